What follows belongs to an exercise in optimizing a design on an open flow for small area, a short achievable clock period and few clock cycles per item; a production flow would make more cautious choices.
The RTL was checked by simulation tests, not by an equivalence proof against the original design.
Runs are listed by start time; runs that overlapped did not see each other's results, and the first one shown may already differ from the original design.
Not every run is shown, and edits may drop behaviour that the tests do not exercise.
Power figures rest on the tool's default switching activity, not on a simulated workload.

[run.sh]
#!/bin/bash
# synth_recipe.tcl (not shown) runs the flow's synth.tcl, then flattens the netlist and writes it again
# the make line also repeats each setting of config.mk as NAME=value (left out here)
make -C /OpenROAD-flow-scripts/flow DESIGN_CONFIG=/design/flow/config.mk WORK_HOME=/design/flow/orfs CLKGATE_MAP_FILE= SYNTH_SCRIPT=/design/flow/synth_recipe.tcl finish
[config.mk]
export PLATFORM = sky130hd
export DESIGN_NAME = port_range_table_core
export DESIGN_NICKNAME = port_range_table_core
export VERILOG_FILES = /design/flow/design.v
export SDC_FILE = /design/flow/constraint.sdc
export NUM_CORES = 4
export LEC_CHECK = 0
export CAP_MARGIN = 20
export CORE_MARGIN = 2
export CORE_UTILIZATION = 40
export SLEW_MARGIN = 20
[constraint.sdc]
create_clock -name core_clock -period 5.0 [get_ports {clock}]
set_input_delay 1.0000 -clock core_clock [delete_from_list [all_inputs] [get_ports {clock}]]
set_output_delay 1.0000 -clock core_clock [all_outputs]
set_load 0.01 [all_outputs]
[design.v]
package prt_pkg;
   localparam int TABLE_DEPTH_DEF = 16;
   localparam logic [1:0] CMD_ADD    = 2'd0;
   localparam logic [1:0] CMD_DELETE = 2'd1;
   localparam logic [1:0] CMD_COLL   = 2'd2;
   localparam logic [1:0] CMD_EXISTS = 2'd3;
   localparam logic [2:0] ST_OK       = 3'd0;
   localparam logic [2:0] ST_INVALID  = 3'd1;
   localparam logic [2:0] ST_COLLIDE  = 3'd2;
   localparam logic [2:0] ST_FULL     = 3'd3;
   localparam logic [2:0] ST_NOTFOUND = 3'd4;
   typedef struct packed {
      logic [1:0]  command;
      logic [15:0] first_port;
      logic [15:0] range_size;
      logic        protocol;
   } req_type;
   typedef struct packed {
      logic [2:0] status;
      logic       hit;
      logic [4:0] entries_used;
   } rsp_type;
   typedef struct packed {
      logic        proto;
      logic [15:0] start;
      logic [15:0] last_port;
   } entry_type;
   typedef struct packed {
      logic overlap;
      logic exact;
   } match_type;
endpackage
module prt_cmp (
   input  prt_pkg::entry_type key,
   input  prt_pkg::entry_type entry,
   input  logic               live,
   output prt_pkg::match_type match
);
   logic same_proto;
   assign same_proto    = live && (entry.proto == key.proto);
   assign match.overlap = same_proto && (entry.start <= key.last_port)
                          && (key.start <= entry.last_port);
   assign match.exact   = same_proto && (entry.start == key.start)
                          && (entry.last_port == key.last_port);
endmodule
module prt_table #(
   parameter int DEPTH = prt_pkg::TABLE_DEPTH_DEF
) (
   input  logic                 clock,
   input  logic                 reset,
   input  prt_pkg::entry_type   key,
   input  logic                 add_en,      
   input  logic                 del_en,      
   output logic [DEPTH-1:0]     overlap,
   output logic [DEPTH-1:0]     exact,
   output logic                 full
);
   logic [32:0]        mem [DEPTH];    
   logic [DEPTH-1:0]   valid_ff, valid_in;
   logic [DEPTH-1:0]   first_free;
   for (genvar i = 0; i < DEPTH; i++) begin : g_ent
      prt_pkg::match_type m;
      prt_pkg::entry_type ent;
      assign ent = mem[i];
      prt_cmp u_cmp (
         .key   (key),
         .entry (ent),
         .live  (valid_ff[i]),
         .match (m)
      );
      assign overlap[i] = m.overlap;
      assign exact[i]   = m.exact;
      always_ff @(posedge clock) begin
         if (!valid_ff[i]) begin
            mem[i] <= key;
         end
      end
   end
   always_comb begin
      logic seen;
      seen = 1'b0;
      for (int i = 0; i < DEPTH; i++) begin
         first_free[i] = !valid_ff[i] && !seen;
         seen          = seen || !valid_ff[i];
      end
   end
   assign full = &valid_ff;
   always_comb begin
      valid_in = valid_ff;
      if (add_en) valid_in = valid_in | first_free;
      if (del_en) valid_in = valid_in & ~exact;
   end
   always_ff @(posedge clock) begin
      if (reset) begin
         valid_ff <= '0;
      end else begin
         valid_ff <= valid_in;
      end
   end
endmodule
module port_range_table_core #(
   parameter int DEPTH = prt_pkg::TABLE_DEPTH_DEF
) (
   input  logic        clock,
   input  logic        reset,
   input  logic        req_valid,
   output logic        req_ready,
   input  logic [1:0]  req_command,
   input  logic [15:0] req_first_port,
   input  logic [15:0] req_range_size,
   input  logic        req_protocol,
   output logic        rsp_valid,
   input  logic        rsp_ready,
   output logic [2:0]  rsp_status,
   output logic        rsp_hit,
   output logic [4:0]  rsp_entries_used
);
   localparam int CNT_W = $clog2(DEPTH + 1);
   logic               v1_ff;
   logic [1:0]         cmd1_ff;
   logic               bad1_ff;
   prt_pkg::entry_type key1_ff;
   logic               v2_ff;
   logic [2:0]         status_ff;
   logic               hit_ff;
   logic [CNT_W-1:0]   used_ff;
   logic [16:0]        port_sum;
   logic               adv;
   logic [DEPTH-1:0]   overlap, exact;
   logic               any_overlap, any_exact, full;
   logic               add_ok, del_ok;
   logic [2:0]         status_in;
   logic               hit_in;
   assign port_sum  = {1'b0, req_first_port} + {1'b0, req_range_size};
   assign adv       = v1_ff && (!v2_ff || rsp_ready);
   assign req_ready = !v1_ff || !v2_ff || rsp_ready;
   always_ff @(posedge clock) begin
      if (reset) begin
         v1_ff <= 1'b0;
      end else begin
         v1_ff <= (req_valid && req_ready) || (v1_ff && !adv);
      end
   end
   always_ff @(posedge clock) begin
      if (req_ready) begin
         cmd1_ff           <= req_command;
         bad1_ff           <= (req_range_size == 16'd0) || port_sum[16];
         key1_ff.proto     <= req_protocol;
         key1_ff.start     <= req_first_port;
         key1_ff.last_port <= port_sum[15:0] - 16'd1;
      end
   end
   prt_table #(
      .DEPTH(DEPTH)
   ) u_table (
      .clock   (clock),
      .reset   (reset),
      .key     (key1_ff),
      .add_en  (add_ok),
      .del_en  (del_ok),
      .overlap (overlap),
      .exact   (exact),
      .full    (full)
   );
   assign any_overlap = |overlap;
   assign any_exact   = |exact;
   assign add_ok = adv && !bad1_ff && (cmd1_ff == prt_pkg::CMD_ADD) && !any_overlap && !full;
   assign del_ok = adv && !bad1_ff && (cmd1_ff == prt_pkg::CMD_DELETE) && any_exact;
   always_comb begin
      status_in = prt_pkg::ST_OK;
      hit_in    = 1'b0;
      if (bad1_ff) begin
         status_in = prt_pkg::ST_INVALID;
      end else begin
         case (cmd1_ff)
            prt_pkg::CMD_ADD: begin
               if (any_overlap)  status_in = prt_pkg::ST_COLLIDE;
               else if (full)    status_in = prt_pkg::ST_FULL;
            end
            prt_pkg::CMD_DELETE: begin
               if (!any_exact)   status_in = prt_pkg::ST_NOTFOUND;
            end
            prt_pkg::CMD_COLL:   hit_in = any_overlap;
            default:             hit_in = any_exact;
         endcase
      end
   end
   always_ff @(posedge clock) begin
      if (reset) begin
         v2_ff   <= 1'b0;
         used_ff <= '0;
      end else begin
         v2_ff <= v1_ff || (v2_ff && !rsp_ready);
         if (add_ok) begin
            used_ff <= used_ff + CNT_W'(1);
         end else if (del_ok) begin
            used_ff <= used_ff - CNT_W'(1);
         end
      end
   end
   always_ff @(posedge clock) begin
      if (adv) begin
         status_ff <= status_in;
         hit_ff    <= hit_in;
      end
   end
   assign rsp_valid        = v2_ff;
   assign rsp_status       = status_ff;
   assign rsp_hit          = hit_ff;
   assign rsp_entries_used = 5'(used_ff);
endmodule
==> reports/results.txt, run 1 <==
Cts repair resizes: 0
GPL Wtd Cong: 0.900
Syn Nets: 3839
Pleak: 17.0 nW
Average cell area after synthesis: 11.6 um^2
Fillers: 8565
Core area: 93500 um^2
Slew HR: 0.388
WHS: 0.513 ns
Area grow syn2layout: 13.4%
H-Tree Depth: 3
Multi-input gate area: 18600 um^2
Most common library cell in the layout ignoring fill and taps: edfxtp_1
Largest net degree at the start of global routing: 49
Max Fclk: 214 MHz
Tcrit/Tclk final: 0.936
Rows: 112
Register area share after synthesis: 0.463
Port bufs: 49
Yosys warns: 3
Clock sink count: 591
Die X: 311 um
Flip-flop and latch area: 17500 um^2
Clk buf depth: 3
Crit Path Max Fanout: 12
CTS hold repair buffers: 0
Commonest non-fill, non-tap cells in the layout: 568 x edfxtp_1, 545 x xnor2_1, 532 x ha_1, 315 x inv_1, 231 x nand4_1
Slew Limit Fails: 0
RSZ-0062 raised after global routing: false
Setup violators final: 0
Vias: 27.0k
Global route total overflow: 0
ANT nets after route: 0
Fraction of registers with async set/reset: 0
Post-CTS Setup Inserts: 0
# IOs: 50
Synthesized instance count: 3266
Avg Vias per Cell: 5.67
Clk Latency, worst-skew pair: 0.63 ns
Max Clock Skew: 0.0216 ns
Hold WC Path Type: reg -> reg
#FFs+latches synth: 591
CP required: 5.49 ns
Minimum clock period: 4.68 ns
WP data arrival: 5.17 ns
Die Y-Extent: 311 um
Nets: 4023
Power Dens Cells: 410 nW/um^2
Clock-pin slew on the worst setup and hold paths: 0.06 ns
Vias in the first global route: 26.2k
Number of enable flip-flop cells after synthesis: 568
# DRC: 0
Synth cell types: 73
Fin. Hold Viols: 0
Setup TNS: 0 ns
Mapped Area: 37800 um^2
Startpoint Class: flop
First-pass GRT wire length: 178 mm
WL per Instance: 25.8 um
GR Util All Layers: 0.250
Critical path class: reg -> reg
Dpl ws: 0.365 ns
1st-pass router iterations: 6
Starting Density: 0.405
Die ar.: 97000 um^2
Antenna violations before repair: 2
Post-Route WL: 123 mm
Worst VDD drop: 0.251 mV
Least-Margin Pin Slew: 0.910 ns
Setup slack after layout: 0.319 ns
CTS tree: done
Share of layout cells above drive strength 1: 0.0693
Post-DP HPWL: 84.0 mm
TritonCTS buffer count: 70
Top_reg_cell synth: edfxtp_1
Max-Cap Viols: 0
DR iter-0 viols: 2668
Status: timing/DRC/antenna clean
Root buf cell: clkbuf_16
Nature of the critical path endpoint: flop
-- synth_stat cells, drive strengths merged (5+ instances only) --
cell	count	area, um^2
a2111oi	9	105
a211oi	34	280
a21boi	9	67.6
a21o	59	443
a21oi	190	951
a221oi	6	52.6
a31oi	5	31.3
and2	5	31.3
and4	13	114
buf	70	549
dfxtp	23	460
edfxtp	568	17100
ha	532	6660
inv	316	1190
nand2	115	432
nand2b	9	56.3
nand3	72	365
nand4	232	1470
nor2	98	375
nor2b	33	206
nor3	58	290
nor4	39	256
o211ai	37	278
o21a	17	128
o21ai	67	335
o21bai	6	45.0
o2bb2ai	5	43.8
o31ai	5	37.5
or3	7	43.8
or4	16	120
xnor2	545	4770
xor2	11	96.3
-- worst max-delay path, stage by stage (launching register included) --
cell and delay (ns):
edfxtp_1 0.43, inv_1 0.38, buf_4 0.30, ha_1 0.20
nand4_1 0.12, or4_1 0.51, a21oi_1 0.13, or4_1 0.12
o31ai_1 0.15, a2111oi_4 0.37, nand4_4 0.20, nor2_4 0.37
inv_2 0.09, ha_1 0.33, a21o_1 0.17, a21oi_1 0.18
nor3b_1 0.26, o21ai_0 0.10, nor3b_1 0.15
-- kinds of logic (layout without fill, tap and decap cells) --
group,after synthesis,in the layout,synth area share
flip-flops,591,591,0.463
AND/OR/NAND/NOR,711,711,0.102
buffers and inverters,388,626,0.0461
XOR/XNOR,556,556,0.129
AO/OA/AOI/OAI,486,486,0.0824
other,0,1,0
adder cells (fa/ha/maj),534,534,0.177
-- where the power goes --
part	leakage, nW	switching (mW)	internal (mW)
Clock	1.09	2.15	3.02
Sequential	6.18	0.540	6.30
Combinational	9.77	3.33	2.26
-- worst paths after layout --
kind / slack [ns] / to / cells after the start / from
hold reg to reg: 0.51 / v2_ff$_SDFF_PP0_ / 2 / v1_ff$_SDFF_PP0_
setup reg to reg: 0.32 / used_ff[4]$_SDFFE_PP0P_ / 18 / key1_ff[11]$_DFFE_PN_
setup / recovery: 0.32 / used_ff[4]$_SDFFE_PP0P_ / 18 / key1_ff[11]$_DFFE_PN_
hold / removal: 0.51 / v2_ff$_SDFF_PP0_ / 2 / v1_ff$_SDFF_PP0_
-- state kept, by name (all words and copies together), names as in the netlist, 2 cells and up --
| name | flops |
|---|---|
| key1_ff | 33 |
| status_ff | 3 |
| u_table.valid_ff | 16 |
| used_ff | 5 |
| u_table.mem | 528 |
| cmd1_ff | 2 |
-- per-layer routing --
metal | track usage | vias to the layer above | share of wire
met1 | 0.342 | 13300 | 0.44
met4 | 0.0975 | 2 | 0.038
met5 | 0 | - | 0.00014
met2 | 0.402 | 1066 | 0.45
li1 | - | 12400 | -
met3 | 0.0331 | 241 | 0.070
-- metrics by stage --
stage	std cells	cell area, um^2	total power [mW]	utilization
final	4759	42900	17.6	0.459
after global routing	4758	42900	18.5	0.459
after CTS	4758	42900	17.6	0.459
after detailed placement	4632	40700	12.4	0.435
after global placement	4632	40700	12.4	0.435
after floorplan	3266	37800	10.5	-
-- area by class of cell --
cell class,count,area share
inverter,316,0.0277
sequential,591,0.408
antenna,1,0.0000583
timing repair buffer,184,0.0426
multi-input combinational,2287,0.432
clock buffer,94,0.0449
tap,1254,0.0366
clock inverter,32,0.00735
Testbench counts, summed over its fixed seeds: cycles 12,016, items 12,000.
==> run 2, diff against run 1 <==
==> design.v (replaced) <==
package prt_pkg;
   localparam int TABLE_DEPTH_DEF = 16;
   localparam logic [1:0] CMD_ADD    = 2'd0;
   localparam logic [1:0] CMD_DELETE = 2'd1;
   localparam logic [1:0] CMD_COLL   = 2'd2;
   localparam logic [1:0] CMD_EXISTS = 2'd3;
   localparam logic [2:0] ST_OK       = 3'd0;
   localparam logic [2:0] ST_INVALID  = 3'd1;
   localparam logic [2:0] ST_COLLIDE  = 3'd2;
   localparam logic [2:0] ST_FULL     = 3'd3;
   localparam logic [2:0] ST_NOTFOUND = 3'd4;
   typedef struct packed {
      logic        proto;
      logic [15:0] start;
      logic [15:0] stop;
   } entry_type;
   typedef struct packed {
      logic overlap;
      logic exact;
   } match_type;
endpackage
module prt_cmp (
   input  prt_pkg::entry_type key,
   input  prt_pkg::entry_type entry,
   output prt_pkg::match_type match
);
   function automatic logic lt16(input logic [15:0] a, input logic [15:0] b);
      logic [15:0] lt, eq;
      lt = ~a & b;
      eq = ~(a ^ b);
      for (int w = 1; w < 16; w = w * 2) begin
         for (int i = 0; i < 16; i = i + 2 * w) begin
            lt[i] = lt[i + w] | (eq[i + w] & lt[i]);
            eq[i] = eq[i + w] & eq[i];
         end
      end
      lt16 = lt[0];
   endfunction
   logic same_proto;
   assign same_proto    = (entry.proto == key.proto);
   assign match.overlap = same_proto && lt16(entry.start, key.stop) && lt16(key.start, entry.stop);
   assign match.exact   = same_proto && (entry.start == key.start) && (entry.stop == key.stop);
endmodule
module prt_cmp_inv (
   input  prt_pkg::entry_type key,
   input  prt_pkg::entry_type entry,    
   output prt_pkg::match_type match
);
   prt_pkg::entry_type ent;
   assign ent = {entry.proto, ~entry.start, entry.stop};
   prt_cmp u_cmp (
      .key   (key),
      .entry (ent),
      .match (match)
   );
endmodule
module prt_table #(
   parameter int DEPTH = prt_pkg::TABLE_DEPTH_DEF
) (
   input  logic                 clock,
   input  logic                 reset,
   input  prt_pkg::entry_type   key1,        
   input  prt_pkg::entry_type   key2,        
   input  logic [DEPTH-1:0]     del_vec,     
   input  logic                 add_en,      
   input  logic                 del_en,      
   input  logic                 one_free,    
   output logic [DEPTH-1:0]     overlap,     
   output logic [DEPTH-1:0]     exact,       
   output logic [DEPTH-1:0]     first_free,
   output logic [DEPTH-1:0]     valid,
   output logic                 full
);
   logic [32:0]        mem [DEPTH];    
   prt_pkg::entry_type key2_st;
   assign key2_st = {key2.proto, ~key2.start, key2.stop};
   logic [DEPTH-1:0]   valid_ff, valid_in;
   logic               full_ff;
   for (genvar i = 0; i < DEPTH; i++) begin : g_ent
      prt_pkg::match_type m;
      prt_pkg::entry_type ent;
      assign ent = mem[i];
      prt_cmp_inv u_cmp (
         .key   (key1),
         .entry (ent),
         .match (m)
      );
      assign overlap[i] = m.overlap && valid_ff[i];
      assign exact[i]   = m.exact && valid_ff[i];
      always_ff @(posedge clock) begin
         if (!valid_ff[i]) begin
            mem[i] <= key2_st;
         end
      end
   end
   always_comb begin
      logic seen;
      seen = 1'b0;
      for (int i = 0; i < DEPTH; i++) begin
         first_free[i] = !valid_ff[i] && !seen;
         seen          = seen || !valid_ff[i];
      end
   end
   assign full  = full_ff;
   assign valid = valid_ff;
   always_comb begin
      valid_in = valid_ff & ~del_vec;
      if (add_en) valid_in = valid_in | first_free;
   end
   always_ff @(posedge clock) begin
      if (reset) begin
         valid_ff <= '0;
         full_ff  <= 1'b0;
      end else begin
         valid_ff <= valid_in;
         full_ff  <= (full_ff && !del_en) || (add_en && one_free);
      end
   end
endmodule
module port_range_table_core #(
   parameter int DEPTH = prt_pkg::TABLE_DEPTH_DEF
) (
   input  logic        clock,
   input  logic        reset,
   input  logic        req_valid,
   output logic        req_ready,
   input  logic [1:0]  req_command,
   input  logic [15:0] req_first_port,
   input  logic [15:0] req_range_size,
   input  logic        req_protocol,
   output logic        rsp_valid,
   input  logic        rsp_ready,
   output logic [2:0]  rsp_status,
   output logic        rsp_hit,
   output logic [4:0]  rsp_entries_used
);
   localparam int CNT_W = $clog2(DEPTH + 1);
   localparam int QD    = 4;
   logic [16:0]        port_sum;
   logic               accept, pop;
   logic               v1_ff;
   logic [1:0]         cmd1_ff;
   logic               bad1_ff;
   prt_pkg::entry_type key1_ff;
   logic [DEPTH-1:0]   ov1;
   prt_pkg::match_type byp1;
   logic               bad2_ff;
   logic [1:0]         cmd2_ff;
   logic               is_add2_ff, is_del2_ff, is_rsp2_ff;
   prt_pkg::entry_type key2_ff;
   logic [DEPTH-1:0]   ov2_ff;
   logic               byp_ov2_ff, byp_ex2_ff;
   logic [DEPTH-1:0]   prev_add_ff;    
   logic [DEPTH-1:0]   valid, ov2, del_vec, first_free;
   logic               added_ff, ov_byp, ex_byp;
   logic [DEPTH-1:0]   ex1, ex2_ff, ex2;
   logic               any_ov, any_ex, full;
   logic               add_ok, del_ok;
   logic [2:0]         status_in;
   logic               hit_in;
   logic [CNT_W-1:0]   used_ff, used_in, used_up, used_dn;
   logic [8:0]         q_mem [QD];
   logic [8:0]         q_in;
   logic [2:0]         q_cnt_ff;       
   logic               q_nonempty_ff;
   logic [2:0]         inflight_ff;    
   logic               ready_ff;
   assign accept    = req_valid && req_ready;
   assign pop       = rsp_valid && rsp_ready;
   assign port_sum  = {1'b0, req_first_port} + {1'b0, req_range_size};
   always_ff @(posedge clock) begin
      if (reset) begin
         v1_ff       <= 1'b0;
         is_rsp2_ff  <= 1'b0;
         is_add2_ff  <= 1'b0;
         is_del2_ff  <= 1'b0;
         prev_add_ff <= '0;
         added_ff    <= 1'b0;
      end else begin
         v1_ff       <= accept;
         is_rsp2_ff  <= v1_ff;
         is_add2_ff  <= v1_ff && !bad1_ff && (cmd1_ff == prt_pkg::CMD_ADD);
         is_del2_ff  <= v1_ff && !bad1_ff && (cmd1_ff == prt_pkg::CMD_DELETE);
         prev_add_ff <= first_free & {DEPTH{add_ok}};
         added_ff    <= add_ok;
      end
   end
   always_ff @(posedge clock) begin
      cmd1_ff       <= req_command;
      bad1_ff       <= (req_range_size == 16'd0) || port_sum[16];
      key1_ff.proto <= req_protocol;
      key1_ff.start <= req_first_port;
      key1_ff.stop  <= port_sum[15:0];
   end
   prt_table #(
      .DEPTH(DEPTH)
   ) u_table (
      .clock      (clock),
      .reset      (reset),
      .key1       (key1_ff),
      .key2       (key2_ff),
      .del_vec    (del_vec),
      .add_en     (add_ok),
      .del_en     (del_ok),
      .one_free   (used_ff == CNT_W'(DEPTH - 1)),
      .overlap    (ov1),
      .exact      (ex1),
      .first_free (first_free),
      .valid      (valid),
      .full       (full)
   );
   prt_cmp u_byp (
      .key   (key1_ff),
      .entry (key2_ff),
      .match (byp1)
   );
   always_ff @(posedge clock) begin
      bad2_ff    <= bad1_ff;
      cmd2_ff    <= cmd1_ff;
      key2_ff    <= key1_ff;
      ov2_ff     <= ov1;
      ex2_ff     <= ex1;
      byp_ov2_ff <= byp1.overlap;
      byp_ex2_ff <= byp1.exact;
   end
   assign ov2     = ov2_ff & valid;
   assign ex2     = ex2_ff & valid;
   assign ov_byp  = byp_ov2_ff && added_ff;
   assign ex_byp  = byp_ex2_ff && added_ff;
   assign any_ov  = (|ov2) || ov_byp;
   assign any_ex  = (|ex2) || ex_byp;
   assign add_ok  = is_add2_ff && !any_ov && !full;
   assign del_ok  = is_del2_ff && any_ex;
   assign del_vec = (ex2 | (prev_add_ff & {DEPTH{byp_ex2_ff}})) & {DEPTH{is_del2_ff}};
   always_comb begin
      status_in = prt_pkg::ST_OK;
      hit_in    = 1'b0;
      if (bad2_ff) begin
         status_in = prt_pkg::ST_INVALID;
      end else begin
         case (cmd2_ff)
            prt_pkg::CMD_ADD: begin
               if (any_ov)     status_in = prt_pkg::ST_COLLIDE;
               else if (full)  status_in = prt_pkg::ST_FULL;
            end
            prt_pkg::CMD_DELETE: begin
               if (!any_ex)    status_in = prt_pkg::ST_NOTFOUND;
            end
            prt_pkg::CMD_COLL: hit_in = any_ov;
            default:           hit_in = any_ex;
         endcase
      end
   end
   assign used_up = used_ff + CNT_W'(1);
   assign used_dn = used_ff - CNT_W'(1);
   always_comb begin
      used_in = used_ff;
      if (add_ok) begin
         used_in = used_up;
      end else if (del_ok) begin
         used_in = used_dn;
      end
   end
   always_ff @(posedge clock) begin
      if (reset) begin
         used_ff <= '0;
      end else begin
         used_ff <= used_in;
      end
   end
   assign q_in = {status_in, hit_in, 5'(used_in)};
   always_ff @(posedge clock) begin
      for (int i = 0; i < QD; i++) begin
         if (pop) begin
            if (32'(i + 1) < 32'(q_cnt_ff)) begin
               q_mem[i] <= q_mem[i + 1 < QD ? i + 1 : i];
            end else if (32'(i + 1) == 32'(q_cnt_ff)) begin
               q_mem[i] <= q_in;
            end
         end else if (32'(i) >= 32'(q_cnt_ff)) begin
            q_mem[i] <= q_in;
         end
      end
   end
   always_ff @(posedge clock) begin
      if (reset) begin
         q_cnt_ff      <= '0;
         q_nonempty_ff <= 1'b0;
         inflight_ff   <= '0;
         ready_ff      <= 1'b0;
      end else begin
         q_cnt_ff      <= q_cnt_ff + 3'(is_rsp2_ff) - 3'(pop);
         q_nonempty_ff <= (q_cnt_ff + 3'(is_rsp2_ff) - 3'(pop)) != 3'd0;
         inflight_ff   <= inflight_ff + 3'(accept) - 3'(pop);
         ready_ff      <= (inflight_ff + 3'(accept) - 3'(pop)) < 3'(QD);
      end
   end
   assign req_ready = ready_ff;
   assign rsp_valid = q_nonempty_ff;
   assign {rsp_status, rsp_hit, rsp_entries_used} = q_mem[0];
endmodule
--- a/config.mk
+++ b/config.mk
@@ -8,4 +8,8 @@
 export CAP_MARGIN = 20
 export CORE_MARGIN = 2
-export CORE_UTILIZATION = 40
+export CORE_UTILIZATION = 70
+export CTS_BUF_LIST = sky130_fd_sc_hd__clkbuf_8 sky130_fd_sc_hd__clkbuf_16
+export CTS_CLUSTER_DIAMETER = 60
+export CTS_CLUSTER_SIZE = 20
+export SETUP_SLACK_MARGIN = 2.8
 export SLEW_MARGIN = 20
==> reports/results.txt, run 2 <==
Antenna violations before repair: 18 (+16)
Post-Route WL: 166 mm (+35%)
Setup TNS: 0 ns (unchanged)
Fraction of registers with async set/reset: 0 (unchanged)
Die ar.: 59300 um^2 (-39%)
Minimum clock period: 2.52 ns (-2.16 ns)
Fillers: 2929 (-66%)
Max reg flops: 528 (unchanged)
CTS tree: done
Crit path largest cell delay: 0.45 ns (-0.06 ns)
Setup violators final: 0 (unchanged)
# IOs: 50 (unchanged)
Post-DP HPWL: 91.5 mm (+9.0%)
Max Fclk: 397 MHz (+86%)
Slew HR: 0.333 (-0.0551)
Clock-pin slew on the worst setup and hold paths: 0.10 ns (+0.04 ns)
Fin. Hold Viols: 0 (unchanged)
Mapped Area: 40200 um^2 (+6.3%)
Max Clock Skew: 0.0492 ns (+0.0276 ns)
Pleak: 18.9 nW (+11%)
WP data arrival: 3.07 ns (-2.10 ns)
Most common library cell in the layout ignoring fill and taps: edfxtp_1
Vias in the first global route: 32.0k (+22%)
Rows: 87 (-22%)
Biggest regs: u_table.mem (528), q_mem (36)
Worst hold path startpoint: cmd1_ff[0]$_DFF_P_
Die Y-Extent: 244 um (-22%)
Post-Route Utilization: 0.833 (+0.375)
Critical path class: reg -> reg
Syn Nets: 3823 (-0.42%)
Core area: 56600 um^2 (-39%)
GPL Wtd Cong: 1.02 (+14%)
Die X: 244 um (-22%)
First-pass GRT wire length: 219 mm (+23%)
DR iter-0 viols: 5498 (+110%)
Flop-to-flop setup slack: 2.48 ns (+2.16 ns)
Share of layout cells above drive strength 1: 0.189 (+0.120)
Cell Count, Final, Fillers Out: 4350 (-8.6%)
Avg Vias per Cell: 7.76 (+37%)
Overall power: 19.0 mW (+8.0%)
Root buf cell: clkbuf_16
Hold WC Path Type: reg -> reg
Synth area leaders: edfxtp_1 42%, ha_1 17%, dfxtp_1 7.8%
Power Dens Cells: 403 nW/um^2 (-1.8%)
Max-Cap Viols: 0 (unchanged)
Slew Limit Fails: 0 (unchanged)
Startpoint Class: flop
Nature of the critical path endpoint: flop
# DRC: 0 (unchanged)
Crit path max-delay cell type: dfxtp_4
Crit Path Max Fanout: 5 (-7)
Worst VDD drop: 0.426 mV (+70%)
Port bufs: 49 (unchanged)
Clk buf depth: 3 (unchanged)
Average cell area after synthesis: 12.4 um^2 (+7.0%)
R2R Path End: ex2_ff[15]$_DFF_P_
Global route total overflow: 0 (unchanged)
Register area share after synthesis: 0.500 (+0.0364)
ANT nets after route: 0 (unchanged)
Vias: 33.7k (+25%)
Reg2Reg Depth: 8 (-10)
Hold EP: cmd2_ff[0]$_DFF_P_
Largest net degree at the start of global routing: 38 (-22%)
Number of enable flip-flop cells after synthesis: 564 (-0.70%)
Status: timing/DRC/antenna clean
WL per Instance: 38.2 um (+48%)
Synth cell types: 74 (+1.4%)
1st-pass router iterations: 8 (+2)
Reg-to-Reg Start: key1_ff[11]$_DFF_P_
RSZ-0062 raised after global routing: true
Commonest non-fill, non-tap cells in the layout: 564 x edfxtp_1, 500 x ha_1, 299 x xnor2_1, 276 x xor2_1, 204 x buf_4
Hold Path Cell Cnt: 0 (-2)
CP required: 5.55 ns (+0.06 ns)
Crit path cell chain: buf_6, buf_4, buf_4, xnor2_1, nand4_1, nor4_1, nand4_1, nor4_4
H-Tree Depth: 2 (-1)
Nets: 4106 (+2.1%)
Post-synth top cells: 564 x edfxtp_1, 537 x ha_1, 301 x xnor2_1
#FFs+latches synth: 721 (+22%)
Clk Latency, worst-skew pair: 0.67 ns (+0.04 ns)
Top_reg_cell synth: edfxtp_1
Most flops, register: u_table.mem
DP Cell Count: 4076 (-12%)
Top-area cell type share of the netlist area: 0.421 (-0.0296)
Starting Density: 0.710 (+0.305)
Yosys warns: 5 (+2)
Synthesized instance count: 3244 (-0.67%)
GR Util All Layers: 0.522 (+0.272)
Least-Margin Pin Slew: 1.00 ns (+0.0910 ns)
Area grow syn2layout: 17.4%
Clock sink count: 721 (+22%)
Cell with the most instances after synthesis: edfxtp_1
WHS: 0.363 ns (-0.150 ns)
TritonCTS buffer count: 49 (-30%)
Area leader, netlist: edfxtp_1
Tcrit/Tclk final: 0.504 (-0.432)
-- run 2: cell types whose count changed after synthesis, sizes merged, moves of 34 or more --
cell / delta
xor2: +266
xnor2: -244
inv: -227
dfxtp: +134
nand4: -107
nor4: +92
a21o: +63
o21ai: +47
clkbuf: +40
nor3: -34
-- run 2: cells by family (layout without fill, tap and decap cells) --
group                    after synthesis  after routing  synth area share
other                                  0             26                 0
multiplexers                           2              2          0.000498
XOR/XNOR                             578            578             0.126
adder cells (fa/ha/maj)              540            540             0.169
AND/OR/NAND/NOR                      576            577            0.0805
buffers and inverters                189            512            0.0199
AO/OA/AOI/OAI                        638            638             0.105
flip-flops                           721            721             0.500
-- run 2: stage by stage --
stage / cell area (um^2) / worst slack [ns]
final: 47200 / 2.48
after detailed placement: 42500 / 1.53
after global routing: 47100 / 2.62
after global placement: 42500 / 1.64
after CTS: 45800 / 2.70
after floorplan: 40600 / 2.37
-- run 2: area by class of cell --
cell class / count / area [um^2] / share of cell area
inverter: 91 / 419 / 0.00888
sequential: 721 / 20200 / 0.428
timing repair buffer: 329 / 3120 / 0.0662
clock inverter: 35 / 234 / 0.00496
clock buffer: 57 / 1380 / 0.0293
multi-input combinational: 2335 / 20800 / 0.441
antenna: 26 / 65.1 / 0.00138
tap: 756 / 946 / 0.0200
-- run 2: what timing repair did --
action | 4_1_cts | 5_1_grt
gates resized for setup | 284 | 188
endpoints found under the setup margin | 165 | 100
pin swaps | 76 | 107
setup buffers | 105 | 49
gates cloned | 1 | 1
hold buffers | 0 | 0
-- run 2: worst max-delay path, delay by kind of cell (launching register included) --
family / cells / cell delay, ns
buffers and inverters: 3 / 0.70
xor gates and xnor gates: 1 / 0.15
DFF: 1 / 0.45
and+or+nand+nor: 4 / 1.11
-- run 2: worst max path at each step --
stage | startpoint | to | slack, ns | cells past startpoint
after detailed placement | rsp_ready | q_mem[1][6]$_DFFE_PP_ | 1.53 | 6
after floorplan | req_first_port[0] | bad1_ff$_DFF_P_ | 2.37 | 9
final | key1_ff[11]$_DFF_P_ | ex2_ff[15]$_DFF_P_ | 2.48 | 8
after CTS | key1_ff[17]$_DFF_P_ | ov2_ff[3]$_DFF_P_ | 2.70 | 10
after global placement | rsp_ready | q_mem[1][1]$_DFFE_PP_ | 1.64 | 6
after global routing | key1_ff[1]$_DFF_P_ | ov2_ff[3]$_DFF_P_ | 2.62 | 10
-- run 2: report_power, final --
part | internal, mW | total (mW) | leakage, nW | switching (mW)
combinational | 2.49 | 6.30 | 10.8 | 3.81
clock | 2.03 | 4.33 | 0.849 | 2.29
sequential | 7.45 | 8.38 | 7.28 | 0.933
total | 12.0 | 19.0 | 18.9 | 7.03
-- run 2: layer usage --
| layer | share of wire | track usage |
|---|---|---|
| met1 | 0.31 | 0.639 |
| met2 | 0.39 | 0.727 |
| met3 | 0.18 | 0.208 |
| met4 | 0.11 | 0.430 |
| met5 | 0.0022 | 0 |
Testbench counts for the RTL of run 2, summed over its fixed seeds: cycles 12,024, items 12,000.
==> run 3, diff against run 2 <==
--- a/config.mk
+++ b/config.mk
@@ -8,5 +8,5 @@
 export CAP_MARGIN = 20
 export CORE_MARGIN = 2
-export CORE_UTILIZATION = 70
+export CORE_UTILIZATION = 55
 export CTS_BUF_LIST = sky130_fd_sc_hd__clkbuf_8 sky130_fd_sc_hd__clkbuf_16
 export CTS_CLUSTER_DIAMETER = 60
==> reports/results.txt, run 3 <==
# IOs: 50 (unchanged)
Comb pwr share: 0.303 (-0.029)
Crit Path Max Fanout: 26 (+21)
Area leader, netlist: edfxtp_1
Yosys warns: 5 (unchanged)
Crit path max-delay cell type: dfxtp_4
Setup violators final: 0 (unchanged)
Clock-pin slew on the worst setup and hold paths: 0.08 ns (-0.02 ns)
Area grow syn2layout: 17.8%
Internal power: 12.3 mW (+2.6%)
Placed Area: 42600 um^2 (+0.27%)
Net Sw Frac: 0.359 (-0.0108)
Biggest regs: u_table.mem (528), q_mem (36)
Avg Vias per Cell: 6.78 (-13%)
Post-synth top cells: 564 x edfxtp_1, 537 x ha_1, 301 x xnor2_1
Synth cell types: 74 (unchanged)
Slew Limit Fails: 0 (unchanged)
Overall power: 19.2 mW (+0.86%)
Top-area cell type share of the netlist area: 0.421 (unchanged)
Syn Nets: 3823 (unchanged)
Largest net degree at the start of global routing: 36 (-5.3%)
Register area share after synthesis: 0.500 (unchanged)
Port bufs: 49 (unchanged)
CP required: 5.53 ns (-0.02 ns)
Fraction of registers with async set/reset: 0 (unchanged)
Clk buf depth: 3 (unchanged)
Root buf cell: clkbuf_16
1st-pass router iterations: 5 (-3)
Number of enable flip-flop cells after synthesis: 564 (unchanged)
H-Tree Depth: 2 (unchanged)
Multi-input gate area: 20400 um^2 (-1.7%)
Tcrit/Tclk final: 0.463 (-0.0407)
Global route total overflow: 0 (unchanged)
NetSw: 6.89 mW (-2.1%)
Flip-flop and latch area: 20200 um^2 (about the same)
Crit path largest cell delay: 0.53 ns (+0.08 ns)
Design area: 47400 um^2 (+0.37%)
Die ar.: 75200 um^2 (+27%)
GR Util All Layers: 0.417 (-0.105)
WHS: 0.382 ns (+0.0190 ns)
Share of layout cells above drive strength 1: 0.178 (-0.0113)
TritonCTS buffer count: 60 (+22%)
WP data arrival: 2.85 ns (-0.22 ns)
Die X: 274 um (+13%)
Hold WC Path Type: reg -> reg
Starting Density: 0.554 (-0.156)
Vias: 30.6k (-9.3%)
Post-Route WL: 159 mm (-4.5%)
Slew HR: 0.324 (-0.00870)
Synth area leaders: edfxtp_1 42%, ha_1 17%, dfxtp_1 7.8%
Most flops, register: u_table.mem
Vias in the first global route: 29.7k (-7.3%)
CTS hold repair buffers: 0 (unchanged)
Worst VDD drop: 0.344 mV (-19%)
First-pass GRT wire length: 218 mm (-0.17%)
Seq pwr share: 0.429 (-0.012)
Top_reg_cell synth: edfxtp_1
Fillers: 5455 (+86%)
Max-Cap Viols: 0 (unchanged)
Max reg flops: 528 (unchanged)
DR iter-0 viols: 4080 (-26%)
#FFs+latches synth: 721 (unchanged)
Cell with the most instances after synthesis: edfxtp_1
GPL Wtd Cong: 0.975 (-4.6%)
CP top delay family: compound AO/OA/AOI/OAI gates
Nature of the critical path endpoint: flop
Crit path cell chain: buf_12, ha_1, a21o_1, a21oi_1, o211ai_1, a211oi_1, a2111oi_0
Die Y-Extent: 274 um (+13%)
Setup TNS: 0 ns (unchanged)
Minimum clock period: 2.32 ns (-0.204 ns)
Clk Latency, worst-skew pair: 0.67 ns (about the same)
Antenna violations before repair: 7 (-11)
Post-DP HPWL: 94.3 mm (+3.0%)
Commonest non-fill, non-tap cells in the layout: 564 x edfxtp_1, 509 x ha_1, 299 x xnor2_1, 277 x xor2_1, 171 x buf_4
Clock sink count: 721 (unchanged)
CTS tree: done
Synthesized instance count: 3244 (unchanged)
Clock power share: 0.268 (+0.040)
# DRC: 0 (unchanged)
Pleak: 18.9 nW (-0.11%)
WL per Instance: 35.1 um (-8.0%)
Most common library cell in the layout ignoring fill and taps: edfxtp_1
RSZ-0062 raised after global routing: true
Max Clock Skew: 0.0376 ns (-0.0116 ns)
Max Fclk: 432 MHz (+8.8%)
Fin. Hold Viols: 0 (unchanged)
CP Buf/Inv Count: 1 (-2)
Nets: 4082 (-0.58%)
Rows: 99 (+14%)
Core area: 72600 um^2 (+28%)
Least-Margin Pin Slew: 1.01 ns (+0.0116 ns)
Mapped Area: 40200 um^2 (unchanged)
Power Dens Cells: 405 nW/um^2 (+0.49%)
ANT nets after route: 0 (unchanged)
Status: timing/DRC/antenna clean
Average cell area after synthesis: 12.4 um^2 (unchanged)
Critical path class: reg -> reg
Startpoint Class: flop
==> run 3: cell counts after synthesis <==
Identical to the previous run, type by type.
==> run 3: area by class of cell <==
cell class              instances  share of cell area
clock buffers                  61              0.0322
well taps                     959              0.0253
repair buffers                294              0.0624
inverters                      91             0.00914
diodes                          5            0.000264
flip-flops and latches        721               0.427
clock inverters                51              0.0121
multi-input cells            2335               0.432
==> run 3: logic make-up after synthesis <==
family,Yosys count,synth area share
fa+ha+maj,540,0.169
mux,2,0.000498
flops,721,0.500
compound gates,638,0.105
xor+xnor,578,0.126
buf+inv,189,0.0199
simple gates,576,0.0805
==> run 3: through the flow <==
stage                     setup WS (ns)  instances   util
after floorplan                    2.37       3244      -
after global placement             1.55       4255  0.587
after detailed placement           1.42       4255  0.587
after CTS                          2.54       4477  0.642
after global routing               2.59       4512  0.652
final                              2.68       4517  0.652
==> run 3: repair_timing <==
| item | 4_1_cts | 5_1_grt |
|---|---|---|
| setup buffers | 108 | 33 |
| cloned | 2 | 2 |
| pin swaps | 61 | 73 |
| resized for setup | 282 | 111 |
| endpoints found under the setup margin | 166 | 99 |
==> run 3: worst reg2reg max path, cell delays in order (launching register included) <==
cell	delay, ns
dfxtp_4	0.53
buf_12	0.36
ha_1	0.33
a21o_1	0.16
a21oi_1	0.24
o211ai_1	0.13
a211oi_1	0.31
a2111oi_0	0.14
==> run 3: metal layers <==
layer / routed length [um] / track usage
met5: 0 / 0
met1: 59200 / 0.534
met2: 69200 / 0.634
met3: 17100 / 0.0877
met4: 13100 / 0.286
==> run 3: final timing paths <==
check	start	cells past startpoint	slack [ns]	end
min	cmd1_ff[0]$_DFF_P_	0	0.38	cmd2_ff[0]$_DFF_P_
max reg2reg	key1_ff[14]$_DFF_P_	7	2.68	byp_ov2_ff$_DFF_P_
min reg2reg	cmd1_ff[0]$_DFF_P_	0	0.38	cmd2_ff[0]$_DFF_P_
max	key1_ff[14]$_DFF_P_	7	2.68	byp_ov2_ff$_DFF_P_
==> run 3: power by group through the flow <==
stage               Combinational [mW]  Clock, mW  Sequential (mW)
floorplan                         3.04          0             8.14
global placement                  4.70          0             8.52
detailed placement                4.84          0             8.53
CTS                               5.50       5.15             8.19
global route                      6.18       5.36             8.27
finish                            5.82       5.13             8.22
==> run 4, diff against run 3 <==
--- a/config.mk
+++ b/config.mk
@@ -9,7 +9,7 @@
 export CORE_MARGIN = 2
 export CORE_UTILIZATION = 55
-export CTS_BUF_LIST = sky130_fd_sc_hd__clkbuf_8 sky130_fd_sc_hd__clkbuf_16
-export CTS_CLUSTER_DIAMETER = 60
-export CTS_CLUSTER_SIZE = 20
+export CTS_BUF_LIST = sky130_fd_sc_hd__clkbuf_16
+export CTS_CLUSTER_DIAMETER = 70
+export CTS_CLUSTER_SIZE = 25
 export SETUP_SLACK_MARGIN = 2.8
 export SLEW_MARGIN = 20
==> reports/results.txt, run 4 <==
Average cell area after synthesis: 12.4 um^2 (unchanged)
Global route total overflow: 0 (unchanged)
Max Fclk: 407 MHz (-5.8%)
Most common library cell in the layout ignoring fill and taps: edfxtp_1
Yosys warns: 5 (unchanged)
Setup slack after layout: 2.54 ns (-0.142 ns)
Share of layout cells above drive strength 1: 0.187 (+0.00897)
Register area share after synthesis: 0.500 (unchanged)
Top_reg_cell synth: edfxtp_1
Vias: 30.6k (+0.023%)
CP required: 5.53 ns (about the same)
# DRC: 0 (unchanged)
Setup TNS: 0 ns (unchanged)
Clock-pin slew on the worst setup and hold paths: 0.10 ns (+0.02 ns)
Post-Route Utilization: 0.652 (unchanged)
1st-pass router iterations: 5 (unchanged)
Syn Nets: 3823 (unchanged)
Dpl ws: 1.42 ns (unchanged)
Post-DP HPWL: 94.3 mm (unchanged)
H-Tree Depth: 2 (unchanged)
GR Util All Layers: 0.419 (+0.00184)
Fin. Hold Viols: 0 (unchanged)
Starting Density: 0.554 (unchanged)
GPL Wtd Cong: 0.975 (unchanged)
Slew Limit Fails: 0 (unchanged)
Crit path cell chain: inv_2, ha_1, a21oi_1, o211ai_1, a211oi_1, a2111oi_0
Pleak: 18.8 nW (-0.46%)
Clock sink count: 721 (unchanged)
Antenna violations before repair: 11 (+4)
Biggest regs: u_table.mem (528), q_mem (36)
Area leader, netlist: edfxtp_1
Synth area leaders: edfxtp_1 42%, ha_1 17%, dfxtp_1 7.8%
Cell with the most instances after synthesis: edfxtp_1
Max reg flops: 528 (unchanged)
# IOs: 50 (unchanged)
Die X: 274 um (unchanged)
Fraction of registers with async set/reset: 0 (unchanged)
Post-Route WL: 160 mm (+0.99%)
Status: timing/DRC/antenna clean
Tcrit/Tclk final: 0.492 (+0.0284)
Mapped Area: 40200 um^2 (unchanged)
Die ar.: 75200 um^2 (unchanged)
Fillers: 5476 (+0.38%)
Crit path largest cell delay: 0.77 ns (+0.24 ns)
Most flops, register: u_table.mem
Cell Count, Final, Fillers Out: 4511 (-0.13%)
CTS tree: done
TritonCTS buffer count: 47 (-22%)
Post-synth top cells: 564 x edfxtp_1, 537 x ha_1, 301 x xnor2_1
Rows: 99 (unchanged)
Worst VDD drop: 0.413 mV (+20%)
Core area: 72600 um^2 (unchanged)
Setup violators final: 0 (unchanged)
Crit path max-delay cell type: inv_2
Synthesized instance count: 3244 (unchanged)
Nets: 4083 (+0.024%)
Largest net degree at the start of global routing: 36 (unchanged)
RSZ-0062 raised after global routing: true
Clk Latency, worst-skew pair: 0.65 ns (-0.02 ns)
Least-Margin Pin Slew: 1.08 ns (+0.0624 ns)
Port bufs: 49 (unchanged)
Max-Cap Viols: 0 (unchanged)
Area grow syn2layout: 17.8% (unchanged)
Minimum clock period: 2.46 ns (+0.142 ns)
ANT nets after route: 0 (unchanged)
Number of enable flip-flop cells after synthesis: 564 (unchanged)
WL per Instance: 35.5 um (+1.1%)
Vias in the first global route: 29.7k (-0.037%)
WP data arrival: 2.98 ns (+0.13 ns)
DP Cell Count: 4255 (unchanged)
WHS: 0.372 ns (-0.00988 ns)
Clk buf depth: 3 (unchanged)
Hold WC Path Type: reg -> reg
Slew HR: 0.282 (-0.0417)
Root buf cell: clkbuf_16
Synth cell types: 74 (unchanged)
Nature of the critical path endpoint: flop
Critical path class: reg -> reg
#FFs+latches synth: 721 (unchanged)
DR iter-0 viols: 3972 (-2.6%)
Die Y-Extent: 274 um (unchanged)
Power Dens Cells: 392 nW/um^2 (-3.3%)
Commonest non-fill, non-tap cells in the layout: 564 x edfxtp_1, 504 x ha_1, 299 x xnor2_1, 276 x xor2_1, 171 x buf_4
Crit Path Max Fanout: 17 (-35%)
Avg Vias per Cell: 6.79 (+0.16%)
Max Clock Skew: 0.0292 ns (-0.00835 ns)
Startpoint Class: flop
Top-area cell type share of the netlist area: 0.421 (unchanged)
First-pass GRT wire length: 219 mm (+0.40%)
## run 4: cell counts after synthesis
Identical to the previous run, type by type.
## run 4: final cells by class
cell class,instances,area (um^2),area share
flip-flops and latches,721,20200,0.427
multi-input cells,2336,20800,0.438
repair buffers,307,3110,0.0657
diodes,9,22.5,0.000476
clock buffers,47,1180,0.0248
inverters,91,423,0.00893
clock inverters,41,440,0.00930
well taps,959,1200,0.0253
## run 4: kinds of logic (layout without fill, tap and decap cells)
kind of cell	count (synthesis)	in the layout	share of synthesized area
compound gates	638	639	0.105
xor+xnor	578	578	0.126
fa+ha+maj	540	540	0.169
buf+inv	189	486	0.0199
flops	721	721	0.500
mux	2	2	0.000498
other cells	0	9	0
simple gates	576	577	0.0805
## run 4: worst paths after layout
path	startpoint	to	slack, ns	cells past startpoint
worst min-delay path	cmd1_ff[0]$_DFF_P_	cmd2_ff[0]$_DFF_P_	0.37	0
worst min register to register	cmd1_ff[0]$_DFF_P_	cmd2_ff[0]$_DFF_P_	0.37	0
worst max-delay path	key2_ff[31]$_DFF_P_	byp_ov2_ff$_DFF_P_	2.54	6
worst max register to register	key2_ff[31]$_DFF_P_	byp_ov2_ff$_DFF_P_	2.54	6
## run 4: per-layer routing
metal  wire length [um]  up-vias  track usage
li1                   -    12900            -
met1              59400    15100        0.538
met2              69500     2043        0.636
met3              17500      610       0.0854
met4              13600        2        0.290
met5                 14        -            0
## run 4: through the flow
step	power [mW]	area, um^2
floorplan	11.2	40600
global placement	13.2	42600
detailed placement	13.4	42600
CTS	18.1	46300
global route	19.2	47300
finish	18.5	47400
## run 4: timing repair
item                       CTS  global route
cloned                       2             2
pin swaps                   68            93
hold buffers                 0             0
setup endpoints to repair  164           103
resized for setup          301           169
setup buffers              122            33
## run 4: report_power, final
part / switching, mW / internal [mW]
registers: 0.782 / 7.44
clock network: 2.42 / 1.96
logic: 3.56 / 2.38
total: 6.76 / 11.8
## run 4: critical path: cells and delay by family (launching register included)
kind / cells / cell delay, ns
fa+ha+maj: 1 / 0.41
flops: 1 / 0.34
buf+inv: 1 / 0.77
compound gates: 4 / 0.81
==> run 5, diff against run 4 <==
--- a/config.mk
+++ b/config.mk
@@ -8,8 +8,8 @@
 export CAP_MARGIN = 20
 export CORE_MARGIN = 2
-export CORE_UTILIZATION = 55
-export CTS_BUF_LIST = sky130_fd_sc_hd__clkbuf_16
-export CTS_CLUSTER_DIAMETER = 70
-export CTS_CLUSTER_SIZE = 25
+export CORE_UTILIZATION = 60
+export CTS_BUF_LIST = sky130_fd_sc_hd__clkbuf_8 sky130_fd_sc_hd__clkbuf_16
+export CTS_CLUSTER_DIAMETER = 60
+export CTS_CLUSTER_SIZE = 20
 export SETUP_SLACK_MARGIN = 2.8
 export SLEW_MARGIN = 20
==> reports/results.txt, run 5 <==
Die ar.: 69100 um^2 (-8.2%)
WHS: 0.377 ns (+0.00474 ns)
TritonCTS buffer count: 58 (+23%)
Critical path class: reg -> reg
Most common library cell in the layout ignoring fill and taps: edfxtp_1
Nature of the critical path endpoint: flop
Crit Path Max Fanout: 5 (-12)
First-pass GRT wire length: 218 mm (-0.81%)
Nets: 4076 (-0.17%)
1st-pass router iterations: 7 (+2)
# IOs: 50 (unchanged)
Reg2Reg Depth: 10 (+4)
GPL Wtd Cong: 0.974 (about the same)
Avg Vias per Cell: 7.11 (+4.8%)
Commonest non-fill, non-tap cells in the layout: 564 x edfxtp_1, 504 x ha_1, 298 x xnor2_1, 276 x xor2_1, 159 x buf_4
Top-area cell type share of the netlist area: 0.421 (unchanged)
Hold EP: cmd2_ff[0]$_DFF_P_
Max reg flops: 528 (unchanged)
Most flops, register: u_table.mem
R2R Path End: ov2_ff[1]$_DFF_P_
Register area share after synthesis: 0.500 (unchanged)
Clk Latency, worst-skew pair: 0.67 ns (+0.02 ns)
Max-Cap Viols: 0 (unchanged)
Core area: 66000 um^2 (-9.1%)
Root buf cell: clkbuf_16
#FFs+latches synth: 721 (unchanged)
Clk buf depth: 3 (unchanged)
Post-synth top cells: 564 x edfxtp_1, 537 x ha_1, 301 x xnor2_1
Hold Path Cell Cnt: 0 (unchanged)
Vias: 31.5k (+2.8%)
Tcrit/Tclk final: 0.470 (-0.0224)
Max Clock Skew: 0.0270 ns (-0.00217 ns)
Dpl ws: 1.52 ns (+0.103 ns)
RSZ-0062 raised after global routing: true
Starting Density: 0.609 (+0.0554)
Die X: 263 um (-4.2%)
Slew HR: 0.366 (+0.0835)
Number of enable flip-flop cells after synthesis: 564 (unchanged)
Fraction of registers with async set/reset: 0 (unchanged)
Yosys warns: 5 (unchanged)
DP Cell Count: 4172 (-2.0%)
Post-DP HPWL: 93.7 mm (-0.59%)
Least-Margin Pin Slew: 0.950 ns (-0.125 ns)
Clock-pin slew on the worst setup and hold paths: 0.08 ns (-0.02 ns)
Setup slack after layout: 2.65 ns (+0.112 ns)
Area grow syn2layout: 17.7%
Power Dens Cells: 402 nW/um^2 (+2.7%)
Cell Count, Final, Fillers Out: 4422 (-2.0%)
# DRC: 0 (unchanged)
Status: timing/DRC/antenna clean
Synth area leaders: edfxtp_1 42%, ha_1 17%, dfxtp_1 7.8%
H-Tree Depth: 2 (unchanged)
Slew Limit Fails: 0 (unchanged)
Port bufs: 49 (unchanged)
Pleak: 18.8 nW (+0.16%)
Clock sink count: 721 (unchanged)
Top_reg_cell synth: edfxtp_1
Area leader, netlist: edfxtp_1
DR iter-0 viols: 4850 (+22%)
Biggest regs: u_table.mem (528), q_mem (36)
Worst VDD drop: 0.372 mV (-9.8%)
CP required: 5.55 ns (+0.02 ns)
Die Y-Extent: 263 um (-4.2%)
Fin. Hold Viols: 0 (unchanged)
CTS hold repair buffers: 0 (unchanged)
Syn Nets: 3823 (unchanged)
Average cell area after synthesis: 12.4 um^2 (unchanged)
ANT nets after route: 0 (unchanged)
Post-Route WL: 157 mm (-1.6%)
Mapped Area: 40200 um^2 (unchanged)
WL per Instance: 35.6 um (+0.34%)
Reg-to-Reg Start: key1_ff[1]$_DFF_P_
Max Fclk: 426 MHz (+4.8%)
WP data arrival: 2.89 ns (-0.09 ns)
Share of layout cells above drive strength 1: 0.181 (-0.00580)
Antenna violations before repair: 16 (+5)
Setup TNS: 0 ns (unchanged)
Hold WC Path Type: reg -> reg
Cell with the most instances after synthesis: edfxtp_1
Global route total overflow: 0 (unchanged)
Startpoint Class: flop
GR Util All Layers: 0.446 (+0.0271)
Rows: 94 (-5.1%)
Synthesized instance count: 3244 (unchanged)
CTS tree: done
Largest net degree at the start of global routing: 37 (+2.8%)
Vias in the first global route: 30.4k (+2.4%)
Setup violators final: 0 (unchanged)
Worst hold path startpoint: cmd1_ff[0]$_DFF_P_
Minimum clock period: 2.35 ns (-0.112 ns)
Synth cell types: 74 (unchanged)
Flop-to-flop setup slack: 2.65 ns (+0.11 ns)
==> run 5: routing by layer <==
layer	part of all wire	GRT usage	vias up
met5	0.00033	0	-
met4	0.083	0.301	8
met3	0.14	0.135	714
met2	0.42	0.646	2499
met1	0.36	0.577	15400
li1	-	-	12900
==> run 5: power breakdown <==
part           total [mW]  internal (mW)  switching, mW  leakage (nW)
logic                5.88           2.36           3.52          10.6
clock network        4.87           2.33           2.55         0.949
registers            8.27           7.44          0.828          7.29
==> run 5: timing repair <==
action | 4_1_cts | 5_1_grt
setup buffers | 96 | 29
resized for setup | 261 | 180
gates cloned | 3 | 1
pin swaps | 51 | 92
endpoints found under the setup margin | 162 | 93
==> run 5: cell type report <==
type                            instances  area [um^2]
Multi-Input combinational cell       2335        20600
Antenna cell                           12         30.0
Inverter                               91          415
Timing Repair Buffer                  290         2960
Tap cell                              864         1080
Clock inverter                         50          474
Fill cell                            4536        18700
Sequential cell                       721        20200
Clock buffer                           59         1480
==> run 5: worst max path at each step <==
| stage | cells past startpoint | start | end | slack, ns |
|---|---|---|---|---|
| after floorplan | 9 | req_first_port[0] | bad1_ff$_DFF_P_ | 2.37 |
| after global placement | 6 | rsp_ready | q_mem[1][1]$_DFFE_PP_ | 1.60 |
| after detailed placement | 6 | rsp_ready | q_mem[1][2]$_DFFE_PP_ | 1.52 |
| after CTS | 10 | key1_ff[1]$_DFF_P_ | ov2_ff[3]$_DFF_P_ | 2.67 |
| after global routing | 10 | key1_ff[1]$_DFF_P_ | ov2_ff[1]$_DFF_P_ | 2.60 |
| final | 10 | key1_ff[1]$_DFF_P_ | ov2_ff[1]$_DFF_P_ | 2.65 |
==> run 5: logic make-up (layout without fill, tap and decap cells) <==
kind of cell / after synthesis / after routing / synth area share
flip-flops: 721 / 721 / 0.500
AO/OA/AOI/OAI: 638 / 638 / 0.105
XOR/XNOR: 578 / 578 / 0.126
AND/OR/NAND/NOR: 576 / 577 / 0.0805
adder cells (fa/ha/maj): 540 / 540 / 0.169
buffers and inverters: 189 / 490 / 0.0199
multiplexers: 2 / 2 / 0.000498
other: 0 / 12 / 0
==> run 5: stage by stage <==
stage | utilization | power (mW) | area, um^2
3_5_place_dp | 0.645 | 13.4 | 42600
3_3_place_gp | 0.645 | 13.2 | 42600
4_1_cts | 0.700 | 18.5 | 46200
6_report | 0.717 | 19.0 | 47300
2_1_floorplan | - | 11.2 | 40600
5_1_grt | 0.716 | 19.6 | 47300
==> run 5: worst max-delay path: stages (launching register included) <==
cell and delay (ns):
dfxtp_4 0.38, buf_4 0.15, buf_12 0.15, buf_4 0.15
ha_4 0.25, a31oi_1 0.09, nor2b_1 0.17, o21ai_2 0.10
a2111oi_4 0.36, nor3_2 0.12, a2111oi_2 0.31
==> run 6, diff against run 5 <==
--- a/design.v
+++ b/design.v
@@ -75,5 +75,5 @@
    prt_pkg::entry_type key2_st;
    assign key2_st = {key2.proto, ~key2.start, key2.stop};
-   logic [DEPTH-1:0]   valid_ff, valid_in;
+   logic [DEPTH-1:0]   valid_ff, valid_in, keep;
    logic               full_ff;
    for (genvar i = 0; i < DEPTH; i++) begin : g_ent
@@ -86,6 +86,6 @@
          .match (m)
       );
-      assign overlap[i] = m.overlap && valid_ff[i];
-      assign exact[i]   = m.exact && valid_ff[i];
+      assign overlap[i] = m.overlap && keep[i];
+      assign exact[i]   = m.exact && keep[i];
       always_ff @(posedge clock) begin
          if (!valid_ff[i]) begin
@@ -104,6 +104,7 @@
    assign full  = full_ff;
    assign valid = valid_ff;
+   assign keep = valid_ff & ~del_vec;
    always_comb begin
-      valid_in = valid_ff & ~del_vec;
+      valid_in = keep;
       if (add_en) valid_in = valid_in | first_free;
    end
@@ -224,6 +225,6 @@
       byp_ex2_ff <= byp1.exact;
    end
-   assign ov2     = ov2_ff & valid;
-   assign ex2     = ex2_ff & valid;
+   assign ov2     = ov2_ff;
+   assign ex2     = ex2_ff;
    assign ov_byp  = byp_ov2_ff && added_ff;
    assign ex_byp  = byp_ex2_ff && added_ff;
==> reports/results.txt, run 6 <==
Minimum clock period: 2.53 ns (+0.184 ns)
H-Tree Depth: 2 (unchanged)
Design area: 46500 um^2 (-1.6%)
Least-Margin Pin Slew: 0.963 ns (+0.0133 ns)
Global route total overflow: 0 (unchanged)
Antenna violations before repair: 15 (-1)
Share of layout cells above drive strength 1: 0.189 (+0.00781)
Post-Route WL: 148 mm (-6.1%)
Hold WC Path Type: reg -> reg
CP required: 5.40 ns (-0.15 ns)
Tcrit/Tclk final: 0.506 (+0.0368)
Mapped Area: 39500 um^2 (-1.8%)
Clock-pin slew on the worst setup and hold paths: 0.09 ns (about the same)
Vias: 29.3k (-6.9%)
Die Y-Extent: 260 um (-0.89%)
Die ar.: 67800 um^2 (-1.8%)
1st-pass router iterations: 6 (-1)
Die X: 260 um (-0.89%)
Synth area leaders: edfxtp_1 43%, ha_1 17%, dfxtp_1 8.0%
WP data arrival: 2.93 ns (+0.04 ns)
Area leader, netlist: edfxtp_1
Max reg flops: 528 (unchanged)
Post-DP HPWL: 88.5 mm (-5.6%)
#FFs+latches synth: 721 (unchanged)
Commonest non-fill, non-tap cells in the layout: 564 x edfxtp_1, 500 x ha_1, 296 x xnor2_1, 278 x xor2_1, 174 x buf_4
Pleak: 18.8 nW (-0.15%)
Nets: 3980 (-2.4%)
Reg2Reg Depth: 8 (-2)
Slew HR: 0.355 (-0.0109)
WL per Instance: 34.3 um (-3.8%)
Clock sink count: 721 (unchanged)
Simple-Gate Fraction of Synth Area: 0.0796 (-0.000845)
Average cell area after synthesis: 12.6 um^2 (+1.9%)
Dpl ws: 1.56 ns (+0.0387 ns)
Max Fclk: 395 MHz (-7.3%)
Biggest regs: u_table.mem (528), q_mem (36)
Mux contribution to synthesized area: 0.00710 (+0.00660)
Max-Cap Viols: 0 (unchanged)
Post-synth top cells: 564 x edfxtp_1, 537 x ha_1, 300 x xnor2_1
Startpoint Class: flop
Crit. Startpoint: ov2_ff[5]$_DFF_P_
DR iter-0 viols: 3725 (-23%)
Max Clock Skew: 0.0326 ns (+0.00561 ns)
ANT nets after route: 0 (unchanged)
Avg Vias per Cell: 6.79 (-4.6%)
Vias in the first global route: 28.5k (-6.1%)
Setup slack after layout: 2.47 ns (-0.184 ns)
Root buf cell: clkbuf_16
# IOs: 50 (unchanged)
Clk buf depth: 3 (unchanged)
Port bufs: 49 (unchanged)
Cell Count, Final, Fillers Out: 4318 (-2.4%)
GR Util All Layers: 0.429 (-0.0164)
Most common library cell in the layout ignoring fill and taps: edfxtp_1
Top_reg_cell synth: edfxtp_1
First-pass GRT wire length: 203 mm (-6.6%)
Largest net degree at the start of global routing: 36 (-2.7%)
Post-synthesis adder-cell area fraction: 0.172 (+0.00308)
Hold Path Cell Cnt: 0 (unchanged)
RSZ-0062 raised after global routing: true
Nature of the critical path endpoint: flop
GPL Wtd Cong: 0.992 (+1.8%)
Fin. Hold Viols: 0 (unchanged)
Area grow syn2layout: 17.9%
Most flops, register: u_table.mem
Fraction of registers with async set/reset: 0 (unchanged)
Placed Area: 42100 um^2 (-1.2%)
Number of enable flip-flop cells after synthesis: 564 (unchanged)
Yosys warns: 5 (unchanged)
Top-area cell type share of the netlist area: 0.429 (+0.00770)
Crit Path Max Fanout: 6 (+1)
Worst VDD drop: 0.334 mV (-10%)
Slew Limit Fails: 0 (unchanged)
CTS tree: done
Register area share after synthesis: 0.509 (+0.00912)
Post-synthesis compound-gate area fraction: 0.0888 (-0.0160)
DP Cell Count: 4064 (-2.6%)
Critical path class: reg -> reg
Synthesized instance count: 3126 (-3.6%)
Syn Nets: 3705 (-3.1%)
Setup violators final: 0 (unchanged)
Largest family of logic cells by synthesized area: adder cells
XOR/XNOR Fraction of Synth Area: 0.128 (+0.00252)
Starting Density: 0.604 (-0.00554)
# DRC: 0 (unchanged)
TritonCTS buffer count: 55 (-5.2%)
Power Dens Cells: 395 nW/um^2 (-1.9%)
Cell with the most instances after synthesis: edfxtp_1
Synth cell types: 64 (-14%)
Reg-to-Reg Start: ov2_ff[5]$_DFF_P_
Worst hold path startpoint: cmd1_ff[0]$_DFF_P_
Post-Route Utilization: 0.712 (-0.00513)
Status: timing/DRC/antenna clean
Clk Latency, worst-skew pair: 0.65 ns (-0.02 ns)
Setup TNS: 0 ns (unchanged)
Rows: 94 (unchanged)
Core area: 65400 um^2 (-0.89%)
CTS hold repair buffers: 0 (unchanged)
## run 6: cell types whose count changed after synthesis, moves of 14 or more
cell / previous run / this run
a21oi_1: 177 / 144
nand2_1: 92 / 62
buf_2: 49 / 21
nand3_1: 40 / 12
nor2_1: 77 / 103
mux2_2: 0 / 24
nor3_1: 20 / 44
inv_1: 89 / 73
a2111oi_0: 23 / 8
a22oi_1: 16 / 1
nand4_1: 125 / 140
a211oi_1: 29 / 15
## run 6: cell type report
| cell class | count | area (um^2) |
|---|---|---|
| sequential | 721 | 20200 |
| multi-input combinational | 2252 | 20100 |
| fill | 4493 | 18900 |
| timing repair buffer | 297 | 2920 |
| clock buffer | 61 | 1490 |
| tap | 864 | 1080 |
| clock inverter | 42 | 367 |
| inverter | 74 | 355 |
| antenna | 7 | 17.5 |
## run 6: timing repair
action	4_1_cts	5_1_grt
setup buffers	112	31
pin swaps	41	73
endpoints found under the setup margin	119	101
cloned	0	1
resized for setup	242	159
## run 6: path summary, 6_finish.rpt
path / to / slack (ns)
setup / recovery: q_mem[1][2]$_DFFE_PP_ / 2.47
hold / removal: cmd2_ff[0]$_DFF_P_ / 0.37
setup reg to reg: q_mem[1][2]$_DFFE_PP_ / 2.47
hold reg to reg: cmd2_ff[0]$_DFF_P_ / 0.37
## run 6: through the flow
step,power [mW],hold WS [ns]
final,18.4,0.373
after global routing,19.0,0.386
after CTS,18.0,0.377
after detailed placement,13.0,0.368
after global placement,12.9,0.364
after floorplan,11.1,0.326
## run 6: layer usage
| layer | routed length, um | part of all wire | global-route usage | up-vias |
|---|---|---|---|---|
| met2 | 66100 | 0.45 | 0.671 | 1978 |
| met4 | 12800 | 0.086 | 0.302 | 4 |
| li1 | - | - | - | 12400 |
| met1 | 52400 | 0.35 | 0.525 | 14300 |
| met3 | 16700 | 0.11 | 0.105 | 613 |
| met5 | 31 | 0.00021 | 0 | - |
## run 6: report_power, final
part	internal [mW]	leakage (nW)	switching, mW
clock network	2.29	0.947	2.41
logic	2.26	10.6	3.10
registers	7.41	7.27	0.897
total	12.0	18.8	6.40
## run 6: kinds of logic (layout without fill, tap and decap cells)
family	count (synthesis)	count (layout)
compound gates	544	544
xor+xnor	579	579
fa+ha+maj	540	540
buf+inv	153	474
flops	721	721
mux	25	25
other cells	0	7
simple gates	564	564
## run 6: critical path, cell delays in order (launching register included)
cell and delay (ns):
dfxtp_2 0.34, or4_4 0.59, nor2_4 0.22, and3_4 0.29, buf_6 0.13, nor3b_2 0.04
a21oi_2 0.20, xnor2_2 0.16, mux2_4 0.30
Testbench counts for the RTL of run 6, summed over its fixed seeds: cycles 12,024, items 12,000.
==> run 7, diff against run 6 <==
--- a/config.mk
+++ b/config.mk
@@ -8,5 +8,5 @@
 export CAP_MARGIN = 20
 export CORE_MARGIN = 2
-export CORE_UTILIZATION = 60
+export CORE_UTILIZATION = 55
 export CTS_BUF_LIST = sky130_fd_sc_hd__clkbuf_8 sky130_fd_sc_hd__clkbuf_16
 export CTS_CLUSTER_DIAMETER = 60
==> reports/results.txt, run 7 <==
Register area share after synthesis: 0.509 (unchanged)
# DRC: 0 (unchanged)
ANT nets after route: 0 (unchanged)
Pleak: 18.9 nW (+0.41%)
Global route total overflow: 0 (unchanged)
Core area: 71200 um^2 (+8.9%)
Post-DP HPWL: 89.8 mm (+1.5%)
Die ar.: 73900 um^2 (+8.9%)
WP data arrival: 2.89 ns (-0.04 ns)
Yosys warns: 5 (unchanged)
Vias in the first global route: 28.6k (+0.011%)
Share of layout cells above drive strength 1: 0.196 (+0.00749)
Hold WC Path Type: reg -> reg
RSZ-0062 raised after global routing: true
Flip-flop and latch area: 20200 um^2 (about the same)
Cell with the most instances after synthesis: edfxtp_1
DP Cell Count: 4147 (+2.0%)
Die Y-Extent: 272 um (+4.4%)
Number of enable flip-flop cells after synthesis: 564 (unchanged)
Seq pwr share: 0.436 (-0.016)
Top-area cell type share of the netlist area: 0.429 (unchanged)
Clock sink count: 721 (unchanged)
Startpoint Class: flop
Most common library cell in the layout ignoring fill and taps: edfxtp_1
Die X: 272 um (+4.4%)
Minimum clock period: 2.48 ns (-0.0537 ns)
Post-synth top cells: 564 x edfxtp_1, 537 x ha_1, 300 x xnor2_1
Least-Margin Pin Slew: 1.02 ns (+0.0526 ns)
CP Buf/Inv Count: 2 (+1)
DR iter-0 viols: 4200 (+13%)
Multi-input gate area: 20200 um^2 (+0.72%)
H-Tree Depth: 2 (unchanged)
Max-Cap Viols: 0 (unchanged)
First-pass GRT wire length: 210 mm (+3.6%)
Setup violators final: 0 (unchanged)
Crit path max-delay cell type: dfxtp_1
Overall power: 18.9 mW (+2.7%)
WHS: 0.389 ns (+0.0155 ns)
Met3 usage: 0.0746 (-0.0299)
Crit Path Max Fanout: 5 (-1)
Nets: 3977 (-0.075%)
Fin. Hold Viols: 0 (unchanged)
Clk buf depth: 3 (unchanged)
Cell Count, Final, Fillers Out: 4405 (+2.0%)
Clock-pin slew on the worst setup and hold paths: 0.08 ns (about the same)
NetSw: 6.60 mW (+3.1%)
CP top delay family: simple AND/OR/NAND/NOR gates
Fraction of registers with async set/reset: 0 (unchanged)
GR Util All Layers: 0.406 (-0.0233)
Root buf cell: clkbuf_16
CTS tree: done
CP required: 5.41 ns (about the same)
1st-pass router iterations: 5 (-1)
Max Clock Skew: 0.0177 ns (-0.0149 ns)
Fillers: 5411 (+20%)
Area grow syn2layout: 19.0%
Antenna violations before repair: 13 (-2)
Slew HR: 0.323 (-0.0320)
Worst VDD drop: 0.336 mV (+0.63%)
Average cell area after synthesis: 12.6 um^2 (unchanged)
#FFs+latches synth: 721 (unchanged)
TritonCTS buffer count: 59 (+7.3%)
Nature of the critical path endpoint: flop
Area leader, netlist: edfxtp_1
GPL Wtd Cong: 0.926 (-6.6%)
Syn Nets: 3705 (unchanged)
# IOs: 50 (unchanged)
Comb pwr share: 0.298 (+0.006)
Max reg flops: 528 (unchanged)
Crit path largest cell delay: 0.49 ns (-0.10 ns)
Top_reg_cell synth: edfxtp_1
M1 GR Usage: 0.536 (+0.0113)
Port bufs: 49 (unchanged)
Max Fclk: 404 MHz (+2.2%)
Power Dens Cells: 402 nW/um^2 (+1.8%)
Internal power: 12.3 mW (+2.5%)
Most flops, register: u_table.mem
Commonest non-fill, non-tap cells in the layout: 564 x edfxtp_1, 487 x ha_1, 298 x xnor2_1, 279 x xor2_1, 153 x buf_4
Reg2Reg Depth: 9 (+1)
Clock power share: 0.266 (+0.010)
Placed Area: 42200 um^2 (+0.31%)
Clk Latency, worst-skew pair: 0.66 ns (about the same)
CTS hold repair buffers: 0 (unchanged)
Rows: 98 (+4.3%)
WL per Instance: 34.8 um (+1.5%)
Status: timing/DRC/antenna clean
Synth cell types: 64 (unchanged)
Tcrit/Tclk final: 0.496 (-0.0107)
M2 GR Usage: 0.619 (-0.0526)
Slew Limit Fails: 0 (unchanged)
GR peak layer: met2
Vias: 29.5k (+0.81%)
Synth area leaders: edfxtp_1 43%, ha_1 17%, dfxtp_1 8.0%
Mapped Area: 39500 um^2 (unchanged)
Net Sw Frac: 0.350 (+0.00127)
Critical path class: reg -> reg
Starting Density: 0.554 (-0.0495)
Post-Route WL: 153 mm (+3.5%)
Avg Vias per Cell: 6.71 (-1.2%)
Biggest regs: u_table.mem (528), q_mem (36)
Design area: 47000 um^2 (+0.94%)
Crit path cell chain: nor4_2, and3_2, and3_4, buf_6, or3_4, o31ai_2, xor2_1, buf_4, mux2_4
Synthesized instance count: 3126 (unchanged)
Largest net degree at the start of global routing: 36 (unchanged)
Crit path depth: 9 (+1)
Setup TNS: 0 ns (unchanged)
Hold Path Cell Cnt: 0 (unchanged)
==> run 7: cell types whose count changed in the layout (fill, tap and decap cells not counted), sizes merged, moves of 4 or more <==
| cell | delta |
|---|---|
| buf | -18 |
| clkbuf | +12 |
| clkinv | +9 |
| clkinvlp | -4 |
==> run 7: path summary, 6_finish.rpt <==
path / from / to / slack (ns)
worst max-delay path: ov2_ff[4]$_DFF_P_ / q_mem[0][3]$_DFFE_PP_ / 2.52
worst min-delay path: cmd1_ff[1]$_DFF_P_ / cmd2_ff[1]$_DFF_P_ / 0.39
worst max register to register: ov2_ff[4]$_DFF_P_ / q_mem[0][3]$_DFFE_PP_ / 2.52
worst min register to register: cmd1_ff[1]$_DFF_P_ / cmd2_ff[1]$_DFF_P_ / 0.39
==> run 7: final cells by class <==
type                            count  area share
Multi-Input combinational cell   2253       0.431
Sequential cell                   721       0.430
Timing Repair Buffer              289      0.0621
Clock buffer                       64      0.0339
Tap cell                          950      0.0253
Clock inverter                     47     0.00986
Inverter                           74     0.00781
Antenna cell                        7    0.000373
==> run 7: power groups by stage <==
stage                     sequential (mW)  combinational, mW  clock, mW
after floorplan                      8.09               2.99          0
after global placement               8.43               4.57          0
after detailed placement             8.45               4.69          0
after CTS                            8.20               5.20       5.05
after global routing                 8.28               5.99       5.25
final                                8.23               5.61       5.02
==> run 7: timing repair <==
item / in CTS / in global routing
setup buffers: 98 / 38
cloned: 2 / 2
pin swaps: 58 / 103
setup endpoints to repair: 121 / 73
resized for setup: 254 / 185
==> run 7: per-stage QoR <==
stage,util,setup slack (ns)
floorplan,-,2.37
global placement,0.592,1.59
detailed placement,0.592,1.56
CTS,0.644,2.52
global route,0.659,2.52
finish,0.659,2.52
==> run 7: metal layers <==
layer  vias up  wire length, um
met5         -               18
met4         2            12100
met3       541            16100
met2      1909            66600
met1     14700            58300
li1      12400                -
==> run 7: cell families (layout without fill, tap and decap cells) <==
| kind of cell | count (synthesis) | after routing | synth area share |
|---|---|---|---|
| flops | 721 | 721 | 0.509 |
| fa+ha+maj | 540 | 540 | 0.172 |
| simple gates | 564 | 565 | 0.0796 |
| buf+inv | 153 | 474 | 0.0154 |
| xor+xnor | 579 | 579 | 0.128 |
| mux | 25 | 25 | 0.00710 |
| compound gates | 544 | 544 | 0.0888 |
| other cells | 0 | 7 | 0 |
==> run 8, diff against run 7 <==
--- a/design.v
+++ b/design.v
@@ -160,5 +160,5 @@
    logic [2:0]         status_in;
    logic               hit_in;
-   logic [CNT_W-1:0]   used_ff, used_in, used_up, used_dn;
+   logic [CNT_W-1:0]   used_ff, used_in, used_up_ff, used_dn_ff, used_p2, used_m2;
    logic [8:0]         q_mem [QD];
    logic [8:0]         q_in;
@@ -253,19 +253,27 @@
       end
    end
-   assign used_up = used_ff + CNT_W'(1);
-   assign used_dn = used_ff - CNT_W'(1);
+   assign used_p2 = used_ff + CNT_W'(2);
+   assign used_m2 = used_ff - CNT_W'(2);
    always_comb begin
       used_in = used_ff;
       if (add_ok) begin
-         used_in = used_up;
+         used_in = used_up_ff;
       end else if (del_ok) begin
-         used_in = used_dn;
+         used_in = used_dn_ff;
       end
    end
    always_ff @(posedge clock) begin
       if (reset) begin
-         used_ff <= '0;
-      end else begin
-         used_ff <= used_in;
+         used_ff    <= '0;
+         used_up_ff <= CNT_W'(1);
+         used_dn_ff <= '1;
+      end else if (add_ok) begin
+         used_ff    <= used_up_ff;
+         used_up_ff <= used_p2;
+         used_dn_ff <= used_ff;
+      end else if (del_ok) begin
+         used_ff    <= used_dn_ff;
+         used_up_ff <= used_ff;
+         used_dn_ff <= used_m2;
       end
    end
--- a/config.mk
+++ b/config.mk
@@ -8,5 +8,5 @@
 export CAP_MARGIN = 20
 export CORE_MARGIN = 2
-export CORE_UTILIZATION = 55
+export CORE_UTILIZATION = 60
 export CTS_BUF_LIST = sky130_fd_sc_hd__clkbuf_8 sky130_fd_sc_hd__clkbuf_16
 export CTS_CLUSTER_DIAMETER = 60
==> reports/results.txt, run 8 <==
Cell with the most instances after synthesis: edfxtp_1
Least-Margin Pin Slew: 1.04 ns (+0.0212 ns)
Critical path class: reg -> reg
Design area: 46900 um^2 (about the same)
Avg Vias per Cell: 6.87 (+2.4%)
Most flops, register: u_table.mem
Pleak: 19.0 nW (+0.54%)
Overall power: 18.8 mW (-0.41%)
Startpoint Class: flop
Average cell area after synthesis: 12.4 um^2 (-1.7%)
GR Util All Layers: 0.427 (+0.0213)
TritonCTS buffer count: 58 (-1.7%)
H-Tree Depth: 2 (unchanged)
Post-synth top cells: 564 x edfxtp_1, 535 x ha_1, 290 x xnor2_1
Number of enable flip-flop cells after synthesis: 564 (unchanged)
Vias: 30.3k (+2.6%)
Clock sink count: 730 (+1.2%)
First-pass GRT wire length: 205 mm (-2.7%)
Area leader, netlist: edfxtp_1
NetSw: 6.59 mW (-0.15%)
Mapped Area: 39800 um^2 (+0.81%)
Crit Path Max Fanout: 7 (+2)
GPL Wtd Cong: 0.936 (+1.1%)
Clock-pin slew on the worst setup and hold paths: 0.08 ns (about the same)
Slew Limit Fails: 0 (unchanged)
Clk Latency, worst-skew pair: 0.66 ns (about the same)
Commonest non-fill, non-tap cells in the layout: 564 x edfxtp_1, 501 x ha_1, 289 x xnor2_1, 286 x xor2_1, 188 x buf_4
Max-Cap Viols: 0 (unchanged)
Hold WC Path Type: reg -> reg
WL per Instance: 33.7 um (-3.1%)
Die ar.: 68400 um^2 (-7.5%)
CTS hold repair buffers: 0 (unchanged)
Top-area cell type share of the netlist area: 0.426 (-0.00343)
CTS tree: done
Seq pwr share: 0.443 (+0.007)
Max reg flops: 528 (unchanged)
Tcrit/Tclk final: 0.476 (-0.0201)
Minimum clock period: 2.38 ns (-0.100 ns)
Post-Route WL: 149 mm (-3.0%)
DR iter-0 viols: 4244 (+1.0%)
Starting Density: 0.605 (+0.0511)
Cell Count, Final, Fillers Out: 4412 (+0.16%)
WP data arrival: 2.89 ns (about the same)
Power Dens Cells: 400 nW/um^2 (-0.35%)
Clk buf depth: 3 (unchanged)
Fin. Hold Viols: 0 (unchanged)
Post-DP HPWL: 88.9 mm (-1.0%)
RSZ-0062 raised after global routing: true
ANT nets after route: 0 (unchanged)
DP Cell Count: 4136 (-0.27%)
Status: timing/DRC/antenna clean
Die Y-Extent: 262 um (-3.8%)
Max Clock Skew: 0.0241 ns (+0.00642 ns)
Die X: 262 um (-3.8%)
#FFs+latches synth: 730 (+1.2%)
Area grow syn2layout: 18.0%
Most common library cell in the layout ignoring fill and taps: edfxtp_1
Placed Area: 42300 um^2 (+0.29%)
Clock power share: 0.267 (about the same)
Global route total overflow: 0 (unchanged)
Synthesized instance count: 3206 (+2.6%)
Setup violators final: 0 (unchanged)
Syn Nets: 3783 (+2.1%)
Slew HR: 0.309 (-0.0141)
Synth cell types: 63 (-1.6%)
Top_reg_cell synth: edfxtp_1
Net Sw Frac: 0.351 (+0.000922)
Port bufs: 49 (unchanged)
1st-pass router iterations: 5 (unchanged)
Root buf cell: clkbuf_16
Setup TNS: 0 ns (unchanged)
Nature of the critical path endpoint: flop
Synth area leaders: edfxtp_1 43%, ha_1 17%, dfxtp_1 8.4%
Vias in the first global route: 29.2k (+2.4%)
# IOs: 50 (unchanged)
Max Fclk: 421 MHz (+4.2%)
Nets: 4070 (+2.3%)
Antenna violations before repair: 12 (-1)
Internal power: 12.2 mW (-0.55%)
Core area: 65700 um^2 (-7.7%)
CP required: 5.51 ns (+0.10 ns)
# DRC: 0 (unchanged)
Share of layout cells above drive strength 1: 0.182 (-0.0143)
Biggest regs: u_table.mem (528), q_mem (36)
Yosys warns: 5 (unchanged)
Rows: 94 (-4.1%)
Comb pwr share: 0.290 (-0.008)
Largest net degree at the start of global routing: 36 (unchanged)
Fraction of registers with async set/reset: 0 (unchanged)
Worst VDD drop: 0.336 mV (+0.15%)
Register area share after synthesis: 0.509 (about the same)
## run 8: cell count changes in the layout (fill, tap and decap cells not counted), moves of 14 or more
cell	previous run	this run
a21oi_1	117	132
buf_12	37	21
buf_4	153	188
ha_1	487	501
ha_4	48	32
nand2_1	59	100
nand4_1	140	117
nor2_1	100	120
o211ai_1	9	27
o21ai_1	44	24
## run 8: cells by family (layout without fill, tap and decap cells)
family,count (synthesis),in the layout,share of synthesized area
compound gates,570,570,0.0930
xor+xnor,576,576,0.127
fa+ha+maj,538,538,0.170
buf+inv,169,506,0.0166
flops,730,730,0.509
mux,7,7,0.00192
other cells,0,5,0
simple gates,616,616,0.0827
## run 8: per-stage QoR
stage / utilization / setup slack (ns) / hold WS [ns]
final: 0.714 / 2.62 / 0.409
after floorplan: - / 2.38 / 0.326
after detailed placement: 0.644 / 1.58 / 0.386
after CTS: 0.698 / 2.62 / 0.403
after global placement: 0.644 / 1.60 / 0.398
after global routing: 0.714 / 2.57 / 0.424
## run 8: timing repair
action	CTS	global route
pin swaps	48	91
endpoints found under the setup margin	129	87
setup buffers	103	55
gates resized for setup	243	159
cloned	1	2
## run 8: power groups by stage
stage / clock [mW] / sequential, mW / combinational, mW
after floorplan: 0 / 8.17 / 2.96
after global placement: 0 / 8.54 / 4.41
after detailed placement: 0 / 8.56 / 4.58
after CTS: 5.01 / 8.28 / 5.05
after global routing: 5.22 / 8.36 / 5.82
final: 5.01 / 8.32 / 5.45
## run 8: layout make-up
cell class,instances,area [um^2]
inverter,84,400
multi-input combinational,2307,20100
timing repair buffer,312,2890
antenna,5,12.5
fill,4560,18800
clock inverter,46,448
tap,864,1080
clock buffer,64,1590
sequential,730,20400
## run 8: path summary, 6_finish.rpt
kind	from	end	slack (ns)	depth (start not counted)
setup / recovery	key1_ff[1]$_DFF_P_	ov2_ff[1]$_DFF_P_	2.62	8
hold / removal	cmd1_ff[0]$_DFF_P_	cmd2_ff[0]$_DFF_P_	0.41	0
setup reg to reg	key1_ff[1]$_DFF_P_	ov2_ff[1]$_DFF_P_	2.62	8
hold reg to reg	cmd1_ff[0]$_DFF_P_	cmd2_ff[0]$_DFF_P_	0.41	0
## run 8: routing by layer
| layer | global-route usage | up-vias | part of all wire |
|---|---|---|---|
| li1 | - | 12700 | - |
| met5 | 0 | - | 0.00028 |
| met2 | 0.631 | 2176 | 0.42 |
| met3 | 0.100 | 524 | 0.13 |
| met1 | 0.575 | 14900 | 0.37 |
| met4 | 0.256 | 6 | 0.075 |
## run 8: critical path, cell delays in order (launching register included)
cell and delay, ns:
dfxtp_4 0.49, ha_1 0.27, a31o_2 0.25, a21oi_2 0.13, o21ai_2 0.08, a2111oi_2 0.34
nor2_1 0.10, o311ai_2 0.40, a211oi_2 0.16
Testbench counts for the RTL of run 8, summed over its fixed seeds: cycles 12,024, items 12,000.
==> run 9, diff against run 8 <==
--- a/config.mk
+++ b/config.mk
@@ -12,4 +12,4 @@
 export CTS_CLUSTER_DIAMETER = 60
 export CTS_CLUSTER_SIZE = 20
-export SETUP_SLACK_MARGIN = 2.8
+export SETUP_SLACK_MARGIN = 3.0
 export SLEW_MARGIN = 20
==> reports/results.txt, run 9 <==
Power Dens Cells: 396 nW/um^2 (-0.94%)
Core area: 65700 um^2 (unchanged)
DR iter-0 viols: 4524 (+6.6%)
Design area: 48200 um^2 (+2.6%)
Overall power: 19.1 mW (+1.7%)
CTS tree: done
R2R Path End: byp_ov2_ff$_DFF_P_
Placed Area: 42300 um^2 (about the same)
Vias in the first global route: 30.3k (+3.7%)
1st-pass router iterations: 5 (unchanged)
Antenna violations before repair: 9 (-3)
Critical path class: reg -> reg
Hold WC Path Type: reg -> reg
Fin. Hold Viols: 0 (unchanged)
TritonCTS buffer count: 57 (-1.7%)
Biggest regs: u_table.mem (528), q_mem (36)
Mapped Area: 39800 um^2 (unchanged)
Startpoint Class: flop
Rows: 94 (unchanged)
Die ar.: 68400 um^2 (unchanged)
Setup TNS: 0 ns (unchanged)
CP required: 5.56 ns (+0.05 ns)
#FFs+latches synth: 730 (unchanged)
# DRC: 0 (unchanged)
WHS: 0.392 ns (-0.0164 ns)
First-pass GRT wire length: 212 mm (+3.8%)
Reg-to-Reg Start: key2_ff[29]$_DFF_P_
Mux contribution to synthesized area: 0.00192 (unchanged)
Largest family of logic cells by synthesized area: adder cells
Synth cell types: 63 (unchanged)
Top_reg_cell synth: edfxtp_1
Seq pwr share: 0.439 (-0.004)
Flop-to-flop setup slack: 2.56 ns (-0.06 ns)
Most common library cell in the layout ignoring fill and taps: edfxtp_1
H-Tree Depth: 2 (unchanged)
GPL Wtd Cong: 0.957 (+2.2%)
Clock power share: 0.260 (-0.007)
Post-synthesis compound-gate area fraction: 0.0930 (unchanged)
Yosys warns: 5 (unchanged)
Status: timing/DRC/antenna clean
Cell with the most instances after synthesis: edfxtp_1
WL per Instance: 34.5 um (+2.3%)
Number of enable flip-flop cells after synthesis: 564 (unchanged)
Post-synthesis adder-cell area fraction: 0.170 (unchanged)
Minimum clock period: 2.44 ns (+0.0577 ns)
Comb pwr share: 0.302 (+0.012)
Simple-Gate Fraction of Synth Area: 0.0827 (unchanged)
Post-Route WL: 153 mm (+3.1%)
RSZ-0062 raised after global routing: true
Crit Path Max Fanout: 17 (+10)
Net Sw Frac: 0.353 (+0.00176)
Syn Nets: 3783 (unchanged)
Share of layout cells above drive strength 1: 0.209 (+0.0272)
Max Fclk: 411 MHz (-2.4%)
Setup violators final: 0 (unchanged)
Reg2Reg Depth: 7 (-1)
Post-synth top cells: 564 x edfxtp_1, 535 x ha_1, 290 x xnor2_1
# IOs: 50 (unchanged)
Slew HR: 0.278 (-0.0303)
Largest net degree at the start of global routing: 36 (unchanged)
GR Util All Layers: 0.445 (+0.0173)
Setup slack after layout: 2.56 ns (-0.0577 ns)
XOR/XNOR Fraction of Synth Area: 0.127 (unchanged)
Die Y-Extent: 262 um (unchanged)
Average cell area after synthesis: 12.4 um^2 (unchanged)
Tcrit/Tclk final: 0.487 (+0.0115)
Max-Cap Viols: 0 (unchanged)
Vias: 30.9k (+2.1%)
Die X: 262 um (unchanged)
Nets: 4104 (+0.84%)
Clk Latency, worst-skew pair: 0.68 ns (+0.02 ns)
Avg Vias per Cell: 6.96 (+1.3%)
Root buf cell: clkbuf_16
Starting Density: 0.605 (unchanged)
WP data arrival: 3.00 ns (+0.11 ns)
Port bufs: 49 (unchanged)
Internal power: 12.4 mW (+1.4%)
Dpl ws: 1.56 ns (-0.0190 ns)
Top-area cell type share of the netlist area: 0.426 (unchanged)
NetSw: 6.73 mW (+2.2%)
CP Capture Point: byp_ov2_ff$_DFF_P_
Crit. Startpoint: key2_ff[29]$_DFF_P_
Clk buf depth: 3 (unchanged)
Max reg flops: 528 (unchanged)
Worst VDD drop: 0.382 mV (+13%)
Max Clock Skew: 0.0305 ns (+0.00639 ns)
Clock-pin slew on the worst setup and hold paths: 0.08 ns (about the same)
Commonest non-fill, non-tap cells in the layout: 564 x edfxtp_1, 494 x ha_1, 287 x xnor2_1, 285 x xor2_1, 181 x buf_4
Area grow syn2layout: 21.1%
Most flops, register: u_table.mem
Register area share after synthesis: 0.509 (unchanged)
Synth area leaders: edfxtp_1 43%, ha_1 17%, dfxtp_1 8.4%
Fraction of registers with async set/reset: 0 (unchanged)
Pleak: 19.4 nW (+2.3%)
Synthesized instance count: 3206 (unchanged)
Least-Margin Pin Slew: 1.08 ns (+0.0439 ns)
Clock sink count: 730 (unchanged)
Area leader, netlist: edfxtp_1
Slew Limit Fails: 0 (unchanged)
Nature of the critical path endpoint: flop
ANT nets after route: 0 (unchanged)
Post-DP HPWL: 87.9 mm (-1.1%)
Global route total overflow: 0 (unchanged)
==> run 9: cell count changes in the layout (fill, tap and decap cells not counted), moves of 10 or more <==
cell / previous run / this run
buf_12: 21 / 50
a21oi_1: 132 / 120
buf_6: 42 / 58
a21oi_2: 13 / 24
o21ai_0: 71 / 59
nor4_1: 120 / 110
o21ai_1: 24 / 35
==> run 9: layout make-up <==
cell class | instances | area (um^2)
Multi-Input combinational cell | 2307 | 20600
Sequential cell | 730 | 20400
Fill cell | 4331 | 17600
Timing Repair Buffer | 347 | 3670
Clock buffer | 63 | 1540
Tap cell | 864 | 1080
Clock inverter | 44 | 464
Inverter | 84 | 395
Antenna cell | 8 | 20.0
==> run 9: critical path, stage by stage, from the launching register on <==
cell	delay, ns
dfxtp_1	0.34
inv_2	0.77
ha_1	0.42
a21o_1	0.19
a21o_1	0.17
a21oi_1	0.19
and3b_1	0.18
a211oi_1	0.06
==> run 9: power groups by stage <==
stage          clock network, mW  registers [mW]  logic (mW)
2_1_floorplan                  0            8.17        2.98
3_3_place_gp                   0            8.66        4.33
3_5_place_dp                   0            8.68        4.49
4_1_cts                     4.97            8.32        5.33
5_1_grt                     5.17            8.42        6.11
6_report                    4.96            8.38        5.76
==> run 9: worst min path at each step <==
stage / endpoint / cells after the start / start / slack [ns]
6_report: cmd2_ff[1]$_DFF_P_ / 0 / cmd1_ff[1]$_DFF_P_ / 0.39
4_1_cts: cmd2_ff[1]$_DFF_P_ / 0 / cmd1_ff[1]$_DFF_P_ / 0.40
3_3_place_gp: cmd2_ff[0]$_DFF_P_ / 0 / cmd1_ff[0]$_DFF_P_ / 0.39
2_1_floorplan: key2_ff[20]$_DFF_P_ / 0 / key1_ff[20]$_DFF_P_ / 0.33
5_1_grt: cmd2_ff[0]$_DFF_P_ / 0 / cmd1_ff[0]$_DFF_P_ / 0.40
3_5_place_dp: cmd2_ff[1]$_DFF_P_ / 0 / cmd1_ff[1]$_DFF_P_ / 0.39
==> run 9: repair_timing <==
action / CTS / global route
hold buffers: 0 / 0
pin swaps: 112 / 98
setup buffers: 167 / 34
resized for setup: 390 / 164
gates cloned: 4 / 2
endpoints found under the setup margin: 180 / 139
hold endpoints to repair: 0 / 0
==> run 9: cell families after synthesis <==
kind of cell,after synthesis
flops,730
simple gates,616
xor+xnor,576
compound gates,570
fa+ha+maj,538
buf+inv,169
mux,7
==> run 9: layer usage <==
layer  wire, um  vias to the layer above  track usage
li1           -                    12800            -
met1      55000                    15100        0.582
met2      63900                     2397        0.644
met3      21900                      654        0.127
met4      12400                        6        0.298
met5         80                        -            0
==> run 9: metrics by stage <==
stage / instances / util
floorplan: 3206 / -
global placement: 4125 / 0.644
detailed placement: 4125 / 0.644
CTS: 4403 / 0.716
global route: 4439 / 0.732
finish: 4447 / 0.733
==> run 10, diff against run 9 <==
--- a/config.mk
+++ b/config.mk
@@ -12,4 +12,5 @@
 export CTS_CLUSTER_DIAMETER = 60
 export CTS_CLUSTER_SIZE = 20
-export SETUP_SLACK_MARGIN = 3.0
+export GPL_ROUTABILITY_DRIVEN = 0
+export SETUP_SLACK_MARGIN = 2.8
 export SLEW_MARGIN = 20
==> reports/results.txt, run 10 <==
Setup violators final: 0 (unchanged)
Clk Latency, worst-skew pair: 0.66 ns (-0.02 ns)
Mapped Area: 39800 um^2 (unchanged)
GR Util All Layers: 0.432 (-0.0129)
Most common library cell in the layout ignoring fill and taps: edfxtp_1
First-pass GRT wire length: 206 mm (-3.0%)
NetSw: 6.52 mW (-3.2%)
Multi-input gate area: 20200 um^2 (-1.8%)
Clk buf depth: 3 (unchanged)
Crit Path Max Fanout: 6 (-11)
CTS tree: done
Post-Route WL: 150 mm (-2.4%)
Biggest regs: u_table.mem (528), q_mem (36)
Fillers: 4516 (+4.3%)
CP required: 5.54 ns (-0.02 ns)
Least-Margin Pin Slew: 1.03 ns (-0.0500 ns)
Comb pwr share: 0.296 (-0.006)
Seq pwr share: 0.444 (+0.005)
Reg-to-Reg Start: key1_ff[1]$_DFF_P_
Rows: 94 (unchanged)
Clock power share: 0.261 (about the same)
DR WL met3: 19.9 mm (-8.9%)
Area grow syn2layout: 18.2%
R2R Path End: ov2_ff[2]$_DFF_P_
Clock sink count: 730 (unchanged)
Power Dens Cells: 397 nW/um^2 (+0.15%)
Flop-to-flop setup slack: 2.65 ns (+0.09 ns)
Tcrit/Tclk final: 0.469 (-0.0176)
Flip-flop and latch area: 20400 um^2 (-0.14%)
Nets: 4056 (-1.2%)
Setup TNS: 0 ns (unchanged)
Routed met2 length: 63.9 mm (about the same)
# DRC: 0 (unchanged)
Reg2Reg Depth: 10 (+3)
Commonest non-fill, non-tap cells in the layout: 564 x edfxtp_1, 498 x ha_1, 288 x xnor2_1, 285 x xor2_1, 170 x buf_4
Antenna violations before repair: 18 (+9)
Die ar.: 68400 um^2 (unchanged)
Synth cell types: 63 (unchanged)
Top-area cell type share of the netlist area: 0.426 (unchanged)
Slew Limit Fails: 0 (unchanged)
Max Fclk: 426 MHz (+3.8%)
Average cell area after synthesis: 12.4 um^2 (unchanged)
Max reg flops: 528 (unchanged)
Metal-1 WL: 55.0 mm (-0.17%)
RSZ-0062 raised after global routing: true
Top_reg_cell synth: edfxtp_1
Minimum clock period: 2.35 ns (-0.0881 ns)
Critical path class: reg -> reg
Number of enable flip-flop cells after synthesis: 564 (unchanged)
Max Clock Skew: 0.0331 ns (+0.00255 ns)
Fin. Hold Viols: 0 (unchanged)
CTS hold repair buffers: 0 (unchanged)
Vias in the first global route: 29.5k (-2.8%)
TritonCTS buffer count: 55 (-3.5%)
Net Sw Frac: 0.349 (-0.00352)
Overall power: 18.7 mW (-2.2%)
Pleak: 18.9 nW (-2.5%)
Startpoint Class: flop
Syn Nets: 3783 (unchanged)
Register area share after synthesis: 0.509 (unchanged)
Vias: 30.4k (-1.6%)
Status: timing/DRC/antenna clean
Largest net degree at the start of global routing: 36 (unchanged)
Clock-pin slew on the worst setup and hold paths: 0.08 ns (about the same)
Die X: 262 um (unchanged)
Max-Cap Viols: 0 (unchanged)
1st-pass router iterations: 9 (+4)
CP Capture Point: ov2_ff[2]$_DFF_P_
Top sig layer: met5
Share of layout cells above drive strength 1: 0.179 (-0.0299)
Crit. Startpoint: key1_ff[1]$_DFF_P_
Post-DP HPWL: 87.9 mm (about the same)
Cell with the most instances after synthesis: edfxtp_1
#FFs+latches synth: 730 (unchanged)
WL per Instance: 34.0 um (-1.4%)
Synth area leaders: edfxtp_1 43%, ha_1 17%, dfxtp_1 8.4%
Worst VDD drop: 0.316 mV (-17%)
Slew HR: 0.312 (+0.0334)
WHS: 0.425 ns (+0.0329 ns)
Synthesized instance count: 3206 (unchanged)
Avg Vias per Cell: 6.92 (-0.58%)
Global route total overflow: 0 (unchanged)
Nature of the critical path endpoint: flop
Post-synth top cells: 564 x edfxtp_1, 535 x ha_1, 290 x xnor2_1
ANT nets after route: 0 (unchanged)
Post-Route Utilization: 0.715 (-0.0175)
Area leader, netlist: edfxtp_1
Die Y-Extent: 262 um (unchanged)
Most flops, register: u_table.mem
H-Tree Depth: 2 (unchanged)
Yosys warns: 5 (unchanged)
Port bufs: 49 (unchanged)
# IOs: 50 (unchanged)
Internal power: 12.2 mW (-1.7%)
Starting Density: 0.605 (unchanged)
Root buf cell: clkbuf_16
Fraction of registers with async set/reset: 0 (unchanged)
DR iter-0 viols: 4353 (-3.8%)
WP data arrival: 2.89 ns (-0.11 ns)
Hold WC Path Type: reg -> reg
Core area: 65700 um^2 (unchanged)
==> run 10: cell count changes in the layout (fill, tap and decap cells not counted), moves of 9 or more <==
cell,previous run,this run
buf_6,58,34
a21oi_2,24,11
dfxtp_1,111,124
nor4_1,110,122
buf_12,50,39
buf_4,181,170
nor4_2,16,5
o21ai_1,35,25
a21oi_1,120,129
==> run 10: power by group through the flow <==
stage	clock network, mW	logic, mW	registers (mW)
floorplan	0	2.96	8.17
global placement	0	4.44	8.52
detailed placement	0	4.61	8.55
CTS	4.86	5.16	8.25
global route	5.07	5.88	8.32
finish	4.87	5.52	8.28
==> run 10: repair_timing <==
action                                  in CTS  in global routing
cloned                                       0                  1
resized for setup                          253                169
setup buffers                              114                 40
endpoints found under the setup margin     148                108
pin swaps                                   71                 92
==> run 10: worst min-delay path by stage <==
stage,start,endpoint,slack [ns],cells past startpoint
after floorplan,key1_ff[20]$_DFF_P_,key2_ff[20]$_DFF_P_,0.33,0
after global placement,cmd1_ff[0]$_DFF_P_,cmd2_ff[0]$_DFF_P_,0.40,0
after detailed placement,cmd1_ff[0]$_DFF_P_,cmd2_ff[0]$_DFF_P_,0.40,0
after CTS,cmd1_ff[0]$_DFF_P_,cmd2_ff[0]$_DFF_P_,0.42,0
after global routing,cmd1_ff[0]$_DFF_P_,cmd2_ff[0]$_DFF_P_,0.43,0
final,cmd1_ff[1]$_DFF_P_,cmd2_ff[1]$_DFF_P_,0.42,0
==> run 10: kinds of logic (layout without fill, tap and decap cells) <==
family	after synthesis	after routing	share of synthesized area
mux	7	7	0.00192
fa+ha+maj	538	538	0.170
buf+inv	169	488	0.0166
flops	730	730	0.509
compound gates	570	570	0.0930
simple gates	616	616	0.0827
xor+xnor	576	576	0.127
other cells	0	13	0
==> run 10: per-layer routing <==
metal	global-route usage	vias up
li1	-	12700
met1	0.566	14900
met2	0.639	2263
met3	0.110	552
met4	0.278	6
met5	0	-
==> run 10: stage by stage <==
stage	setup slack, ns	area (um^2)	cells
final	2.65	47000	4402
after global routing	2.55	47000	4390
after CTS	2.66	46000	4348
after detailed placement	1.56	42300	4131
after global placement	1.56	42300	4131
after floorplan	2.38	40300	3206
==> run 10: cell type report <==
type	count	area share
clock inverters	43	0.00998
diodes	13	0.000692
clock buffers	60	0.0312
flip-flops and latches	730	0.433
inverters	84	0.00838
repair buffers	301	0.0633
well taps	864	0.0230
multi-input cells	2307	0.430
==> run 10: worst max-delay path, stage by stage, from the launching register on <==
cell	delay (ns)
dfxtp_4	0.39
buf_12	0.14
buf_12	0.14
ha_4	0.25
a31oi_1	0.07
nor2b_1	0.14
o21ai_1	0.09
a21oi_1	0.16
o21ai_1	0.11
a2111o_1	0.42
a211oi_4	0.29

[what the ideal ports hide]
No port has a modelled driver above. Below, the same layouts with a new extraction and two added sets of constraints. Step 1 sets driving cells, clkbuf_16 on the clock port and buf_2 on the other inputs (assumed; they add their load-dependent delay and slew). Step 2 adds t to the input delays and takes it off the output delays; t is the mean of the earliest and latest rising clock arrival at the registers after step 1. Input paths then give back, and output paths get back, about the clock's delay inside the block. Three values: ideal, step 1, step 2; two values: the first two.
run | t, ns | slack for setup (ns) | worst setup path after step 2 | worst data-port slew with drivers (ns) | pins driven straight from the clock port
run 1 | 0.686 | 0.319 / 0.319 / 0.319 | register to register | 0.05 | 1
run 2 | 0.710 | 2.479 / 2.479 / 1.969 | input to register | 0.06 | 1
run 3 | 0.722 | 2.683 / 2.683 / 2.137 | input to register | 0.05 | 1
run 4 | 0.708 | 2.540 / 2.540 / 2.113 | input to register | 0.06 | 1
run 5 | 0.726 | 2.652 / 2.652 / 2.058 | input to register | 0.05 | 1
run 6 | 0.709 | 2.468 / 2.468 / 1.900 | input to register | 0.06 | 1
run 7 | 0.718 | 2.522 / 2.522 / 2.036 | input to register | 0.05 | 1
run 8 | 0.720 | 2.622 / 2.622 / 2.045 | input to register | 0.04 | 1
run 9 | 0.733 | 2.565 / 2.565 / 2.134 | input to register | 0.06 | 1
run 10 | 0.713 | 2.653 / 2.653 / 2.087 | input to register | 0.06 | 1
After both steps setup and hold are still met in every run listed. The setup slack of run 5, which loses most, moves by 0.000 ns with the drivers and by -0.594 ns with both steps.
